Background: an optimization exercise with open tools, aiming at small area and a short achievable clock period. Do not read the settings as production practice.
RTL that was checked went through simulation tests only; none was proved equivalent to the original.
Order is by start time. A run may have started before the one above it ended, and the first run may already hold edits.
The series may have gaps, and a smaller design here may also do less where the tests do not look.
Function not checked in run 2: the RTL went through the layout flow alone.
No activity file was given, so power comes from the tool's default toggle rates.

===== flow/design.v =====
module dmem_responder #(
   parameter int ADDR_W      = 7,
   parameter int WAIT_CYCLES = 2
) (
   input  logic        clk,
   input  logic        resetn,
   input  logic        req_valid,
   output logic        req_ready,
   input  logic        req_write,
   input  logic [15:0] req_addr,
   input  logic [15:0] req_wdata,
   output logic        rsp_valid,
   input  logic        rsp_ready,
   output logic [15:0] rsp_rdata,
   output logic        rsp_err
);
   localparam int DEPTH = 1 << ADDR_W;
   typedef enum logic [1:0] {IDLE, WAIT, RESP} state_t;
   state_t      state_q;
   logic [3:0]  cnt_q;
   logic        wr_q;
   logic [15:0] addr_q;
   logic [15:0] wdata_q;
   logic        req_ready_q;
   logic        rsp_valid_q;
   logic        rsp_err_q;
   logic [15:0] rsp_rdata_q;
   logic [15:0] mem_q [DEPTH];
   logic              accept;
   logic              enter_resp;
   logic              cur_write;
   logic [15:0]       cur_addr;
   logic [15:0]       cur_wdata;
   logic              in_range;
   logic [ADDR_W-1:0] idx;
   logic              rsp_err_d;
   logic [15:0]       rsp_rdata_d;
   always_comb begin
      cur_write  = wr_q;
      cur_addr   = addr_q;
      cur_wdata  = wdata_q;
      accept     = (state_q == IDLE) && req_ready_q && req_valid;
      enter_resp = (state_q == WAIT) && (cnt_q == 4'd0);
      if (state_q == IDLE) begin
         cur_write = req_write;
         cur_addr  = req_addr;
         cur_wdata = req_wdata;
         if (WAIT_CYCLES == 0)
            enter_resp = accept;
      end
      in_range    = (cur_addr >> ADDR_W) == 16'd0;
      idx         = cur_addr[ADDR_W-1:0];
      rsp_err_d   = !in_range;
      rsp_rdata_d = (in_range && !cur_write) ? mem_q[idx] : 16'd0;
   end
   always_ff @(posedge clk) begin
      if (!resetn) begin
         state_q     <= IDLE;
         cnt_q       <= 4'd0;
         wr_q        <= 1'b0;
         addr_q      <= 16'd0;
         wdata_q     <= 16'd0;
         req_ready_q <= 1'b0;
         rsp_valid_q <= 1'b0;
         rsp_err_q   <= 1'b0;
         rsp_rdata_q <= 16'd0;
      end else begin
         if (enter_resp) begin
            rsp_valid_q <= 1'b1;
            rsp_err_q   <= rsp_err_d;
            rsp_rdata_q <= rsp_rdata_d;
         end
         case (state_q)
            IDLE: begin
               if (accept) begin
                  wr_q        <= req_write;
                  addr_q      <= req_addr;
                  wdata_q     <= req_wdata;
                  req_ready_q <= 1'b0;
                  if (WAIT_CYCLES == 0) begin
                     state_q <= RESP;
                  end else begin
                     state_q <= WAIT;
                     cnt_q   <= 4'(WAIT_CYCLES - 1);
                  end
               end else begin
                  req_ready_q <= 1'b1;
               end
            end
            WAIT: begin
               if (cnt_q == 4'd0) state_q <= RESP;
               else               cnt_q   <= cnt_q - 4'd1;
            end
            RESP: begin
               if (rsp_ready) begin
                  state_q     <= IDLE;
                  rsp_valid_q <= 1'b0;
                  rsp_err_q   <= 1'b0;
                  rsp_rdata_q <= 16'd0;
               end
            end
            default: state_q <= IDLE;
         endcase
      end
   end
   always_ff @(posedge clk) begin
      if (resetn && enter_resp && cur_write && in_range)
         mem_q[idx] <= cur_wdata;
   end
   assign req_ready = req_ready_q;
   assign rsp_valid = rsp_valid_q;
   assign rsp_err   = rsp_err_q;
   assign rsp_rdata = rsp_rdata_q;
endmodule

===== flow/run.sh =====
#!/bin/bash
# synth_recipe.tcl (not shown) runs the flow's synth.tcl, then flattens the netlist and writes it again
# the make line also repeats each setting of config.mk as NAME=value (left out here)
make -C /OpenROAD-flow-scripts/flow DESIGN_CONFIG=/design/flow/config.mk WORK_HOME=/design/flow/orfs CLKGATE_MAP_FILE= SYNTH_SCRIPT=/design/flow/synth_recipe.tcl finish

===== flow/config.mk =====
export PLATFORM = sky130hd
export DESIGN_NAME = dmem_responder
export DESIGN_NICKNAME = dmem_responder
export VERILOG_FILES = /design/flow/design.v
export SDC_FILE = /design/flow/constraint.sdc
export NUM_CORES = 4
export LEC_CHECK = 0
export CAP_MARGIN = 20
export CORE_MARGIN = 2
export CORE_UTILIZATION = 40
export SLEW_MARGIN = 20

===== flow/constraint.sdc =====
create_clock -name core_clock -period 5.0 [get_ports {clk}]
set_input_delay 1.0000 -clock core_clock [delete_from_list [all_inputs] [get_ports {clk}]]
set_output_delay 1.0000 -clock core_clock [all_outputs]
set_load 0.01 [all_outputs]

==> results.rst, run 1 <==
.. list-table::
   :header-rows: 1

   * - Metric
     - Value
   * - Cell area after synthesis
     - ~81000 sq um
   * - Net switching component of the power
     - ~0.0096 W
   * - WP data required
     - a little under 6 ns
   * - Cell area after placement
     - roughly 88000 sq um
   * - Launching point of the worst reg2reg path
     - state_q[1]$_SDFFE_PN0P_
   * - Sequential cell area in the final layout
     - 62660 sq um
   * - Number of instances in the synthesized netlist
     - ~5500
   * - Library cells used by synthesis
     - 80
   * - Die area
     - roughly 210000 sq um
   * - Setup repair after global routing missed its margin
     - no
   * - CTS H-Tree Depth
     - 4
   * - FF-to-FF setup slack
     - 0.63 ns
   * - WS Path Type
     - flip-flop to flip-flop
   * - Post-synthesis average cell area
     - roughly 15 sq um
   * - TritonCTS buffer count
     - between 200 and 250
   * - Quantity of I/O buffers inserted on ports
     - 55
   * - Post-layout utilization of the core
     - a little under half
   * - Yosys reg bits
     - 2106
   * - Final Total Pwr
     - roughly 0.039 W
   * - Via count of the first global-routing pass
     - between 40000 and 50000
   * - Iter 0 DRT Violations
     - 7403
   * - First-pass GRT wire length
     - approximately 360000 um
   * - Syn_nets
     - about 5500
   * - Root buffer cell
     - clkbuf_16
   * - Total internal power
     - slightly below 0.03 W
   * - Number of max-slew violations in the final report
     - 0
   * - Number of warnings issued by yosys
     - 1
   * - Net switching share of the total power
     - approximately a quarter
   * - Worst setup skew after layout
     - 0.05105 ns
   * - Final-layout fill cell count
     - about 17000
   * - Final setup violation count
     - 0
   * - Initial antenna violation count
     - 14
   * - Final worst-path cycle share
     - 87.32%
   * - Power density normalized to cell area
     - 414.3 nW/um^2
   * - Worst hold path depth
     - 2
   * - Pin slew with the least headroom to its limit
     - approximately 1.2 ns
   * - Fmax achieved
     - between 200 and 250 MHz
   * - CTS tree
     - built
   * - Hold Path Class
     - flip-flop to flip-flop
   * - Worst setup EP type
     - flip-flop
   * - Count of clock tree sinks
     - about 2100
   * - Reg clk slew, reported paths
     - approximately 0.070 ns
   * - Via count
     - ~53000
   * - Die Span X
     - 455.1 um
   * - Run status
     - complete, no violations
   * - Proportion of layout cells with a drive suffix above 1
     - 13.52%
   * - Top fanout value on the critical path
     - 41
   * - Crit path arrival time
     - around 5.2 ns
   * - Most instantiated cells after synthesis
     - 2048 x edfxtp_1, 577 x nand2_1, 332 x nand3_1
   * - Final routed DRC violation total
     - 0
   * - Prevailing post-synth register cell
     - edfxtp_1
   * - Effective utilization at floorplan
     - 40.24%
   * - Share of total power in sequential cells
     - 50.1%
   * - Total detailed-routing wirelength
     - about 250000 um
   * - Final worst path period need
     - around 4.4 ns
   * - Vertical die dimension
     - roughly 460 um
   * - Routability cong.
     - ~0.89
   * - Io pins
     - 56
   * - Area of the multi-input gates
     - 17070 sq um
   * - Total negative setup slack
     - 0 ns
   * - Overall Global Routing Usage
     - a little under a quarter
   * - EDFF count, synth
     - about 2000
   * - NumNets Final
     - 5826
   * - Leading post-synthesis cells by cell area
     - edfxtp_1 76%, nand2_1 2.7%, o22ai_1 2.5%
   * - Final-report hold violation count
     - 0
   * - Mean number of vias per cell
     - around 6.1
   * - End point of the worst hold path
     - rsp_err_q$_SDFF_PN0_
   * - Area of all placed cells without fillers
     - around 95000 sq um
   * - Reg-to-reg critical path endpoint
     - rsp_rdata_q[7]$_SDFF_PN0_
   * - Static leakage
     - slightly above 30 nW
   * - Source-to-sink clock delay at the later pin of the worst-skew pair
     - between 0.8 and 0.9 ns
   * - Placeable core region
     - approximately 200000 sq um
   * - Relative contribution of the clock network to total power
     - between 40% and 50%
   * - Drt pass-1 iters
     - 8
   * - Hold-fix buffers, CTS
     - 0
   * - Share of the yosys chip area belonging to registers
     - around three quarters
   * - Share of the synthesized area in the top cell type
     - around three quarters
   * - Number of placement rows
     - roughly 170
   * - Hold Crit Start
     - rsp_err_q$_SDFF_PN0_
   * - WL per Instance
     - ~29 um
   * - Max Buffers Root-to-Sink
     - 3
   * - VDD IR-drop max
     - between 0.0002 and 0.0003 V
   * - Post-CTS Setup Inserts
     - 0
   * - Max Cap Viol
     - 0
   * - Max-slew headroom at the worst pin
     - 22.92%
   * - Relative contribution of combinational cells to total power
     - about a tenth
   * - HPWL after detailed placement
     - about 150000 um
   * - Pin count of the biggest net entering global routing
     - approximately 130
   * - Crit start category
     - flip-flop
   * - Depth of the worst register-to-register path
     - 13
   * - Gates resized, CTS repair
     - 0
   * - Residual antenna-violating net count after detailed routing
     - 0
   * - Cell type with the highest aggregate area in the netlist
     - edfxtp_1
   * - Async set-reset flop share out of synthesis
     - 0%
   * - Area added between synthesis and finish
     - 16.64%
   * - Library cell with the highest instance count after synthesis
     - edfxtp_1
   * - Total congestion overflow after global routing
     - 0
## layout make-up
class                   count  area share (%)
repair buffers            488           4.983
clock inverters           119           1.348
inverters                  70          0.2767
flip-flops and latches   2106           65.99
multi-input cells        2913           17.98
clock buffers             271           5.892
well taps                2672           3.521
diodes                      5         0.01318
## cell families (layout without fill, tap and decap cells)
kind of cell               count (synthesis)  count (layout)  synth area share (%)
xor gates and xnor gates                   2               2               0.02152
and+or+nand+nor                         1391            1391                 7.468
muxes                                     19              19                0.2351
buffers and inverters                    475             948                 2.488
AOI/OAI and AO/OA                       1499            1499                 12.79
adders and majority gates                  2               2               0.03073
DFF                                     2106            2106                 76.97
other                                      0               5                     0
## critical path, cell delays in order (launching register included)
cell	delay, ns
dfxtp_1	0.44
buf_4	0.28
o21a_4	0.39
nor2_4	0.52
buf_4	0.28
buf_12	0.23
buf_4	0.20
nand2_1	0.07
a22oi_1	0.17
a21oi_1	0.13
o41ai_1	0.90
buf_4	0.26
o2111ai_1	0.17
o21ai_0	0.20
## routing by layer
metal  track usage (%)  share of wire, %
met3             5.119                11
met4             7.962               3.4
met5                 0             0.045
met1             33.92                40
met2             36.98                46
## registers in the layout, summed over array words and instances (netlist names)
register,count
rsp_valid_q,1
wdata_q,16
rsp_err_q,1
rsp_rdata_q,16
req_ready_q,1
state_q,2
wr_q,1
mem_q,2048
cnt_q,4
addr_q,16
## cell usage in the layout (no fill, tap or decap), types with 27 or more instances in the layout
cell / Yosys / final
edfxtp_1: 2048 / 2048
nand2_1: 577 / 560
buf_4: 13 / 358
nand3_1: 332 / 332
o22ai_1: 325 / 325
nor2_1: 308 / 293
clkbuf_16: 0 / 211
a21oi_1: 206 / 206
o21ai_0: 190 / 189
o2111ai_1: 95 / 95
o22a_1: 91 / 91
buf_12: 0 / 73
inv_1: 70 / 70
o221ai_1: 69 / 69
o211ai_1: 68 / 68
a31oi_1: 67 / 67
dfxtp_1: 58 / 57
clkdlybuf4s50_1: 0 / 55
a211oi_1: 51 / 51
clkbuf_1: 192 / 51
nor3_1: 50 / 50
a22oi_1: 48 / 48
and3_1: 41 / 41
clkinv_2: 0 / 39
clkinv_1: 0 / 38
a32oi_1: 38 / 36
a2111oi_0: 35 / 34
a21boi_0: 34 / 34
a221oi_1: 29 / 29
and2_1: 28 / 27
## power groups by stage
stage	clock network [W]	logic [W]	registers, W
after floorplan	0	0.00197	0.0201
after global placement	0	0.00379	0.0201
after detailed placement	0	0.00384	0.0201
after CTS	0.0159	0.00385	0.0197
after global routing	0.0166	0.00410	0.0197
final	0.0157	0.00390	0.0197
## metrics by stage
stage,hold WS [ns],worst slack [ns],std cells
6_report,0.4625,0.6340,8644
5_1_grt,0.4803,0.4522,8639
4_1_cts,0.4653,0.6732,8639
3_5_place_dp,0.4568,0.03158,8249
3_3_place_gp,0.4480,-0.7411,8247
2_1_floorplan,0.4428,0.9785,5494
## worst max-delay path by stage
stage                            start                    endpoint  slack (ns)  cells past startpoint
6_report       state_q[1]$_SDFFE_PN0P_   rsp_rdata_q[7]$_SDFF_PN0_        0.63                     13
5_1_grt        state_q[1]$_SDFFE_PN0P_   rsp_rdata_q[7]$_SDFF_PN0_        0.45                     13
4_1_cts        state_q[1]$_SDFFE_PN0P_   rsp_rdata_q[7]$_SDFF_PN0_        0.67                     13
3_5_place_dp               req_addr[0]   rsp_rdata_q[7]$_SDFF_PN0_        0.03                     12
3_3_place_gp               req_addr[0]  rsp_rdata_q[13]$_SDFF_PN0_       -0.74                     12
2_1_floorplan              req_addr[1]     mem_q[108][0]$_DFFE_PP_        0.98                      9
==> inputs of run 2 (changes only) <==
==> flow/design.v (replaced) <==
module dmem_responder #(
   parameter int ADDR_W      = 7,
   parameter int WAIT_CYCLES = 2
) (
   input  logic        clk,
   input  logic        resetn,
   input  logic        req_valid,
   output logic        req_ready,
   input  logic        req_write,
   input  logic [15:0] req_addr,
   input  logic [15:0] req_wdata,
   output logic        rsp_valid,
   input  logic        rsp_ready,
   output logic [15:0] rsp_rdata,
   output logic        rsp_err
);
   localparam int DEPTH = 1 << ADDR_W;
   logic        req_ready_q;
   logic        w1_q;           
   logic        w2_q;           
   logic        cm_q;           
   logic        rsp_valid_q;
   logic        rsp_err_q;
   logic [15:0] rsp_rdata_q;
   logic [ADDR_W-1:0] idx_q;
   logic              wr_q;
   logic              inr_q;
   logic [15:0]       wdata_q;
   logic [15:0]       rd_q;
   logic [15:0] mem_q [DEPTH];
   logic accept;
   logic hold;
   logic [DEPTH-1:0] ws;
   logic [15:0] rd;
   assign accept = req_ready_q & req_valid;
   assign hold   = rsp_valid_q & ~rsp_ready;
   always_ff @(posedge clk) begin
      if (req_ready_q) begin
         idx_q   <= req_addr[ADDR_W-1:0];
         wr_q    <= req_write;
         inr_q   <= (req_addr >> ADDR_W) == 16'd0;
         wdata_q <= req_wdata;
      end
   end
   always_ff @(posedge clk) begin
      if (!resetn) begin
         req_ready_q <= 1'b0;
         w1_q        <= 1'b0;
         w2_q        <= 1'b0;
         cm_q        <= 1'b0;
         rsp_valid_q <= 1'b0;
         rsp_err_q   <= 1'b0;
         rsp_rdata_q <= 16'd0;
      end else begin
         req_ready_q <= ~(w1_q | w2_q | rsp_valid_q) & ~accept;
         w1_q        <= accept;
         w2_q        <= w1_q;
         cm_q        <= w1_q & wr_q & inr_q;
         rsp_valid_q <= w2_q | hold;
         rsp_err_q   <= (w2_q & ~inr_q) | (hold & rsp_err_q);
         rsp_rdata_q <= ({16{w2_q & inr_q & ~wr_q}} & rd_q) | ({16{hold}} & rsp_rdata_q);
      end
   end
   always_comb begin
      for (int i = 0; i < DEPTH; i++)
         ws[i] = (idx_q == ADDR_W'(i));
   end
   for (genvar b = 0; b < 16; b++) begin : g_rd
      logic [DEPTH-1:0] col;
      for (genvar i = 0; i < DEPTH; i++) begin : g_col
         assign col[i] = mem_q[i][b];
      end
      dmem_sel128 u_sel (.sel(ws), .d(col), .y(rd[b]));
   end
   always_ff @(posedge clk) rd_q <= rd;
   always_ff @(posedge clk) begin
      for (int i = 0; i < DEPTH; i++)
         if (resetn && cm_q && ws[i])
            mem_q[i] <= wdata_q;
   end
   assign req_ready = req_ready_q;
   assign rsp_valid = rsp_valid_q;
   assign rsp_err   = rsp_err_q;
   assign rsp_rdata = rsp_rdata_q;
endmodule
module dmem_sel128 (
   input  logic [127:0] sel,
   input  logic [127:0] d,
   output logic         y
);
   logic [42:0] l1;
   logic [10:0] l2;
   logic [2:0]  l3;
   for (genvar k = 0; k < 42; k++) begin : g_l1
      dmem_aoi222 u (.a(sel[3*k +: 3]), .b(d[3*k +: 3]), .y(l1[k]));
   end
   dmem_aoi22 u_l1last (.a(sel[127:126]), .b(d[127:126]), .y(l1[42]));
   for (genvar k = 0; k < 10; k++) begin : g_l2
      dmem_nand4 u (.a(l1[4*k +: 4]), .y(l2[k]));
   end
   dmem_nand3 u_l2last (.a(l1[42:40]), .y(l2[10]));
   dmem_nor4 u_l3a (.a(l2[3:0]), .y(l3[0]));
   dmem_nor4 u_l3b (.a(l2[7:4]), .y(l3[1]));
   dmem_nor3 u_l3c (.a(l2[10:8]), .y(l3[2]));
   dmem_nand3 u_l4 (.a(l3), .y(y));
endmodule
module dmem_aoi222 (input logic [2:0] a, input logic [2:0] b, output logic y);
   assign y = ~|(a & b);
endmodule
module dmem_aoi22 (input logic [1:0] a, input logic [1:0] b, output logic y);
   assign y = ~|(a & b);
endmodule
module dmem_nand4 (input logic [3:0] a, output logic y);
   assign y = ~&a;
endmodule
module dmem_nand3 (input logic [2:0] a, output logic y);
   assign y = ~&a;
endmodule
module dmem_nor4 (input logic [3:0] a, output logic y);
   assign y = ~|a;
endmodule
module dmem_nor3 (input logic [2:0] a, output logic y);
   assign y = ~|a;
endmodule
--- a/flow/config.mk
+++ b/flow/config.mk
@@ -7,5 +7,8 @@
 export LEC_CHECK = 0
+export ABC_CLOCK_PERIOD_IN_PS = 2500
 export CAP_MARGIN = 20
 export CORE_MARGIN = 2
-export CORE_UTILIZATION = 40
+export CORE_UTILIZATION = 55
+export SETUP_SLACK_MARGIN = 2.5
 export SLEW_MARGIN = 20
+export SYNTH_HIERARCHICAL = 1
==> run 2 against run 1 <==
Die area down 34%. Maximum frequency up 28%. Critical path depth down 3. First-iteration DRC count up 20%. Clock skew down 0.016 ns. Highest routed layer is now met4. Global-route usage up 6.7 points. Via count down 19%. Sequential cell count up 5. Total power down 9.8%.
==> results.rst, run 2 <==
.. list-table::
   :header-rows: 1

   * - Metric
     - Value
   * - Prevailing post-synth register cell
     - edfxtp_1
   * - Worst-case hold slack
     - 0.5115 ns (+0.04895 ns)
   * - Top fanout value on the critical path
     - 8 (-80%)
   * - Number of max-slew violations in the final report
     - 0 (unchanged)
   * - Worst setup slack after layout
     - 1.580 ns (+0.9462 ns)
   * - Cell count after placement
     - 5389 (-35%)
   * - Relative contribution of combinational cells to total power
     - 3.6% (-6.3 points)
   * - Worst hold path depth
     - 2 (unchanged)
   * - Net switching component of the power
     - 0.007435 W (-22%)
   * - Worst setup skew after layout
     - 0.03528 ns (-0.01577 ns)
   * - Run status
     - complete, no violations
   * - Die Span X
     - 370.6 um (-19%)
   * - Via count
     - 42781 (-19%)
   * - Quantity of I/O buffers inserted on ports
     - 55 (unchanged)
   * - CTS tree
     - built
   * - EDFF count, synth
     - 2073 (+1.2%)
   * - WS Path Type
     - flip-flop to flip-flop
   * - Final routed DRC violation total
     - 0 (unchanged)
   * - First-pass GRT wire length
     - 296100 um (-18%)
   * - Largest reg by FF count
     - mem_q
   * - Syn_nets
     - 3505 (-37%)
   * - Launching point of the worst reg2reg path
     - idx_q[1]$_DFFE_PP_
   * - Share of total power in sequential cells
     - 55.3% (+5.2 points)
   * - Mean number of vias per cell
     - 7.042 (+15%)
   * - Most common cell after layout, fill and taps aside
     - edfxtp_1
   * - Worst setup slack before clock tree synthesis
     - 0.4870 ns (+0.4555 ns)
   * - Number of flip-flops under the largest register name
     - 2048 (unchanged)
   * - Reg-to-reg critical path endpoint
     - rd_q[15]$_DFF_P_
   * - Final worst path period need
     - 3.420 ns (-0.9462 ns)
   * - Area of all placed cells without fillers
     - 90120 sq um (-5.1%)
   * - Library cells used by synthesis
     - 34 (-57%)
   * - Number of warnings issued by yosys
     - 8 (+7)
   * - Static leakage
     - 29.07 nW (-4.8%)
   * - Area added between synthesis and finish
     - 21.93%
   * - Via count of the first global-routing pass
     - 40731 (-18%)
   * - Number of instances in the synthesized netlist
     - 3468 (-37%)
   * - Io pins
     - 56 (unchanged)
   * - Hold Path Class
     - flip-flop to flip-flop
   * - FF-to-FF setup slack
     - 1.58 ns (+0.95 ns)
   * - Setup repair after global routing missed its margin
     - yes
   * - Pin count of the biggest net entering global routing
     - 129 (unchanged)
   * - Cell area after synthesis
     - 73910 sq um (-9.2%)
   * - Fmax achieved
     - 292.4 MHz (+28%)
   * - Iter 0 DRT Violations
     - 8895 (+20%)
   * - Final worst-path cycle share
     - 68.40% (-19 points)
   * - WP data required
     - 5.67 ns (-0.12 ns)
   * - Total internal power
     - 0.02806 W (-5.7%)
   * - WL per Instance
     - 35.09 um (+20%)
   * - Total negative setup slack
     - 0 ns (unchanged)
   * - Share of the synthesized area in the top cell type
     - 84.22% (+8.7 points)
   * - Routability cong.
     - 0.8926 (about the same)
   * - Die area
     - 137300 sq um (-34%)
   * - Source-to-sink clock delay at the later pin of the worst-skew pair
     - 0.85 ns (about the same)
   * - NumNets Final
     - 4170 (-28%)
   * - Root buffer cell
     - clkbuf_16
   * - Max Cap Viol
     - 0 (unchanged)
   * - Relative contribution of the clock network to total power
     - 41.1% (+1.1 points)
   * - Post-synthesis average cell area
     - 21.31 sq um (+44%)
   * - Library cell with the highest instance count after synthesis
     - edfxtp_1
   * - Crit path arrival time
     - 4.09 ns (-1.07 ns)
   * - Power density normalized to cell area
     - 393.9 nW/um^2 (-4.9%)
   * - Cell type with the highest aggregate area in the netlist
     - edfxtp_1
   * - TritonCTS buffer count
     - 203 (-2.4%)
   * - End point of the worst hold path
     - rsp_rdata_q[12]$_SDFF_PN0_
   * - Hold Crit Start
     - rd_q[12]$_DFF_P_
   * - Reg clk slew, reported paths
     - 0.06 ns (about the same)
   * - Most instantiated cells after synthesis
     - 2073 x edfxtp_1, 672 x a222oi_1, 161 x nand4_1
   * - Crit start category
     - flip-flop
   * - Depth of the worst register-to-register path
     - 10 (-3)
   * - Residual antenna-violating net count after detailed routing
     - 0 (unchanged)
   * - Yosys reg bits
     - 2111 (+0.24%)
   * - Pin slew with the least headroom to its limit
     - 1.190 ns (+0.03350 ns)
   * - Number of placement rows
     - 134 (-19%)
   * - Async set-reset flop share out of synthesis
     - 0% (unchanged)
   * - HPWL after detailed placement
     - 124800 um (-18%)
   * - Cell area after placement
     - 79170 sq um (-10%)
   * - Placeable core region
     - 133500 sq um (-34%)
   * - Count of clock tree sinks
     - 2111 (+0.24%)
   * - Leading cell types in the layout, fill and taps excluded
     - 2073 x edfxtp_1, 672 x a222oi_1, 288 x buf_4
   * - Max-slew headroom at the worst pin
     - 20.69% (-2.2 points)
   * - Proportion of layout cells with a drive suffix above 1
     - 24.88% (+11 points)
   * - Vertical die dimension
     - 370.6 um (-19%)
   * - Post-route insts no fill
     - 6075 (-30%)
   * - Max Buffers Root-to-Sink
     - 3 (unchanged)
   * - Overall Global Routing Usage
     - 30.72% (+6.7 points)
   * - Drt pass-1 iters
     - 8 (unchanged)
   * - Total congestion overflow after global routing
     - 0 (unchanged)
   * - Final setup violation count
     - 0 (unchanged)
   * - VDD IR-drop max
     - 0.0003675 V (+30%)
   * - Net switching share of the total power
     - 20.95% (-3.4 points)
   * - Initial antenna violation count
     - 4 (-10)
   * - Total detailed-routing wirelength
     - 213200 um (-16%)
   * - Effective utilization at floorplan
     - 55.38% (+15 points)
   * - CTS H-Tree Depth
     - 4 (unchanged)
   * - Worst setup EP type
     - flip-flop
   * - Share of the yosys chip area belonging to registers
     - 85.25% (+8.3 points)
   * - Final-report hold violation count
     - 0 (unchanged)
   * - Leading post-synthesis cells by cell area
     - edfxtp_1 84%, a222oi_1 9.1%, nand4_1 1.4%
   * - Hold-fix buffers, CTS
     - 0 (unchanged)
-- run 2: changes by cell type after synthesis, moves of 95 or more --
cell,change
a21oi_1,-205
a222oi_1,+672
buf_2,-127
clkbuf_1,-148
nand2_1,-576
nand3_1,-298
nand4_1,+148
nor2_1,-180
o2111ai_1,-95
o21ai_0,-190
o22ai_1,-325
-- run 2: how the worst max path moves through the flow --
stage	start	slack (ns)	endpoint
finish	idx_q[1]$_DFFE_PP_	1.58	rd_q[15]$_DFF_P_
global route	idx_q[2]$_DFFE_PP_	1.65	rd_q[12]$_DFF_P_
CTS	idx_q[4]$_DFFE_PP_	1.71	rd_q[12]$_DFF_P_
detailed placement	idx_q[1]$_DFFE_PP_	0.49	rd_q[3]$_DFF_P_
global placement	idx_q[0]$_DFFE_PP_	0.61	rd_q[3]$_DFF_P_
floorplan	resetn	2.20	mem_q[108][0]$_DFFE_PP_
-- run 2: cell type report --
cell class              instances  area, sq um
clock buffers                 248         5280
flip-flops and latches       2111        63030
clock inverters               129         1066
repair buffers                540         5966
diodes                          2        5.005
well taps                    1768         2212
fillers                      8510        43340
multi-input cells            1277        12560
-- run 2: critical path, stage by stage, from the launching register on --
cell and delay (ns):
edfxtp_1 0.44, buf_6 0.17, buf_6 0.12, or4b_4 0.26, buf_12 0.14, nor2_4 0.03, buf_6 0.13, a222oi_1 0.63
nand4_1 0.50, nor4_4 0.63, nand3_1 0.18
-- run 2: power groups by stage --
stage,logic [W],clock network (W),registers [W]
detailed placement,0.00107,0,0.0200
finish,0.00126,0.0146,0.0196
global placement,0.00104,0,0.0200
CTS,0.00121,0.0147,0.0196
floorplan,0.000303,0,0.0201
global route,0.00130,0.0155,0.0196
-- run 2: stage by stage --
step                utilization (%)  total power (W)
global route                  67.52          0.03638
floorplan                         -          0.02044
finish                        67.52          0.03550
global placement              59.29          0.02106
CTS                           66.72          0.03557
detailed placement            59.33          0.02109
-- run 2: layer usage --
metal / track usage [%] / vias to the layer above / routed length [um]
met5: 0 / - / 0
met4: 10.40 / 0 / 7855
met3: 6.765 / 377 / 25810
met2: 47.43 / 2974 / 99570
met1: 43.94 / 21932 / 79910
li1: - / 17498 / -
-- run 2: logic make-up after synthesis --
kind of cell	count (synthesis)	synth area share, %
AO/OA/AOI/OAI	707	9.561
buffers and inverters	82	0.5045
flip-flops	2111	85.25
AND/OR/NAND/NOR	568	4.682
-- run 2: timing repair --
action,4_1_cts,5_1_grt
setup buffers,220,77
gates resized for setup,209,78
pin swaps,195,120
setup endpoints to repair,2057,317
gates cloned,4,6
endpoints found under the hold margin,0,0
-- run 2: per-module statistics from Yosys (local to each module, per instance), a selection --
module / times used / area (sq um) / cells inside / flip-flops and latches
dmem_aoi22: 16 / 12.51 / 1 / 0
dmem_aoi222: 672 / 10.01 / 1 / 0
dmem_nand3: 32 / 5.005 / 1 / 0
dmem_nand4: 160 / 6.256 / 1 / 0
dmem_nor3: 16 / 10.01 / 1 / 0
dmem_nor4: 32 / 12.51 / 1 / 0
dmem_responder: 1 / 65260 / 2540 / 2111
==> inputs of run 3 (changes only) <==
--- a/flow/design.v
+++ b/flow/design.v
@@ -24,3 +24,4 @@
    logic [15:0] rsp_rdata_q;
-   logic [ADDR_W-1:0] idx_q;
+   logic [7:0]        hi_n_q;    
+   logic [15:0]       lo_n_q;    
    logic              wr_q;
@@ -28,3 +29,3 @@
    logic [15:0]       wdata_q;
-   logic [15:0]       rd_q;
+   logic [10:0]       rdp_q [16];
    logic [15:0] mem_q [DEPTH];
@@ -33,2 +34,5 @@
    logic [DEPTH-1:0] ws;
+   logic [DEPTH-1:0] we;
+   logic [7:0]       hiw_n;
+   logic [10:0] rdp [16];
    logic [15:0] rd;
@@ -38,3 +42,4 @@
       if (req_ready_q) begin
-         idx_q   <= req_addr[ADDR_W-1:0];
+         hi_n_q  <= ~(8'd1 << req_addr[6:4]);
+         lo_n_q  <= ~(16'd1 << req_addr[3:0]);
          wr_q    <= req_write;
@@ -60,8 +65,9 @@
          rsp_err_q   <= (w2_q & ~inr_q) | (hold & rsp_err_q);
-         rsp_rdata_q <= ({16{w2_q & inr_q & ~wr_q}} & rd_q) | ({16{hold}} & rsp_rdata_q);
+         rsp_rdata_q <= ({16{w2_q & inr_q & ~wr_q}} & rd) | ({16{hold}} & rsp_rdata_q);
       end
    end
-   always_comb begin
-      for (int i = 0; i < DEPTH; i++)
-         ws[i] = (idx_q == ADDR_W'(i));
+   assign hiw_n = hi_n_q | {8{~(resetn & cm_q)}};
+   for (genvar i = 0; i < DEPTH; i++) begin : g_ws
+      dmem_nor2 u_ws (.a(hi_n_q[i / 16]), .b(lo_n_q[i % 16]), .y(ws[i]));
+      dmem_nor2 u_we (.a(hiw_n[i / 16]), .b(lo_n_q[i % 16]), .y(we[i]));
    end
@@ -72,8 +78,9 @@
       end
-      dmem_sel128 u_sel (.sel(ws), .d(col), .y(rd[b]));
+      dmem_sel128 u_sel (.sel(ws), .d(col), .y(rdp[b]));
+      always_ff @(posedge clk) rdp_q[b] <= rdp[b];
+      dmem_or11 u_or (.a(rdp_q[b]), .y(rd[b]));
    end
-   always_ff @(posedge clk) rd_q <= rd;
    always_ff @(posedge clk) begin
       for (int i = 0; i < DEPTH; i++)
-         if (resetn && cm_q && ws[i])
+         if (we[i])
             mem_q[i] <= wdata_q;
@@ -88,7 +95,5 @@
    input  logic [127:0] d,
-   output logic         y
+   output logic [10:0]  y
 );
    logic [42:0] l1;
-   logic [10:0] l2;
-   logic [2:0]  l3;
    for (genvar k = 0; k < 42; k++) begin : g_l1
@@ -98,9 +103,18 @@
    for (genvar k = 0; k < 10; k++) begin : g_l2
-      dmem_nand4 u (.a(l1[4*k +: 4]), .y(l2[k]));
+      dmem_nand4 u (.a(l1[4*k +: 4]), .y(y[k]));
    end
-   dmem_nand3 u_l2last (.a(l1[42:40]), .y(l2[10]));
-   dmem_nor4 u_l3a (.a(l2[3:0]), .y(l3[0]));
-   dmem_nor4 u_l3b (.a(l2[7:4]), .y(l3[1]));
-   dmem_nor3 u_l3c (.a(l2[10:8]), .y(l3[2]));
+   dmem_nand3 u_l2last (.a(l1[42:40]), .y(y[10]));
+endmodule
+module dmem_or11 (
+   input  logic [10:0] a,
+   output logic        y
+);
+   logic [2:0] l3;
+   dmem_nor4 u_l3a (.a(a[3:0]), .y(l3[0]));
+   dmem_nor4 u_l3b (.a(a[7:4]), .y(l3[1]));
+   dmem_nor3 u_l3c (.a(a[10:8]), .y(l3[2]));
    dmem_nand3 u_l4 (.a(l3), .y(y));
+endmodule
+module dmem_nor2 (input logic a, input logic b, output logic y);
+   assign y = ~(a | b);
 endmodule
--- a/flow/config.mk
+++ b/flow/config.mk
@@ -7,7 +7,9 @@
 export LEC_CHECK = 0
-export ABC_CLOCK_PERIOD_IN_PS = 2500
+export ABC_CLOCK_PERIOD_IN_PS = 2300
 export CAP_MARGIN = 20
 export CORE_MARGIN = 2
-export CORE_UTILIZATION = 55
-export SETUP_SLACK_MARGIN = 2.5
+export CORE_UTILIZATION = 50
+export CTS_CLUSTER_DIAMETER = 120
+export CTS_CLUSTER_SIZE = 25
+export SETUP_SLACK_MARGIN = 2.7
 export SLEW_MARGIN = 20
==> run 3 against run 2 <==
Still clean. Final area down 4.3%. Clock power fell by 35%. Global-route usage fell by 4.6 points. Routed wire length is 1.4% lower. Critical path type unchanged. Critical endpoint is now rdp_q[8][9]$_DFF_P_. Highest routed layer is now met5.
==> results.rst, run 3 <==
.. list-table::
   :header-rows: 1

   * - Metric
     - Value
   * - Cell area after synthesis
     - 77070 sq um (+4.3%)
   * - Reg clk slew, reported paths
     - 0.10 ns (+0.04 ns)
   * - Max Buffers Root-to-Sink
     - 3 (unchanged)
   * - Net switching share of the total power
     - 20.73% (-0.21 points)
   * - First-pass GRT wire length
     - 290500 um (-1.9%)
   * - Cell type with the highest aggregate area in the netlist
     - edfxtp_1
   * - Share of the synthesized area in the top cell type
     - 81.43% (-2.8 points)
   * - Total detailed-routing wirelength
     - 210200 um (-1.4%)
   * - Placeable core region
     - 153500 sq um (+15%)
   * - Die area
     - 157300 sq um (+15%)
   * - Worst setup skew after layout
     - 0.03098 ns (-0.004302 ns)
   * - Die Span X
     - 396.6 um (+7.0%)
   * - Yosys reg bits
     - 2288 (+8.4%)
   * - Final-report hold violation count
     - 0 (unchanged)
   * - Crit start category
     - flip-flop
   * - Number of warnings issued by yosys
     - 12 (+4)
   * - Max Cap Viol
     - 0 (unchanged)
   * - Iter 0 DRT Violations
     - 8707 (-2.1%)
   * - Static leakage
     - 25.99 nW (-11%)
   * - Proportion of layout cells with a drive suffix above 1
     - 14.89% (-10 points)
   * - Leading cell types in the layout, fill and taps excluded
     - 2090 x edfxtp_1, 672 x a222oi_1, 212 x buf_4
   * - Number of placement rows
     - 144 (+7.5%)
   * - Top routing layer used
     - met5
   * - Total congestion overflow after global routing
     - 0 (unchanged)
   * - Final-layout fill cell count
     - 11482 (+35%)
   * - NumNets Final
     - 4039 (-3.1%)
   * - Most common cell after layout, fill and taps aside
     - edfxtp_1
   * - Total negative setup slack
     - 0 ns (unchanged)
   * - Area of the multi-input gates
     - 10750 sq um (-14%)
   * - HPWL after detailed placement
     - 121300 um (-2.8%)
   * - Sequential cell area in the final layout
     - 66780 sq um (+5.9%)
   * - Area added between synthesis and finish
     - 11.87%
   * - Library cell with the highest instance count after synthesis
     - edfxtp_1
   * - Root buffer cell
     - clkbuf_16
   * - Crit path arrival time
     - 2.91 ns (-1.18 ns)
   * - Run status
     - complete, no violations
   * - Syn_nets
     - 3620 (+3.3%)
   * - Library cells used by synthesis
     - 28 (-18%)
   * - Via count
     - 41355 (-3.3%)
   * - Cell area after placement
     - 81750 sq um (+3.3%)
   * - Mean number of vias per cell
     - 6.757 (-4.0%)
   * - WL per Instance
     - 34.35 um (-2.1%)
   * - Final routed DRC violation total
     - 0 (unchanged)
   * - Async set-reset flop share out of synthesis
     - 0% (unchanged)
   * - Power density normalized to cell area
     - 367.4 nW/um^2 (-6.7%)
   * - Setup repair after global routing missed its margin
     - yes
   * - Hold Path Class
     - flip-flop to flip-flop
   * - Largest reg by FF count
     - mem_q
   * - Via count of the first global-routing pass
     - 38364 (-5.8%)
   * - Leading post-synthesis cells by cell area
     - edfxtp_1 81%, a222oi_1 8.7%, dfxtp_1 5.1%
   * - Max-slew headroom at the worst pin
     - 19.93% (-0.75 points)
   * - Effective utilization at floorplan
     - 50.21% (-5.2 points)
   * - Overall Global Routing Usage
     - 26.10% (-4.6 points)
   * - Length of routed met3 wiring
     - 25460 um (-1.4%)
   * - Drt pass-1 iters
     - 10 (+2)
   * - Final worst path period need
     - 2.317 ns (-1.103 ns)
   * - Post-synthesis average cell area
     - 21.51 sq um (+0.93%)
   * - Hold-fix buffers, CTS
     - 0 (unchanged)
   * - Number of max-slew violations in the final report
     - 0 (unchanged)
   * - Number of flip-flops under the largest register name
     - 2048 (unchanged)
   * - Number of instances in the synthesized netlist
     - 3583 (+3.3%)
   * - Post-Route M1 WL
     - 85800 um (+7.4%)
   * - CTS H-Tree Depth
     - 3 (-1)
   * - Net switching component of the power
     - 0.006568 W (-12%)
   * - Share of the yosys chip area belonging to registers
     - 86.58% (+1.3 points)
   * - Prevailing post-synth register cell
     - edfxtp_1
   * - WP data required
     - 5.59 ns (-0.08 ns)
   * - Relative contribution of combinational cells to total power
     - 3.5% (about the same)
   * - Vertical die dimension
     - 396.6 um (+7.0%)
   * - Met2 wirelength from detailed routing
     - 92500 um (-7.1%)
   * - Routability cong.
     - 0.9181 (+2.9%)
   * - Area of all placed cells without fillers
     - 86220 sq um (-4.3%)
   * - CTS tree
     - built
   * - Total internal power
     - 0.02511 W (-11%)
   * - WS Path Type
     - flip-flop to flip-flop
   * - Top flop regs
     - mem_q: 2048 flops, rdp_q: 176 flops
   * - Residual antenna-violating net count after detailed routing
     - 0 (unchanged)
   * - Pin slew with the least headroom to its limit
     - 1.197 ns (+0.006901 ns)
   * - Share of total power in sequential cells
     - 66.5% (+11 points)
   * - Most instantiated cells after synthesis
     - 2090 x edfxtp_1, 672 x a222oi_1, 259 x nor2_1
   * - Count of clock tree sinks
     - 2288 (+8.4%)
   * - Final setup violation count
     - 0 (unchanged)
   * - Io pins
     - 56 (unchanged)
   * - TritonCTS buffer count
     - 101 (-50%)
   * - Pin count of the biggest net entering global routing
     - 129 (unchanged)
   * - Initial antenna violation count
     - 10 (+6)
   * - Worst setup EP type
     - flip-flop
   * - Final worst-path cycle share
     - 46.34% (-22 points)
   * - Relative contribution of the clock network to total power
     - 29.9% (-11 points)
   * - Fmax achieved
     - 431.6 MHz (+48%)
   * - Top fanout value on the critical path
     - 14 (+6)
   * - Source-to-sink clock delay at the later pin of the worst-skew pair
     - 0.77 ns (-0.08 ns)
   * - EDFF count, synth
     - 2090 (+0.82%)
   * - VDD IR-drop max
     - 0.0002769 V (-25%)
   * - Quantity of I/O buffers inserted on ports
     - 55 (unchanged)
## run 3: worst paths after layout
check,cells past startpoint,slack [ns],from,endpoint
worst min register to register,2,0.51,mem_q[28][5]$_DFFE_PP_,rdp_q[5][2]$_DFF_P_
worst min-delay path,2,0.51,mem_q[28][5]$_DFFE_PP_,rdp_q[5][2]$_DFF_P_
worst max-delay path,5,2.68,lo_n_q[2]$_DFFE_PP_,rdp_q[8][9]$_DFF_P_
worst max register to register,5,2.68,lo_n_q[2]$_DFFE_PP_,rdp_q[8][9]$_DFF_P_
## run 3: kinds of logic after synthesis
logic type | count (synthesis) | share of synthesized area, %
compound gates | 707 | 9.169
buf+inv | 10 | 0.06655
flops | 2288 | 86.58
simple gates | 578 | 4.187
## run 3: power by group through the flow
stage / clock network (W) / logic, W / registers [W]
global placement: 0 / 0.00102 / 0.0216
finish: 0.00948 / 0.00112 / 0.0211
global route: 0.0103 / 0.00114 / 0.0211
CTS: 0.00959 / 0.00110 / 0.0211
floorplan: 0 / 0.000218 / 0.0217
detailed placement: 0 / 0.00104 / 0.0215
## run 3: layout make-up
class	instances	share of cell area (%)
Sequential cell	2288	77.45
Multi-Input combinational cell	1285	12.47
Tap cell	2044	2.966
Antenna cell	5	0.01451
Clock buffer	165	3.235
Timing Repair Buffer	326	3.732
Clock inverter	7	0.1393
## run 3: stage by stage
step	power [W]	utilization (%)	worst slack (ns)	instances	hold slack [ns]
4_1_cts	0.03177	55.95	2.568	6098	0.4991
5_1_grt	0.03249	56.16	2.646	6115	0.5193
3_3_place_gp	0.02257	53.24	1.289	5847	0.4628
2_1_floorplan	0.02191	-	2.301	3583	0.4375
6_report	0.03168	56.17	2.683	6120	0.5051
3_5_place_dp	0.02259	53.26	1.210	5848	0.4800
## run 3: routing by layer
metal	global-route usage [%]	vias up
li1	-	17107
met1	40.55	21151
met2	37.83	2799
met3	4.572	294
met4	8.080	4
met5	0	-
## run 3: modules after synthesis, one instance, submodules excluded, excerpt
module	cell area, sq um	cells
dmem_nand4	6.256	1
dmem_nor4	12.51	1
dmem_aoi22	12.51	1
dmem_nor3	10.01	1
dmem_aoi222	10.01	1
dmem_responder	67460	2399
## run 3: worst max-delay path, cell delays in order (launching register included)
cell and delay (ns):
edfxtp_1 0.41, buf_12 0.26, nor2_1 0.18, buf_4 0.21, a222oi_1 0.82, nand4_1 0.24
## run 3: repair_timing
item,CTS,global route
setup buffers,78,8
endpoints found under the setup margin,2243,768
cloned,0,4
pin swaps,29,9
gates resized for setup,189,41
==> inputs of run 4 (changes only) <==
--- a/flow/design.v
+++ b/flow/design.v
@@ -20,3 +20,3 @@
    logic        w2_q;           
-   logic        cm_q;           
+   logic [7:0]  hiw_q;          
    logic        rsp_valid_q;
@@ -54,3 +54,3 @@
          w2_q        <= 1'b0;
-         cm_q        <= 1'b0;
+         hiw_q       <= 8'd0;
          rsp_valid_q <= 1'b0;
@@ -62,3 +62,3 @@
          w2_q        <= w1_q;
-         cm_q        <= w1_q & wr_q & inr_q;
+         hiw_q       <= {8{w1_q & wr_q & inr_q}} & ~hi_n_q;
          rsp_valid_q <= w2_q | hold;
@@ -68,3 +68,3 @@
    end
-   assign hiw_n = hi_n_q | {8{~(resetn & cm_q)}};
+   assign hiw_n = ~(hiw_q & {8{resetn}});
    for (genvar i = 0; i < DEPTH; i++) begin : g_ws
--- a/flow/config.mk
+++ b/flow/config.mk
@@ -10,3 +10,3 @@
 export CORE_MARGIN = 2
-export CORE_UTILIZATION = 50
+export CORE_UTILIZATION = 60
 export CTS_CLUSTER_DIAMETER = 120
==> run 4 against run 3 <==
Still clean on timing, DRC and antenna. Global-route usage up 6.4 points. Setup slack got worse by 0.052 ns. Die area is 16% lower. Non-clock buffer count fell by 50. Area after synthesis increased by 0.21%. Clock power hardly changed. Total power increased by 0.24%. Clock-buffer cell count rose by 21. Utilization grew 11 points. Critical path type unchanged.
==> results.rst, run 4 <==
.. list-table::
   :header-rows: 1

   * - Metric
     - Value
   * - CTS tree
     - built
   * - Library cell with the highest instance count after synthesis
     - edfxtp_1
   * - Leading cell types in the layout, fill and taps excluded
     - 2090 x edfxtp_1, 672 x a222oi_1, 187 x buf_4
   * - Pin count of the biggest net entering global routing
     - 129 (unchanged)
   * - Crit start category
     - flip-flop
   * - Top flop regs
     - mem_q: 2048 flops, rdp_q: 176 flops
   * - Number of warnings issued by yosys
     - 12 (unchanged)
   * - Overall Global Routing Usage
     - 32.46% (+6.4 points)
   * - Number of flip-flops under the largest register name
     - 2048 (unchanged)
   * - Max-slew headroom at the worst pin
     - 17.01% (-2.9 points)
   * - Number of max-slew violations in the final report
     - 0 (unchanged)
   * - Quantity of I/O buffers inserted on ports
     - 55 (unchanged)
   * - Cell type with the highest aggregate area in the netlist
     - edfxtp_1
   * - Total congestion overflow after global routing
     - 0 (unchanged)
   * - Final-report hold violation count
     - 0 (unchanged)
   * - Final worst path period need
     - 2.369 ns (+0.05173 ns)
   * - Count of clock tree sinks
     - 2295 (+0.31%)
   * - Effective utilization at floorplan
     - 60.48% (+10 points)
   * - Pin slew with the least headroom to its limit
     - 1.245 ns (+0.04830 ns)
   * - Share of the synthesized area in the top cell type
     - 81.27% (-0.17 points)
   * - Vertical die dimension
     - 362.8 um (-8.5%)
   * - WS Path Type
     - flip-flop to flip-flop
   * - Most common cell after layout, fill and taps aside
     - edfxtp_1
   * - Post-synthesis average cell area
     - 21.46 sq um (-0.21%)
   * - Residual antenna-violating net count after detailed routing
     - 0 (unchanged)
   * - Setup repair after global routing missed its margin
     - yes
   * - NumNets Final
     - 4003 (-0.89%)
   * - Hold Path Class
     - flip-flop to flip-flop
   * - Static leakage
     - 25.72 nW (-1.1%)
   * - First-pass GRT wire length
     - 298300 um (+2.7%)
   * - Most instantiated cells after synthesis
     - 2090 x edfxtp_1, 672 x a222oi_1, 267 x nor2_1
   * - Cell count after placement
     - 5474 (-6.4%)
   * - Post-route insts no fill
     - 5712 (-6.7%)
   * - Worst setup EP type
     - flip-flop
   * - Final routed DRC violation total
     - 0 (unchanged)
   * - WP data required
     - 5.58 ns (about the same)
   * - Total negative setup slack
     - 0 ns (unchanged)
   * - Initial antenna violation count
     - 5 (-5)
   * - Fmax achieved
     - 422.1 MHz (-2.2%)
   * - HPWL after detailed placement
     - 128800 um (+6.2%)
   * - Library cells used by synthesis
     - 27 (-3.6%)
   * - FF-to-FF setup slack
     - 2.63 ns (-0.05 ns)
   * - Area of all placed cells without fillers
     - 85150 sq um (-1.2%)
   * - Top fanout value on the critical path
     - 16 (+2)
   * - Mean number of vias per cell
     - 7.363 (+9.0%)
   * - Root buffer cell
     - clkbuf_16
   * - Via count
     - 42060 (+1.7%)
   * - Power density normalized to cell area
     - 372.9 nW/um^2 (+1.5%)
   * - Max Buffers Root-to-Sink
     - 3 (unchanged)
   * - Post-layout utilization of the core
     - 66.69% (+11 points)
   * - Leading post-synthesis cells by cell area
     - edfxtp_1 81%, a222oi_1 8.7%, dfxtp_1 5.3%
   * - Iter 0 DRT Violations
     - 9186 (+5.5%)
   * - Max Cap Viol
     - 0 (unchanged)
   * - Source-to-sink clock delay at the later pin of the worst-skew pair
     - 0.75 ns (-0.02 ns)
   * - Final setup violation count
     - 0 (unchanged)
   * - EDFF count, synth
     - 2090 (unchanged)
   * - Die area
     - 131600 sq um (-16%)
   * - VDD IR-drop max
     - 0.0002911 V (+5.1%)
   * - Syn_nets
     - 3635 (+0.41%)
   * - Number of placement rows
     - 131 (-9.0%)
   * - Largest reg by FF count
     - mem_q
   * - CTS H-Tree Depth
     - 3 (unchanged)
   * - Drt pass-1 iters
     - 10 (unchanged)
   * - Number of instances in the synthesized netlist
     - 3598 (+0.42%)
   * - Area added between synthesis and finish
     - 10.26%
   * - Io pins
     - 56 (unchanged)
   * - Crit path arrival time
     - 2.95 ns (+0.04 ns)
   * - Prevailing post-synth register cell
     - edfxtp_1
   * - Number of inserted diodes
     - 0 (-5)
   * - TritonCTS buffer count
     - 101 (unchanged)
   * - Routability cong.
     - 0.9299 (+1.3%)
   * - Yosys reg bits
     - 2295 (+0.31%)
   * - Via count of the first global-routing pass
     - 39132 (+2.0%)
   * - Share of the yosys chip area belonging to registers
     - 86.58% (about the same)
   * - Final worst-path cycle share
     - 47.38% (+1.0 points)
   * - Proportion of layout cells with a drive suffix above 1
     - 13.21% (-1.7 points)
   * - WL per Instance
     - 37.57 um (+9.4%)
   * - Cell area after placement
     - 81340 sq um (-0.50%)
   * - Placeable core region
     - 127700 sq um (-17%)
   * - Cell area after synthesis
     - 77230 sq um (+0.21%)
   * - Run status
     - complete, no violations
   * - Die Span X
     - 362.8 um (-8.5%)
   * - Total detailed-routing wirelength
     - 214600 um (+2.1%)
   * - Reg clk slew, reported paths
     - 0.10 ns (about the same)
   * - Async set-reset flop share out of synthesis
     - 0% (unchanged)
   * - Worst setup skew after layout
     - 0.02831 ns (-0.002666 ns)
==> run 4: cell count changes in the layout (fill, tap and decap cells not counted), moves of 17 or more <==
cell,change
a21boi_0,-17
a21boi_1,+17
buf_12,-25
buf_4,-25
clkbuf_1,+18
nor2_1,+20
==> run 4: report_power, final <==
part | total (W) | leakage (nW) | switching [W] | internal (W)
Combinational | 0.00108 | 3.86 | 0.000859 | 0.000223
Sequential | 0.0212 | 20.5 | 0.000119 | 0.0211
Clock | 0.00950 | 1.39 | 0.00551 | 0.00399
==> run 4: final timing paths <==
path / from / end / cells past startpoint
setup / recovery: lo_n_q[6]$_DFFE_PP_ / rdp_q[4][0]$_DFF_P_ / 4
hold / removal: mem_q[52][3]$_DFFE_PP_ / rdp_q[3][4]$_DFF_P_ / 2
setup reg to reg: lo_n_q[6]$_DFFE_PP_ / rdp_q[4][0]$_DFF_P_ / 4
hold reg to reg: mem_q[52][3]$_DFFE_PP_ / rdp_q[3][4]$_DFF_P_ / 2
==> run 4: repair_timing <==
action / 4_1_cts / 5_1_grt
gates resized for setup: 164 / 39
setup buffers: 34 / 2
hold buffers: 0 / 0
pin swaps: 8 / 10
endpoints found under the setup margin: 2247 / 128
==> run 4: final cells by class <==
type	instances	area (sq um)
Sequential cell	2295	66940
Fill cell	8198	42530
Multi-Input combinational cell	1292	10660
Clock buffer	186	2932
Timing Repair Buffer	276	2540
Tap cell	1662	2079
Clock inverter	1	6.256
==> run 4: cell families after synthesis <==
| logic type | after synthesis | synth area share [%] |
|---|---|---|
| flip-flops | 2295 | 86.58 |
| AO/OA/AOI/OAI | 707 | 9.151 |
| AND/OR/NAND/NOR | 585 | 4.195 |
| buffers and inverters | 11 | 0.07453 |
==> run 4: worst max-delay path: stages (launching register included) <==
cell	delay (ns)
edfxtp_1	0.33
buf_4	0.47
nor2_1	0.40
a222oi_1	0.79
nand4_1	0.21
==> run 4: modules after synthesis (local to each module, per instance), a selection <==
module,cells,flip-flops and latches,copies in the design
dmem_nor3,1,0,16
dmem_aoi22,1,0,16
dmem_responder,2414,2295,1
dmem_nand4,1,0,160
dmem_nor2,1,0,256
dmem_nand3,1,0,32
dmem_aoi222,1,0,672
dmem_nor4,1,0,32
==> run 4: stage by stage <==
step                power [W]  hold slack (ns)  setup WS, ns
finish                0.03176           0.5041         2.631
global route          0.03253           0.5235         2.690
CTS                   0.03184           0.5037         2.543
detailed placement    0.02265           0.4788         1.136
global placement      0.02262           0.4793         1.226
floorplan             0.02197           0.4405         2.228
==> run 4: layer usage <==
metal | up-vias | part of all wire [%] | global-route usage (%)
li1 | 17021 | - | -
met1 | 21445 | 39 | 49.12
met2 | 3260 | 45 | 48.21
met3 | 328 | 12 | 5.807
met4 | 6 | 3.8 | 11.69
met5 | - | 0.048 | 0
==> inputs of run 5 (changes only) <==
--- a/flow/design.v
+++ b/flow/design.v
@@ -34,3 +34,3 @@
    logic [DEPTH-1:0] ws;
-   logic [DEPTH-1:0] we;
+   logic [1:0]       we [DEPTH];    
    logic [7:0]       hiw_n;
@@ -71,3 +71,4 @@
       dmem_nor2 u_ws (.a(hi_n_q[i / 16]), .b(lo_n_q[i % 16]), .y(ws[i]));
-      dmem_nor2 u_we (.a(hiw_n[i / 16]), .b(lo_n_q[i % 16]), .y(we[i]));
+      dmem_nor2 u_we0 (.a(hiw_n[i / 16]), .b(lo_n_q[i % 16]), .y(we[i][0]));
+      dmem_nor2 u_we1 (.a(hiw_n[i / 16]), .b(lo_n_q[i % 16]), .y(we[i][1]));
    end
@@ -83,5 +84,8 @@
    always_ff @(posedge clk) begin
-      for (int i = 0; i < DEPTH; i++)
-         if (we[i])
-            mem_q[i] <= wdata_q;
+      for (int i = 0; i < DEPTH; i++) begin
+         if (we[i][0])
+            mem_q[i][7:0] <= wdata_q[7:0];
+         if (we[i][1])
+            mem_q[i][15:8] <= wdata_q[15:8];
+      end
    end
--- a/flow/config.mk
+++ b/flow/config.mk
@@ -10,5 +10,5 @@
 export CORE_MARGIN = 2
-export CORE_UTILIZATION = 60
-export CTS_CLUSTER_DIAMETER = 120
-export CTS_CLUSTER_SIZE = 25
+export CORE_UTILIZATION = 65
+export CTS_CLUSTER_DIAMETER = 100
+export CTS_CLUSTER_SIZE = 30
 export SETUP_SLACK_MARGIN = 2.7
==> run 5 against run 4 <==
Still clean on timing, DRC and antenna. Clock skew increased by 0.0056 ns. Die area fell by 7.0%. Utilization increased by 4.3 points. Non-clock buffer count fell by 95. Register-to-register slack is essentially flat. Routed wire length is 3.8% lower. Clock power shrank 7.9%. Final cell count down 0.96%. Sequential share of layout area is 0.97 points higher. Setup slack got worse by 0.0078 ns. First-iteration DRC count increased by 15%. Critical path depth rose by 1. Largest cell class unchanged.
==> results.rst, run 5 <==
.. list-table::
   :header-rows: 1

   * - Metric
     - Value
   * - Final routed DRC violation total
     - 0 (unchanged)
   * - Quantity of I/O buffers inserted on ports
     - 55 (unchanged)
   * - Post-synthesis average cell area
     - 20.86 sq um (-2.8%)
   * - NumNets Final
     - 4021 (+0.45%)
   * - Source-to-sink clock delay at the later pin of the worst-skew pair
     - 0.73 ns (-0.02 ns)
   * - Vertical die dimension
     - 349.8 um (-3.6%)
   * - Library cells used by synthesis
     - 27 (unchanged)
   * - Fmax achieved
     - 420.8 MHz (-0.33%)
   * - Leading cell types in the layout, fill and taps excluded
     - 2090 x edfxtp_1, 672 x a222oi_1, 329 x nor2_1
   * - WP data required
     - 5.54 ns (-0.04 ns)
   * - Proportion of layout cells with a drive suffix above 1
     - 9.613% (-3.6 points)
   * - Total congestion overflow after global routing
     - 0 (unchanged)
   * - Post-route insts no fill
     - 5657 (-0.96%)
   * - Total internal power
     - 0.02472 W (-2.2%)
   * - Cell count after placement
     - 5449 (-0.46%)
   * - Number of placement rows
     - 126 (-3.8%)
   * - Max-slew headroom at the worst pin
     - 17.61% (+0.60 points)
   * - Placeable core region
     - 118400 sq um (-7.3%)
   * - Final setup violation count
     - 0 (unchanged)
   * - Library cell with the highest instance count after synthesis
     - edfxtp_1
   * - Hold-fix buffers, CTS
     - 0 (unchanged)
   * - Share of total power in sequential cells
     - 68.3% (+1.6 points)
   * - Power density normalized to cell area
     - 368.7 nW/um^2 (-1.1%)
   * - Share of the yosys chip area belonging to registers
     - 86.05% (-0.54 points)
   * - Via count of the first global-routing pass
     - 39566 (+1.1%)
   * - WL per Instance
     - 36.51 um (-2.8%)
   * - Final worst path period need
     - 2.377 ns (+0.007820 ns)
   * - Pin slew with the least headroom to its limit
     - 1.231 ns (-0.01360 ns)
   * - Leading post-synthesis cells by cell area
     - edfxtp_1 81%, a222oi_1 8.7%, dfxtp_1 5.3%
   * - Crit path arrival time
     - 2.91 ns (-0.04 ns)
   * - Prevailing post-synth register cell
     - edfxtp_1
   * - Residual antenna-violating net count after detailed routing
     - 0 (unchanged)
   * - Area added between synthesis and finish
     - 8.170%
   * - Async set-reset flop share out of synthesis
     - 0% (unchanged)
   * - Via count
     - 42706 (+1.5%)
   * - HPWL after detailed placement
     - 127900 um (-0.70%)
   * - Number of warnings issued by yosys
     - 13 (+1)
   * - Count of clock tree sinks
     - 2295 (unchanged)
   * - Worst setup skew after layout
     - 0.03395 ns (+0.005634 ns)
   * - Die area
     - 122300 sq um (-7.0%)
   * - EDFF count, synth
     - 2090 (unchanged)
   * - Cell type with the highest aggregate area in the netlist
     - edfxtp_1
   * - Top flop regs
     - mem_q: 2048 flops, rdp_q: 176 flops
   * - CTS H-Tree Depth
     - 3 (unchanged)
   * - Hold Path Class
     - flip-flop to flip-flop
   * - Overall Global Routing Usage
     - 33.69% (+1.2 points)
   * - Total detailed-routing wirelength
     - 206500 um (-3.8%)
   * - Net switching component of the power
     - 0.006267 W (-3.4%)
   * - Largest reg by FF count
     - mem_q
   * - Io pins
     - 56 (unchanged)
   * - Total negative setup slack
     - 0 ns (unchanged)
   * - TritonCTS buffer count
     - 86 (-15%)
   * - Pin count of the biggest net entering global routing
     - 129 (unchanged)
   * - Number of instances in the synthesized netlist
     - 3726 (+3.6%)
   * - Share of the synthesized area in the top cell type
     - 80.76% (-0.50 points)
   * - CTS tree
     - built
   * - Final-report hold violation count
     - 0 (unchanged)
   * - Drt pass-1 iters
     - 14 (+4)
   * - Relative contribution of the clock network to total power
     - 28.2% (-1.7 points)
   * - Mean number of vias per cell
     - 7.549 (+2.5%)
   * - Worst setup EP type
     - flip-flop
   * - Crit start category
     - flip-flop
   * - Most instantiated cells after synthesis
     - 2090 x edfxtp_1, 672 x a222oi_1, 395 x nor2_1
   * - Reg clk slew, reported paths
     - 0.11 ns (about the same)
   * - Cell area after synthesis
     - 77710 sq um (+0.62%)
   * - Final worst-path cycle share
     - 47.53% (+0.16 points)
   * - Static leakage
     - 25.06 nW (-2.6%)
   * - Number of flip-flops under the largest register name
     - 2048 (unchanged)
   * - Syn_nets
     - 3763 (+3.5%)
   * - Run status
     - complete, no violations
   * - Die Span X
     - 349.8 um (-3.6%)
   * - Root buffer cell
     - clkbuf_16
   * - Routability cong.
     - 0.9841 (+5.8%)
   * - Number of max-slew violations in the final report
     - 0 (unchanged)
   * - VDD IR-drop max
     - 0.0003350 V (+15%)
   * - Max Cap Viol
     - 0 (unchanged)
   * - Most common cell after layout, fill and taps aside
     - edfxtp_1
   * - Number of inserted diodes
     - 0 (unchanged)
   * - WS Path Type
     - flip-flop to flip-flop
   * - Max Buffers Root-to-Sink
     - 3 (unchanged)
   * - Effective utilization at floorplan
     - 65.63% (+5.2 points)
   * - Setup repair after global routing missed its margin
     - yes
   * - First-pass GRT wire length
     - 290600 um (-2.6%)
   * - Initial antenna violation count
     - 7 (+2)
   * - Iter 0 DRT Violations
     - 10584 (+15%)
   * - Relative contribution of combinational cells to total power
     - 3.5% (about the same)
   * - Top fanout value on the critical path
     - 24 (+8)
   * - Net switching share of the total power
     - 20.22% (-0.20 points)
   * - Yosys reg bits
     - 2295 (unchanged)
run 5: per-stage QoR:
step / setup slack, ns / util [%] / instance area (sq um) / total power, W / hold slack [ns]
CTS: 2.596 / 70.83 / 83860 / 0.03103 / 0.4938
finish: 2.623 / 71.00 / 84060 / 0.03099 / 0.4878
floorplan: 2.218 / - / 77710 / 0.02197 / 0.4405
global placement: 1.562 / 68.30 / 80870 / 0.02262 / 0.4705
global route: 2.625 / 71.00 / 84060 / 0.03174 / 0.5111
detailed placement: 1.519 / 68.32 / 80890 / 0.02263 / 0.4719
run 5: modules after synthesis, one instance, submodules excluded, excerpt:
module | cells inside | times used
dmem_aoi222 | 1 | 672
dmem_responder | 2414 | 1
dmem_nor2 | 1 | 384
dmem_nand4 | 1 | 160
dmem_aoi22 | 1 | 16
dmem_nor3 | 1 | 16
dmem_nor4 | 1 | 32
dmem_nand3 | 1 | 32
run 5: kinds of logic after synthesis:
family | Yosys count | share of synthesized area [%]
AOI/OAI and AO/OA | 707 | 9.094
buffers and inverters | 11 | 0.07407
and+or+nand+nor | 713 | 4.787
DFF | 2295 | 86.05
run 5: final cells by class:
type / count / area, sq um
clock buffers: 156 / 2479
fillers: 7037 / 34340
flip-flops and latches: 2295 / 66890
well taps: 1600 / 2002
repair buffers: 181 / 1683
multi-input cells: 1420 / 10950
clock inverters: 5 / 51.30
run 5: critical path, stage by stage, from the launching register on:
cell	delay (ns)
edfxtp_1	0.36
buf_6	0.48
nor2_1	0.29
buf_4	0.24
a222oi_1	0.55
nand4_1	0.26
run 5: routing by layer:
metal  vias up  track usage (%)  share of wire (%)
met1     21276            49.81                 36
met2      3820            51.41                 46
li1      17205                -                  -
met4         4            10.33                3.6
met3       401            7.309                 14
met5         -                0              0.011
run 5: path summary, 6_finish.rpt:
| kind | slack, ns | depth (start not counted) | to | from |
|---|---|---|---|---|
| worst max-delay path | 2.62 | 5 | rdp_q[7][9]$_DFF_P_ | lo_n_q[1]$_DFFE_PP_ |
| worst min-delay path | 0.49 | 2 | rsp_rdata_q[8]$_SDFF_PN0_ | rsp_rdata_q[8]$_SDFF_PN0_ |
| worst max register to register | 2.62 | 5 | rdp_q[7][9]$_DFF_P_ | lo_n_q[1]$_DFFE_PP_ |
| worst min register to register | 0.49 | 2 | rsp_rdata_q[8]$_SDFF_PN0_ | rsp_rdata_q[8]$_SDFF_PN0_ |
run 5: power by group through the flow:
stage	Combinational [W]	Clock (W)	Sequential (W)
5_1_grt	0.00111	0.00946	0.0212
4_1_cts	0.00105	0.00881	0.0212
6_report	0.00108	0.00875	0.0212
2_1_floorplan	0.000219	0	0.0218
3_3_place_gp	0.000995	0	0.0216
3_5_place_dp	0.00101	0	0.0216
run 5: repair_timing:
item	in CTS	in global routing
endpoints found under the setup margin	2251	93
resized for setup	121	34
pin swaps	2	4
setup buffers	38	0
==> inputs of run 6 (changes only) <==
--- a/flow/design.v
+++ b/flow/design.v
@@ -34,3 +34,3 @@
    logic [DEPTH-1:0] ws;
-   logic [1:0]       we [DEPTH];    
+   logic [DEPTH-1:0] we;
    logic [7:0]       hiw_n;
@@ -71,4 +71,3 @@
       dmem_nor2 u_ws (.a(hi_n_q[i / 16]), .b(lo_n_q[i % 16]), .y(ws[i]));
-      dmem_nor2 u_we0 (.a(hiw_n[i / 16]), .b(lo_n_q[i % 16]), .y(we[i][0]));
-      dmem_nor2 u_we1 (.a(hiw_n[i / 16]), .b(lo_n_q[i % 16]), .y(we[i][1]));
+      dmem_nor2 u_we (.a(hiw_n[i / 16]), .b(lo_n_q[i % 16]), .y(we[i]));
    end
@@ -84,8 +83,5 @@
    always_ff @(posedge clk) begin
-      for (int i = 0; i < DEPTH; i++) begin
-         if (we[i][0])
-            mem_q[i][7:0] <= wdata_q[7:0];
-         if (we[i][1])
-            mem_q[i][15:8] <= wdata_q[15:8];
-      end
+      for (int i = 0; i < DEPTH; i++)
+         if (we[i])
+            mem_q[i] <= wdata_q;
    end
==> run 6 against run 5 <==
Still clean. Final cell count shrank 1.3%. Routed wire length grew 3.4%. First-iteration DRC count grew 6.3%. Sequential power is essentially flat. Final area grew 0.66%.
==> results.rst, run 6 <==
.. list-table::
   :header-rows: 1

   * - Metric
     - Value
   * - Syn_nets
     - 3635 (-3.4%)
   * - Proportion of layout cells with a drive suffix above 1
     - 13.24% (+3.6 points)
   * - Crit path arrival time
     - 2.85 ns (-0.06 ns)
   * - Number of warnings issued by yosys
     - 12 (-1)
   * - WS Path Type
     - flip-flop to flip-flop
   * - Final-report hold violation count
     - 0 (unchanged)
   * - Library cells used by synthesis
     - 27 (unchanged)
   * - VDD IR-drop max
     - 0.0004020 V (+20%)
   * - Relative contribution of combinational cells to total power
     - 3.6% (about the same)
   * - Cell count after placement
     - 5366 (-1.5%)
   * - Largest reg by FF count
     - mem_q
   * - Number of flip-flops under the largest register name
     - 2048 (unchanged)
   * - Routability cong.
     - 1.033 (+4.9%)
   * - Fmax achieved
     - 425.0 MHz (+1.0%)
   * - TritonCTS buffer count
     - 86 (unchanged)
   * - Yosys reg bits
     - 2295 (unchanged)
   * - Total internal power
     - 0.02473 W (about the same)
   * - Net switching share of the total power
     - 20.38% (+0.15 points)
   * - Final worst path period need
     - 2.353 ns (-0.02353 ns)
   * - Initial antenna violation count
     - 2 (-5)
   * - Die area
     - 121600 sq um (-0.61%)
   * - Number of max-slew violations in the final report
     - 0 (unchanged)
   * - Max Cap Viol
     - 0 (unchanged)
   * - WP data required
     - 5.50 ns (-0.04 ns)
   * - Final setup violation count
     - 0 (unchanged)
   * - Top flop regs
     - mem_q: 2048 flops, rdp_q: 176 flops
   * - Placeable core region
     - 117900 sq um (-0.40%)
   * - Stage delay of the slowest cell on the critical path
     - 0.82 ns (+0.27 ns)
   * - Cell type with the highest aggregate area in the netlist
     - edfxtp_1
   * - Leading post-synthesis cells by cell area
     - edfxtp_1 81%, a222oi_1 8.7%, dfxtp_1 5.3%
   * - Number of placement rows
     - 126 (unchanged)
   * - First-pass GRT wire length
     - 295300 um (+1.6%)
   * - Number of instances in the synthesized netlist
     - 3598 (-3.4%)
   * - Area added between synthesis and finish
     - 9.557%
   * - Post-route insts no fill
     - 5585 (-1.3%)
   * - HPWL after detailed placement
     - 130500 um (+2.0%)
   * - CTS tree
     - built
   * - Crit path buf inv count
     - 2 (unchanged)
   * - Pin count of the biggest net entering global routing
     - 129 (unchanged)
   * - Static leakage
     - 25.61 nW (+2.2%)
   * - Total detailed-routing wirelength
     - 213500 um (+3.4%)
   * - Post-layout utilization of the core
     - 71.75% (+0.75 points)
   * - Hold-fix buffers, CTS
     - 0 (unchanged)
   * - Async set-reset flop share out of synthesis
     - 0% (unchanged)
   * - List of cells traversed by the critical path
     - buf_4 > buf_4 > nor2_2 > a222oi_1 > nand4_1
   * - CTS H-Tree Depth
     - 3 (unchanged)
   * - Most instantiated cells after synthesis
     - 2090 x edfxtp_1, 672 x a222oi_1, 267 x nor2_1
   * - Share of total power in sequential cells
     - 68.2% (about the same)
   * - Prevailing post-synth register cell
     - edfxtp_1
   * - Pin slew with the least headroom to its limit
     - 1.218 ns (-0.01290 ns)
   * - Top fanout value on the critical path
     - 16 (-33%)
   * - Overall Global Routing Usage
     - 34.90% (+1.2 points)
   * - Share of the synthesized area in the top cell type
     - 81.27% (+0.50 points)
   * - Final worst-path cycle share
     - 47.06% (-0.47 points)
   * - Count of clock tree sinks
     - 2295 (unchanged)
   * - Relative contribution of the clock network to total power
     - 28.2% (about the same)
   * - Top Family by Delay on Critical Path
     - compound AO/OA/AOI/OAI gates
   * - Hold Path Class
     - flip-flop to flip-flop
   * - Via count of the first global-routing pass
     - 38890 (-1.7%)
   * - Post-Route M1 WL
     - 79510 um (+6.0%)
   * - Quantity of I/O buffers inserted on ports
     - 55 (unchanged)
   * - Crit start category
     - flip-flop
   * - Max-slew headroom at the worst pin
     - 18.48% (+0.86 points)
   * - Leading cell types in the layout, fill and taps excluded
     - 2090 x edfxtp_1, 672 x a222oi_1, 214 x buf_4
   * - Die Span X
     - 348.7 um (-0.31%)
   * - Reg clk slew, reported paths
     - 0.11 ns (about the same)
   * - EDFF count, synth
     - 2090 (unchanged)
   * - Source-to-sink clock delay at the later pin of the worst-skew pair
     - 0.72 ns (about the same)
   * - Residual antenna-violating net count after detailed routing
     - 0 (unchanged)
   * - Most common cell after layout, fill and taps aside
     - edfxtp_1
   * - Root buffer cell
     - clkbuf_16
   * - Cell area after synthesis
     - 77230 sq um (-0.62%)
   * - Post-synthesis average cell area
     - 21.46 sq um (+2.9%)
   * - Iter 0 DRT Violations
     - 11247 (+6.3%)
   * - Max Buffers Root-to-Sink
     - 3 (unchanged)
   * - Net switching component of the power
     - 0.006329 W (+0.98%)
   * - Setup repair after global routing missed its margin
     - yes
   * - Max stage delay cell, worst path
     - a222oi_1
   * - Library cell with the highest instance count after synthesis
     - edfxtp_1
   * - Via count
     - 42536 (-0.40%)
   * - Run status
     - complete, no violations
   * - Power density normalized to cell area
     - 367.1 nW/um^2 (-0.44%)
   * - Vertical die dimension
     - 348.7 um (-0.31%)
   * - Worst setup skew after layout
     - 0.02891 ns (-0.005037 ns)
   * - Final routed DRC violation total
     - 0 (unchanged)
   * - Drt pass-1 iters
     - 14 (unchanged)
   * - Mean number of vias per cell
     - 7.616 (+0.89%)
   * - Length of routed met3 wiring
     - 31570 um (+7.0%)
   * - Total congestion overflow after global routing
     - 0 (unchanged)
   * - Effective utilization at floorplan
     - 65.49% (-0.14 points)
   * - WL per Instance
     - 38.22 um (+4.7%)
   * - NumNets Final
     - 4011 (-0.25%)
   * - Io pins
     - 56 (unchanged)
   * - Share of the yosys chip area belonging to registers
     - 86.58% (+0.54 points)
   * - Crit-path most repeated cell
     - buf_4
   * - Worst setup EP type
     - flip-flop
   * - Top routing layer used
     - met5
   * - Total negative setup slack
     - 0 ns (unchanged)
   * - Met2 wirelength from detailed routing
     - 95670 um (+1.2%)
## run 6: cell types whose count changed in the layout (fill, tap and decap cells not counted), sizes merged
cell	before	now
buf	143	262
clkbuf	158	157
nor2	395	267
diode	0	2
## run 6: metrics by stage
stage | worst slack, ns | power [W] | instance area (sq um) | hold slack, ns
detailed placement | 1.379 | 0.02265 | 81310 | 0.4875
CTS | 2.585 | 0.03108 | 84400 | 0.4980
floorplan | 2.228 | 0.02197 | 77360 | 0.4405
global placement | 1.415 | 0.02263 | 81280 | 0.4843
global route | 2.670 | 0.03175 | 84600 | 0.5244
finish | 2.647 | 0.03106 | 84610 | 0.4967
## run 6: routing by layer
layer | vias up | GRT usage, %
met3 | 362 | 8.202
met4 | 2 | 9.606
met5 | - | 0
met1 | 21410 | 53.31
li1 | 17030 | -
met2 | 3732 | 51.56
## run 6: power by group through the flow
stage | Combinational (W) | Sequential [W] | Clock [W]
floorplan | 0.000220 | 0.0218 | 0
global placement | 0.000997 | 0.0216 | 0
detailed placement | 0.00102 | 0.0216 | 0
CTS | 0.00108 | 0.0212 | 0.00884
global route | 0.00113 | 0.0212 | 0.00944
finish | 0.00112 | 0.0212 | 0.00877
## run 6: worst paths after layout
| kind | slack [ns] | startpoint | endpoint | depth (start not counted) |
|---|---|---|---|---|
| worst max register to register | 2.65 | lo_n_q[11]$_DFFE_PP_ | rdp_q[1][6]$_DFF_P_ | 5 |
| worst max-delay path | 2.65 | lo_n_q[11]$_DFFE_PP_ | rdp_q[1][6]$_DFF_P_ | 5 |
| worst min register to register | 0.50 | rsp_rdata_q[6]$_SDFF_PN0_ | rsp_rdata_q[6]$_SDFF_PN0_ | 2 |
| worst min-delay path | 0.50 | rsp_rdata_q[6]$_SDFF_PN0_ | rsp_rdata_q[6]$_SDFF_PN0_ | 2 |
## run 6: tightest hold or removal path: stages (launching register included)
cell and delay [ns]:
dfxtp_2 0.34, nand3b_1 0.07, a21boi_1 0.05
## run 6: cells by family after synthesis
family	share of synthesized area (%)
and+or+nand+nor	4.195
AOI/OAI and AO/OA	9.151
DFF	86.58
buffers and inverters	0.07453
## run 6: repair_timing
item | in CTS | in global routing
cloned | 0 | 0
setup endpoints to repair | 2217 | 149
pin swaps | 6 | 7
setup buffers | 48 | 0
gates resized for setup | 128 | 48
hold endpoints to repair | 0 | 0
## run 6: modules after synthesis, one instance, submodules excluded, a selection
module | copies in the design | cell area [sq um] | cells | flops+latches
dmem_aoi22 | 16 | 12.51 | 1 | 0
dmem_aoi222 | 672 | 10.01 | 1 | 0
dmem_nand3 | 32 | 5.005 | 1 | 0
dmem_nand4 | 160 | 6.256 | 1 | 0
dmem_nor2 | 256 | 3.754 | 1 | 0
dmem_nor3 | 16 | 10.01 | 1 | 0
dmem_nor4 | 32 | 12.51 | 1 | 0
dmem_responder | 1 | 67620 | 2414 | 2295
## run 6: area by class of cell
class / count / area (sq um)
diodes: 2 / 5.005
clock buffers: 156 / 2479
clock inverters: 5 / 51.30
fillers: 7005 / 33310
multi-input cells: 1292 / 10630
flip-flops and latches: 2295 / 66900
well taps: 1536 / 1922
repair buffers: 299 / 2628
==> inputs of run 7 (changes only) <==
--- a/flow/config.mk
+++ b/flow/config.mk
@@ -11,4 +11,5 @@
 export CORE_UTILIZATION = 65
-export CTS_CLUSTER_DIAMETER = 100
-export CTS_CLUSTER_SIZE = 30
+export CTS_CLUSTER_DIAMETER = 120
+export CTS_CLUSTER_SIZE = 25
+export PLACE_DENSITY = 0.7
 export SETUP_SLACK_MARGIN = 2.7
==> run 7 against run 6 <==
Final cell count increased by 0.57%. Die area did not move. Sequential power barely moved. First-iteration DRC count fell by 9.4%. Combinational power about the same. Sequential cell count unchanged. Clock-buffer cell count increased by 31. Total power rose by 2.1%. Critical path depth is 1 lower. Critical endpoint is now rdp_q[1][7]$_DFF_P_. Largest cell class unchanged. Highest routed layer unchanged.
==> results.rst, run 7 <==
.. list-table::
   :header-rows: 1

   * - Metric
     - Value
   * - HPWL after detailed placement
     - 124800 um (-4.3%)
   * - Hold Path Class
     - flip-flop to flip-flop
   * - Max Cap Viol
     - 0 (unchanged)
   * - Initial antenna violation count
     - 5 (+3)
   * - Leading post-synthesis cells by cell area
     - edfxtp_1 81%, a222oi_1 8.7%, dfxtp_1 5.3%
   * - Final worst path period need
     - 2.342 ns (-0.01079 ns)
   * - Most instantiated cells after synthesis
     - 2090 x edfxtp_1, 672 x a222oi_1, 267 x nor2_1
   * - Share of the synthesized area in the top cell type
     - 81.27% (unchanged)
   * - Power density normalized to cell area
     - 372.4 nW/um^2 (+1.4%)
   * - Post-layout utilization of the core
     - 72.24% (+0.50 points)
   * - Number of max-slew violations in the final report
     - 0 (unchanged)
   * - Net switching component of the power
     - 0.006448 W (+1.9%)
   * - CTS H-Tree Depth
     - 3 (unchanged)
   * - Mean number of vias per cell
     - 7.590 (-0.34%)
   * - TritonCTS buffer count
     - 101 (+17%)
   * - Worst setup EP type
     - flip-flop
   * - Post-synthesis average cell area
     - 21.46 sq um (unchanged)
   * - Final setup violation count
     - 0 (unchanged)
   * - Cell type with the highest aggregate area in the netlist
     - edfxtp_1
   * - Crit path arrival time
     - 2.86 ns (about the same)
   * - Top fanout value on the critical path
     - 16 (unchanged)
   * - Syn_nets
     - 3635 (unchanged)
   * - Drt pass-1 iters
     - 9 (-5)
   * - Share of the yosys chip area belonging to registers
     - 86.58% (unchanged)
   * - Fmax achieved
     - 426.9 MHz (+0.46%)
   * - Source-to-sink clock delay at the later pin of the worst-skew pair
     - 0.75 ns (+0.03 ns)
   * - Via count
     - 42635 (+0.23%)
   * - Async set-reset flop share out of synthesis
     - 0% (unchanged)
   * - Run status
     - complete, no violations
   * - Relative contribution of combinational cells to total power
     - 3.4% (-0.2 points)
   * - Prevailing post-synth register cell
     - edfxtp_1
   * - Routability cong.
     - 0.9447 (-8.5%)
   * - VDD IR-drop max
     - 0.0002722 V (-32%)
   * - Total congestion overflow after global routing
     - 0 (unchanged)
   * - Reg clk slew, reported paths
     - 0.10 ns (about the same)
   * - WL per Instance
     - 37.43 um (-2.1%)
   * - Pin slew with the least headroom to its limit
     - 1.265 ns (+0.04626 ns)
   * - Final routed DRC violation total
     - 0 (unchanged)
   * - Residual antenna-violating net count after detailed routing
     - 0 (unchanged)
   * - Total negative setup slack
     - 0 ns (unchanged)
   * - Iter 0 DRT Violations
     - 10193 (-9.4%)
   * - Share of total power in sequential cells
     - 66.7% (-1.5 points)
   * - First-pass GRT wire length
     - 292000 um (-1.1%)
   * - Placeable core region
     - 117900 sq um (unchanged)
   * - Overall Global Routing Usage
     - 34.34% (-0.56 points)
   * - Hold-fix buffers, CTS
     - 0 (unchanged)
   * - WP data required
     - 5.51 ns (about the same)
   * - Relative contribution of the clock network to total power
     - 29.8% (+1.6 points)
   * - Crit start category
     - flip-flop
   * - Final worst-path cycle share
     - 46.85% (-0.22 points)
   * - Number of instances in the synthesized netlist
     - 3598 (unchanged)
   * - CTS tree
     - built
   * - Largest reg by FF count
     - mem_q
   * - Die Span X
     - 348.7 um (unchanged)
   * - Die area
     - 121600 sq um (unchanged)
   * - Final-report hold violation count
     - 0 (unchanged)
   * - Max Buffers Root-to-Sink
     - 3 (unchanged)
   * - NumNets Final
     - 4029 (+0.45%)
   * - Number of inserted diodes
     - 0 (-2)
   * - Number of placement rows
     - 126 (unchanged)
   * - Number of flip-flops under the largest register name
     - 2048 (unchanged)
   * - WS Path Type
     - flip-flop to flip-flop
   * - Vertical die dimension
     - 348.7 um (unchanged)
   * - Io pins
     - 56 (unchanged)
   * - Total internal power
     - 0.02527 W (+2.2%)
   * - Worst-case hold slack
     - 0.4943 ns (-0.002346 ns)
   * - Cell area after synthesis
     - 77230 sq um (unchanged)
   * - Worst setup skew after layout
     - 0.02683 ns (-0.002077 ns)
   * - Top flop regs
     - mem_q: 2048 flops, rdp_q: 176 flops
   * - Setup repair after global routing missed its margin
     - yes
   * - Yosys reg bits
     - 2295 (unchanged)
   * - Leading cell types in the layout, fill and taps excluded
     - 2090 x edfxtp_1, 672 x a222oi_1, 210 x buf_4
   * - Library cell with the highest instance count after synthesis
     - edfxtp_1
   * - Area added between synthesis and finish
     - 10.31%
   * - Net switching share of the total power
     - 20.33% (-0.050 points)
   * - Quantity of I/O buffers inserted on ports
     - 55 (unchanged)
   * - Via count of the first global-routing pass
     - 39410 (+1.3%)
   * - Library cells used by synthesis
     - 27 (unchanged)
   * - Number of warnings issued by yosys
     - 12 (unchanged)
   * - Pin count of the biggest net entering global routing
     - 129 (unchanged)
   * - Most common cell after layout, fill and taps aside
     - edfxtp_1
   * - Total detailed-routing wirelength
     - 210200 um (-1.5%)
   * - Static leakage
     - 25.87 nW (+0.99%)
   * - Effective utilization at floorplan
     - 65.49% (unchanged)
   * - EDFF count, synth
     - 2090 (unchanged)
   * - Root buffer cell
     - clkbuf_16
   * - Proportion of layout cells with a drive suffix above 1
     - 13.53% (+0.28 points)
   * - Max-slew headroom at the worst pin
     - 15.69% (-2.8 points)
   * - Count of clock tree sinks
     - 2295 (unchanged)
## run 7: cell counts after synthesis
Identical to the previous run, type by type.
## run 7: final timing paths
kind	start	slack [ns]	endpoint	depth (start not counted)
hold / removal	mem_q[40][15]$_DFFE_PP_	0.49	rdp_q[15][3]$_DFF_P_	2
hold reg to reg	mem_q[40][15]$_DFFE_PP_	0.49	rdp_q[15][3]$_DFF_P_	2
setup reg to reg	lo_n_q[7]$_DFFE_PP_	2.66	rdp_q[1][7]$_DFF_P_	4
setup / recovery	lo_n_q[7]$_DFFE_PP_	2.66	rdp_q[1][7]$_DFF_P_	4
## run 7: final cells by class
type,instances,area (sq um)
Tap cell,1536,1922
Multi-Input combinational cell,1292,10620
Sequential cell,2295,66910
Timing Repair Buffer,302,2776
Clock inverter,5,48.80
Clock buffer,187,2914
Fill cell,6909,32730
## run 7: power groups by stage
stage / clock network, W / registers, W / logic, W
after CTS: 0.00954 / 0.0212 / 0.00106
after detailed placement: 0 / 0.0216 / 0.000985
after global routing: 0.0102 / 0.0212 / 0.00111
final: 0.00946 / 0.0212 / 0.00109
after global placement: 0 / 0.0216 / 0.000961
after floorplan: 0 / 0.0218 / 0.000220
## run 7: critical path, stage by stage, from the launching register on
cell	delay, ns
edfxtp_1	0.57
buf_6	0.37
nor2_2	0.24
a222oi_1	0.57
nand4_1	0.31
## run 7: metal layers
metal  global-route usage, %  share of wire, %  vias up
met5                       0             0.016        -
met4                   12.52               3.9        6
met3                   6.802                14      375
met2                   51.39                46     3636
met1                   51.40                37    21534
li1                        -                 -    17084
## run 7: kinds of logic after synthesis
| group | after synthesis | share of synthesized area [%] |
|---|---|---|
| AOI/OAI and AO/OA | 707 | 9.151 |
| buffers and inverters | 11 | 0.07453 |
| and+or+nand+nor | 585 | 4.195 |
| DFF | 2295 | 86.58 |
## run 7: what timing repair did
item | in CTS | in global routing
gates cloned | 0 | 0
setup buffers | 48 | 10
pin swaps | 7 | 12
endpoints found under the setup margin | 516 | 238
resized for setup | 137 | 36
## run 7: per-module statistics from Yosys (local to each module, per instance), a selection
| module | area [sq um] | times used | cells |
|---|---|---|---|
| dmem_nor3 | 10.01 | 16 | 1 |
| dmem_nand4 | 6.256 | 160 | 1 |
| dmem_nor4 | 12.51 | 32 | 1 |
| dmem_nand3 | 5.005 | 32 | 1 |
| dmem_aoi22 | 12.51 | 16 | 1 |
| dmem_responder | 67620 | 1 | 2414 |
| dmem_nor2 | 3.754 | 256 | 1 |
| dmem_aoi222 | 10.01 | 672 | 1 |
## run 7: stage by stage
step | worst slack [ns] | total power [W] | cell area, sq um | cells
after floorplan | 2.228 | 0.02197 | 77360 | 3598
after global placement | 1.780 | 0.02260 | 81310 | 5359
after detailed placement | 1.672 | 0.02262 | 81310 | 5359
after CTS | 2.583 | 0.03175 | 84840 | 5599
after global routing | 2.692 | 0.03247 | 85190 | 5617
final | 2.658 | 0.03172 | 85190 | 5617
==> inputs of run 8 (changes only) <==
--- a/flow/design.v
+++ b/flow/design.v
@@ -33,3 +33,3 @@
    logic hold;
-   logic [DEPTH-1:0] ws;
+   logic [DEPTH-1:0] ws [2];     
    logic [DEPTH-1:0] we;
@@ -70,3 +70,4 @@
    for (genvar i = 0; i < DEPTH; i++) begin : g_ws
-      dmem_nor2 u_ws (.a(hi_n_q[i / 16]), .b(lo_n_q[i % 16]), .y(ws[i]));
+      dmem_nor2 u_ws0 (.a(hi_n_q[i / 16]), .b(lo_n_q[i % 16]), .y(ws[0][i]));
+      dmem_nor2 u_ws1 (.a(hi_n_q[i / 16]), .b(lo_n_q[i % 16]), .y(ws[1][i]));
       dmem_nor2 u_we (.a(hiw_n[i / 16]), .b(lo_n_q[i % 16]), .y(we[i]));
@@ -78,3 +79,3 @@
       end
-      dmem_sel128 u_sel (.sel(ws), .d(col), .y(rdp[b]));
+      dmem_sel128 u_sel (.sel(ws[b / 8]), .d(col), .y(rdp[b]));
       always_ff @(posedge clk) rdp_q[b] <= rdp[b];
==> run 8 against run 7 <==
Global-route usage up 0.68 points. Final area about the same. Combinational power up 4%. Setup slack worse by 0.083 ns. Synthesized cell count up 3.6%. Maximum frequency down 3.4%. Clock-buffer cell count down 3. Register-to-register slack worse by 0.08 ns. Critical path depth unchanged. Clock skew up 0.010 ns. Worst hold slack worse by 0.019 ns. Area after synthesis up 0.62%. Critical endpoint is now rdp_q[10][4]$_DFF_P_.
==> results.rst, run 8 <==
.. list-table::
   :header-rows: 1

   * - Metric
     - Value
   * - Run status
     - complete, no violations
   * - Final Total Pwr
     - 0.03169 W (about the same)
   * - Crit start category
     - flip-flop
   * - Library cell with the highest instance count after synthesis
     - edfxtp_1
   * - Final routed DRC violation total
     - 0 (unchanged)
   * - Number of warnings issued by yosys
     - 13 (+1)
   * - CTS H-Tree Depth
     - 3 (unchanged)
   * - Leading cell types in the layout, fill and taps excluded
     - 2090 x edfxtp_1, 672 x a222oi_1, 369 x nor2_1
   * - Cell area after synthesis
     - 77710 sq um (+0.62%)
   * - Total negative setup slack
     - 0 ns (unchanged)
   * - Async set-reset flop share out of synthesis
     - 0% (unchanged)
   * - CP Launch Point
     - lo_n_q[3]$_DFFE_PP_
   * - Residual antenna-violating net count after detailed routing
     - 0 (unchanged)
   * - Post-synthesis average cell area
     - 20.86 sq um (-2.8%)
   * - Io pins
     - 56 (unchanged)
   * - Most common cell after layout, fill and taps aside
     - edfxtp_1
   * - Number of flip-flops under the largest register name
     - 2048 (unchanged)
   * - Max-slew headroom at the worst pin
     - 21.76% (+6.1 points)
   * - CTS tree
     - built
   * - Final setup violation count
     - 0 (unchanged)
   * - Pin slew with the least headroom to its limit
     - 1.174 ns (-0.09103 ns)
   * - Worst-case hold slack
     - 0.4749 ns (-0.01948 ns)
   * - Power density normalized to cell area
     - 372.3 nW/um^2 (about the same)
   * - Total congestion overflow after global routing
     - 0 (unchanged)
   * - Area added between synthesis and finish
     - 9.554%
   * - VDD IR-drop max
     - 0.0004308 V (+58%)
   * - WL per Instance
     - 37.21 um (-0.58%)
   * - Proportion of layout cells with a drive suffix above 1
     - 10.50% (-3.0 points)
   * - Final-report hold violation count
     - 0 (unchanged)
   * - Launching point of the worst reg2reg path
     - lo_n_q[3]$_DFFE_PP_
   * - Number of instances in the synthesized netlist
     - 3726 (+3.6%)
   * - NumNets Final
     - 4113 (+2.1%)
   * - Number of placement rows
     - 126 (unchanged)
   * - Fmax achieved
     - 412.4 MHz (-3.4%)
   * - Leading post-synthesis cells by cell area
     - edfxtp_1 81%, a222oi_1 8.7%, dfxtp_1 5.3%
   * - Effective utilization at floorplan
     - 65.63% (+0.14 points)
   * - Die Span X
     - 349.8 um (+0.31%)
   * - Top flop regs
     - mem_q: 2048 flops, rdp_q: 176 flops
   * - Share of the yosys chip area belonging to registers
     - 86.05% (-0.54 points)
   * - Max Cap Viol
     - 0 (unchanged)
   * - Largest reg by FF count
     - mem_q
   * - Prevailing post-synth register cell
     - edfxtp_1
   * - Worst setup slack before clock tree synthesis
     - 1.258 ns (-0.4138 ns)
   * - Overall Global Routing Usage
     - 35.02% (+0.68 points)
   * - HPWL after detailed placement
     - 126300 um (+1.2%)
   * - Area of the multi-input gates
     - 10990 sq um (+3.5%)
   * - Worst setup EP type
     - flip-flop
   * - Library cells used by synthesis
     - 27 (unchanged)
   * - Pin count of the biggest net entering global routing
     - 129 (unchanged)
   * - TritonCTS buffer count
     - 101 (unchanged)
   * - Iter 0 DRT Violations
     - 11249 (+10%)
   * - WP data required
     - 5.51 ns (about the same)
   * - Capturing instance or port of the critical path
     - rdp_q[10][4]$_DFF_P_
   * - Reg-to-reg critical path endpoint
     - rdp_q[10][4]$_DFF_P_
   * - Worst setup skew after layout
     - 0.03730 ns (+0.01047 ns)
   * - Sequential cell area in the final layout
     - 66890 sq um (about the same)
   * - Max Buffers Root-to-Sink
     - 3 (unchanged)
   * - Final worst path period need
     - 2.425 ns (+0.08262 ns)
   * - Static leakage
     - 25.77 nW (-0.37%)
   * - Initial antenna violation count
     - 3 (-2)
   * - WS Path Type
     - flip-flop to flip-flop
   * - Share of the synthesized area in the top cell type
     - 80.76% (-0.50 points)
   * - Vertical die dimension
     - 349.8 um (+0.31%)
   * - Count of clock tree sinks
     - 2295 (unchanged)
   * - Yosys reg bits
     - 2295 (unchanged)
   * - Worst setup slack after layout
     - 2.575 ns (-0.08262 ns)
   * - Setup repair after global routing missed its margin
     - yes
   * - First-pass GRT wire length
     - 299500 um (+2.6%)
   * - Crit path arrival time
     - 2.94 ns (+0.08 ns)
   * - Final worst-path cycle share
     - 48.50% (+1.7 points)
   * - Root buffer cell
     - clkbuf_16
   * - Depth of the worst register-to-register path
     - 4 (unchanged)
   * - Hold-fix buffers, CTS
     - 0 (unchanged)
   * - Reg clk slew, reported paths
     - 0.10 ns (about the same)
   * - Area of all placed cells without fillers
     - 85130 sq um (about the same)
   * - Hold Path Class
     - flip-flop to flip-flop
   * - FF-to-FF setup slack
     - 2.58 ns (-0.08 ns)
   * - Total detailed-routing wirelength
     - 214500 um (+2.0%)
   * - Top fanout value on the critical path
     - 24 (+8)
   * - Quantity of I/O buffers inserted on ports
     - 55 (unchanged)
   * - Final-layout fill cell count
     - 6806 (-1.5%)
   * - EDFF count, synth
     - 2090 (unchanged)
   * - Source-to-sink clock delay at the later pin of the worst-skew pair
     - 0.75 ns (about the same)
   * - Most instantiated cells after synthesis
     - 2090 x edfxtp_1, 672 x a222oi_1, 395 x nor2_1
   * - Syn_nets
     - 3763 (+3.5%)
   * - Cell type with the highest aggregate area in the netlist
     - edfxtp_1
   * - Number of max-slew violations in the final report
     - 0 (unchanged)
   * - Via count
     - 43870 (+2.9%)
   * - Mean number of vias per cell
     - 7.611 (+0.27%)
   * - Placeable core region
     - 118400 sq um (+0.40%)
   * - Cell area after placement
     - 81830 sq um (+0.65%)
   * - Die area
     - 122300 sq um (+0.61%)
   * - Via count of the first global-routing pass
     - 40090 (+1.7%)
   * - Routability cong.
     - 1.002 (+6.1%)
   * - Drt pass-1 iters
     - 12 (+3)
[run 8: cell types whose count changed in the layout (fill, tap and decap cells not counted), sizes merged]
cell / change
clkinvlp: +1
clkbuf: +1
buf: -48
diode: +1
nor2: +128
[run 8: modules after synthesis, one instance, submodules excluded, a selection]
module	cell area [sq um]	times used
dmem_nor2	3.754	384
dmem_nand4	6.256	160
dmem_aoi222	10.01	672
dmem_aoi22	12.51	16
dmem_nor4	12.51	32
dmem_nand3	5.005	32
dmem_responder	67620	1
dmem_nor3	10.01	16
[run 8: power by group]
part	internal, W	leakage (nW)	switching (W)	total (W)
logic	0.000214	3.94	0.000919	0.00113
registers	0.0211	20.5	0.0000944	0.0212
clock network	0.00392	1.38	0.00549	0.00940
[run 8: timing repair]
| item | in CTS | in global routing |
|---|---|---|
| pin swaps | 4 | 7 |
| setup buffers | 25 | 1 |
| gates resized for setup | 121 | 21 |
| setup endpoints to repair | 865 | 116 |
[run 8: cell families after synthesis]
group	after synthesis	synth area share (%)
AND/OR/NAND/NOR	713	4.787
AO/OA/AOI/OAI	707	9.094
buffers and inverters	11	0.07407
flip-flops	2295	86.05
[run 8: how the worst min path moves through the flow]
stage,end,slack (ns),depth (start not counted),start
3_5_place_dp,hiw_q[3]$_SDFF_PN0_,0.42,1,hi_n_q[3]$_DFFE_PP_
5_1_grt,hiw_q[3]$_SDFF_PN0_,0.51,1,hi_n_q[3]$_DFFE_PP_
3_3_place_gp,hiw_q[3]$_SDFF_PN0_,0.42,1,hi_n_q[3]$_DFFE_PP_
4_1_cts,hiw_q[3]$_SDFF_PN0_,0.44,1,hi_n_q[3]$_DFFE_PP_
6_report,hiw_q[3]$_SDFF_PN0_,0.47,1,hi_n_q[3]$_DFFE_PP_
2_1_floorplan,rdp_q[0][10]$_DFF_P_,0.44,2,mem_q[124][0]$_DFFE_PP_
[run 8: final cells by class]
class / count / share of cell area (%)
flip-flops and latches: 2295 / 78.58
multi-input cells: 1420 / 12.91
clock buffers: 184 / 3.360
repair buffers: 258 / 2.729
well taps: 1600 / 2.352
clock inverters: 6 / 0.06908
diodes: 1 / 0.002939
[run 8: worst max-delay path: stages, from the launching register on]
cell      delay (ns)
edfxtp_1        0.35
clkbuf_8        0.44
nor2_1          0.25
a222oi_1        0.74
nand4_1         0.36
[run 8: per-layer routing]
layer  vias to the layer above  track usage (%)  share of wire, %
met5                         -                0             0.059
met4                         4            14.98               5.4
met3                       577            8.037                16
met2                      4356            50.85                44
met1                     21523            52.07                35
li1                      17410                -                 -
[run 8: per-stage QoR]
step                      utilization [%]  cells
final                               71.91   5764
after floorplan                         -   3726
after global placement              69.09   5546
after detailed placement            69.12   5547
after CTS                           71.83   5762
after global routing                71.90   5763

## re-timing with driven ports
Ports are ideal in the flow. The routed layouts listed here were re-timed in OpenROAD.
Step 1 (the two cells are an assumption about what drives the block):
set clk [get_ports {clk}]
set_driving_cell -lib_cell sky130_fd_sc_hd__clkbuf_16 $clk
set_driving_cell -lib_cell sky130_fd_sc_hd__buf_2 [delete_from_list [all_inputs] $clk]
Step 2 also shifts input and output timing later by t, the mid clock arrival at the registers, as if the neighbouring blocks saw the same clock.
Three values: ideal ports, drivers, drivers and shift; two values: the first two.
run	shift t [ns]	setup slack, ns	worst setup path at the end	slew at the worst register clock pin (ns)	worst data-port slew with drivers (ns)
run 1	0.934	0.634 / 0.634 / -0.004	input to register	0.07 / 0.07	0.07
run 2	0.907	1.580 / 1.580 / 1.580	register to register	0.07 / 0.07	0.18
run 3	0.833	2.683 / 2.656 / 2.063	input to register	0.10 / 0.10	0.19
run 4	0.809	2.631 / 2.631 / 1.981	input to register	0.10 / 0.10	0.04
run 5	0.796	2.623 / 2.623 / 2.099	input to register	0.12 / 0.12	0.08
run 6	0.794	2.647 / 2.620 / 1.992	input to register	0.12 / 0.12	0.07
run 7	0.809	2.658 / 2.657 / 1.952	input to register	0.10 / 0.10	0.05
run 8	0.809	2.575 / 2.575 / 1.966	input to register	0.10 / 0.10	0.08
With both steps, setup timing fails in run 1, where it was met with ideal ports. The setup slack of run 7, which loses most, moves by -0.001 ns with the drivers and by -0.706 ns with both steps.
